This design comes from an exercise in tuning for small area, a short achievable clock period and few clock cycles per item on the open sky130 flow, not from production work. The RTL was checked by simulation tests, not by an equivalence proof against the original design. Runs are listed by start time; runs that overlapped did not see each other's results, and the first one shown may already differ from the original design. Some runs may be left out. An edit can pass the tests and still lose a function that they never use. Power and IR drop assume default switching activity.

$ cat run.sh
#!/bin/bash
# synth_recipe.tcl (not shown) runs the flow's synth.tcl, then flattens the netlist and writes it again
# the make line also repeats each setting of config.mk as NAME=value (left out here)
make -C /OpenROAD-flow-scripts/flow DESIGN_CONFIG=/design/flow/config.mk WORK_HOME=/design/flow/orfs CLKGATE_MAP_FILE= SYNTH_SCRIPT=/design/flow/synth_recipe.tcl finish
$ cat config.mk
export PLATFORM = sky130hd
export DESIGN_NAME = data_stack_unit_with_rotate_core
export DESIGN_NICKNAME = data_stack_unit_with_rotate_core
export VERILOG_FILES = /design/flow/design.v
export SDC_FILE = /design/flow/constraint.sdc
export NUM_CORES = 4
export LEC_CHECK = 0
export CAP_MARGIN = 20
export CORE_MARGIN = 2
export CORE_UTILIZATION = 40
export SLEW_MARGIN = 20
$ cat constraint.sdc
create_clock -name core_clock -period 10.0 [get_ports {clk}]
set_input_delay 2.0000 -clock core_clock [delete_from_list [all_inputs] [get_ports {clk}]]
set_output_delay 2.0000 -clock core_clock [all_outputs]
set_load 0.01 [all_outputs]
$ cat design.v
package dsur_pkg;
	localparam int STACK_DEPTH = 16;
	localparam int AW = $clog2(STACK_DEPTH);
	localparam int CW = $clog2(STACK_DEPTH + 1);
	localparam int DW = 64;
	localparam logic [3:0] CMD_PUSH = 4'd0;
	localparam logic [3:0] CMD_ADD  = 4'd1;
	localparam logic [3:0] CMD_SUB  = 4'd2;
	localparam logic [3:0] CMD_MUL  = 4'd3;
	localparam logic [3:0] CMD_DIV  = 4'd4;
	localparam logic [3:0] CMD_DUP  = 4'd5;
	localparam logic [3:0] CMD_SWAP = 4'd6;
	localparam logic [3:0] CMD_OUTN = 4'd7;
	localparam logic [3:0] CMD_OUTC = 4'd8;
	localparam logic [3:0] CMD_ROL  = 4'd9;
	localparam logic [3:0] CMD_ROR  = 4'd10;
	localparam logic [1:0] ST_OK    = 2'd0;
	localparam logic [1:0] ST_UNDER = 2'd1;
	localparam logic [1:0] ST_OVER  = 2'd2;
	localparam logic [1:0] ST_DIVZ  = 2'd3;
	localparam logic [1:0] KIND_NONE = 2'd0;
	localparam logic [1:0] KIND_NUM  = 2'd1;
	localparam logic [1:0] KIND_CHAR = 2'd2;
	typedef struct packed {
		logic          start;
		logic [1:0]    op;
		logic [DW-1:0] a;
		logic [DW-1:0] b;
	} dsur_alu_req_t;
	localparam logic [1:0] OP_MUL = 2'd0;
	localparam logic [1:0] OP_DIV = 2'd1;
endpackage
module dsur_ram #(
	parameter int AW = 4,
	parameter int DW = 64
) (
	input  logic          clk,
	input  logic          we,
	input  logic [AW-1:0] waddr,
	input  logic [DW-1:0] wdata,
	input  logic [AW-1:0] raddr,
	output logic [DW-1:0] rdata
);
	logic [DW-1:0] mem [2**AW];
	always_ff @(posedge clk) begin
		if (we)
			mem[waddr] <= wdata;
		rdata <= mem[raddr];
	end
endmodule
module dsur_muldiv (
	input  logic                         clk,
	input  logic                         arst_n,
	input  dsur_pkg::dsur_alu_req_t      req,
	output logic                         done,
	output logic [dsur_pkg::DW-1:0]      res
);
	localparam int DW = dsur_pkg::DW;
	logic          busy_q;
	logic          isdiv_q;
	logic [6:0]    cnt_q;
	logic [DW-1:0] acc_q;
	logic [DW-1:0] mcand_q;
	logic [DW-1:0] mplier_q;
	logic [DW-1:0] rem_q;
	logic          neg_q;
	logic [DW:0]   trial;
	logic [DW-1:0] ua, ub;
	assign ua = req.a[DW-1] ? -req.a : req.a;
	assign ub = req.b[DW-1] ? -req.b : req.b;
	assign trial = {rem_q, mplier_q[DW-1]} - {1'b0, mcand_q};
	always_ff @(posedge clk or negedge arst_n) begin
		if (!arst_n) begin
			busy_q <= 1'b0;
			done   <= 1'b0;
			cnt_q  <= '0;
		end else begin
			done <= 1'b0;
			if (req.start) begin
				busy_q <= 1'b1;
				cnt_q  <= (req.op == dsur_pkg::OP_DIV) ? 7'd64 : 7'd4;
			end else if (busy_q) begin
				cnt_q <= cnt_q - 7'd1;
				if (cnt_q == 7'd1) begin
					busy_q <= 1'b0;
					done   <= 1'b1;
				end
			end
		end
	end
	always_ff @(posedge clk) begin
		if (req.start) begin
			isdiv_q <= (req.op == dsur_pkg::OP_DIV);
			acc_q   <= '0;
			rem_q   <= '0;
			neg_q   <= req.a[DW-1] ^ req.b[DW-1];
			if (req.op == dsur_pkg::OP_DIV) begin
				mcand_q  <= ua;
				mplier_q <= ub;
			end else begin
				mcand_q  <= req.b;
				mplier_q <= req.a;
			end
		end else if (busy_q) begin
			if (isdiv_q) begin
				if (!trial[DW]) begin
					rem_q    <= trial[DW-1:0];
					mplier_q <= {mplier_q[DW-2:0], 1'b1};
				end else begin
					rem_q    <= {rem_q[DW-2:0], mplier_q[DW-1]};
					mplier_q <= {mplier_q[DW-2:0], 1'b0};
				end
			end else begin
				acc_q    <= acc_q + DW'(mcand_q * {48'd0, mplier_q[15:0]});
				mcand_q  <= {mcand_q[DW-17:0], 16'd0};
				mplier_q <= {16'd0, mplier_q[DW-1:16]};
			end
		end
	end
	assign res = isdiv_q ? (neg_q ? -mplier_q : mplier_q) : acc_q;
endmodule
module data_stack_unit_with_rotate_core (
	input  logic        clk,
	input  logic        arst_n,
	input  logic        s_tvalid,
	output logic        s_tready,
	input  logic [71:0] s_tdata,   
	output logic        m_tvalid,
	input  logic        m_tready,
	output logic [71:0] m_tdata,   
	output logic [1:0]  m_tuser    
);
	localparam int AW = dsur_pkg::AW;
	localparam int CW = dsur_pkg::CW;
	localparam int DW = dsur_pkg::DW;
	localparam logic [2:0] S_IDLE = 3'd0;
	localparam logic [2:0] S_RD0  = 3'd1;
	localparam logic [2:0] S_RD1  = 3'd2;
	localparam logic [2:0] S_EXEC = 3'd3;
	localparam logic [2:0] S_WAIT = 3'd4;
	localparam logic [2:0] S_WB2  = 3'd5;
	localparam logic [2:0] S_OUT  = 3'd6;
	logic [2:0]    state_q;
	logic [3:0]    cmd_q;
	logic [CW-1:0] cnt_q;
	logic [AW-1:0] bot_q;
	logic [DW-1:0] a_q, b_q;
	logic          we;
	logic [AW-1:0] waddr, raddr;
	logic [DW-1:0] wdata, rdata;
	logic [AW-1:0] top_slot, sec_slot, new_slot, bot_m1;
	dsur_pkg::dsur_alu_req_t req;
	logic          md_done;
	logic [DW-1:0] md_res;
	logic [1:0]    kind_q, status_q;
	logic [DW-1:0] oval_q;
	assign top_slot = bot_q + AW'(cnt_q - CW'(1));
	assign sec_slot = bot_q + AW'(cnt_q - CW'(2));
	assign new_slot = bot_q + AW'(cnt_q);
	assign bot_m1   = bot_q - AW'(1);
	dsur_ram #(.AW(AW), .DW(DW)) u_ram (
		.clk(clk), .we(we), .waddr(waddr), .wdata(wdata), .raddr(raddr), .rdata(rdata)
	);
	dsur_muldiv u_md (.clk(clk), .arst_n(arst_n), .req(req), .done(md_done), .res(md_res));
	logic need2, need1;
	assign need2 = (cmd_q == dsur_pkg::CMD_ADD) || (cmd_q == dsur_pkg::CMD_SUB) ||
		(cmd_q == dsur_pkg::CMD_MUL) || (cmd_q == dsur_pkg::CMD_DIV) ||
		(cmd_q == dsur_pkg::CMD_SWAP);
	assign need1 = (cmd_q == dsur_pkg::CMD_DUP) || (cmd_q == dsur_pkg::CMD_OUTN) ||
		(cmd_q == dsur_pkg::CMD_OUTC) || (cmd_q == dsur_pkg::CMD_ROL) ||
		(cmd_q == dsur_pkg::CMD_ROR);
	always_comb begin
		raddr = top_slot;
		if (state_q == S_RD0 && cmd_q == dsur_pkg::CMD_ROR)
			raddr = bot_q;
		else if (state_q == S_RD0)
			raddr = sec_slot;
	end
	always_comb begin
		we    = 1'b0;
		waddr = top_slot;
		wdata = a_q;
		req   = '0;
		req.a = a_q;
		req.b = b_q;
		if (state_q == S_EXEC) begin
			case (cmd_q)
				dsur_pkg::CMD_ADD: begin
					we = 1'b1; waddr = sec_slot; wdata = b_q + a_q;
				end
				dsur_pkg::CMD_SUB: begin
					we = 1'b1; waddr = sec_slot; wdata = b_q - a_q;
				end
				dsur_pkg::CMD_MUL: begin
					req.start = 1'b1; req.op = dsur_pkg::OP_MUL;
				end
				dsur_pkg::CMD_DIV: begin
					req.start = (a_q != '0); req.op = dsur_pkg::OP_DIV;
				end
				dsur_pkg::CMD_SWAP: begin
					we = 1'b1; waddr = top_slot; wdata = b_q;
				end
				dsur_pkg::CMD_DUP: begin
					we = 1'b1; waddr = new_slot; wdata = a_q;
				end
				dsur_pkg::CMD_ROL: begin
					we = 1'b1; waddr = bot_m1; wdata = a_q;
				end
				dsur_pkg::CMD_ROR: begin
					we = 1'b1; waddr = new_slot; wdata = b_q;
				end
				default: ;
			endcase
		end else if (state_q == S_WAIT && md_done) begin
			we = 1'b1; waddr = sec_slot; wdata = md_res;
		end else if (state_q == S_WB2) begin
			we = 1'b1; waddr = sec_slot; wdata = a_q;
		end else if (state_q == S_IDLE && s_tvalid && s_tready && s_tdata[3:0] ==
			dsur_pkg::CMD_PUSH && cnt_q < CW'(dsur_pkg::STACK_DEPTH)) begin
			we = 1'b1; waddr = new_slot; wdata = s_tdata[67:4];
		end
	end
	assign s_tready = (state_q == S_IDLE) && !m_tvalid;
	always_ff @(posedge clk or negedge arst_n) begin
		if (!arst_n) begin
			state_q  <= S_IDLE;
			cnt_q    <= '0;
			bot_q    <= '0;
			m_tvalid <= 1'b0;
		end else begin
			if (m_tvalid && m_tready)
				m_tvalid <= 1'b0;
			unique case (state_q)
				S_IDLE: if (s_tvalid && s_tready) begin
					if (s_tdata[3:0] == dsur_pkg::CMD_PUSH) begin
						if (cnt_q < CW'(dsur_pkg::STACK_DEPTH))
							cnt_q <= cnt_q + CW'(1);
						m_tvalid <= 1'b1;
					end else
						state_q <= S_RD0;
				end
				S_RD0: begin
					if ((need2 && cnt_q < CW'(2)) || (need1 && cnt_q == '0) ||
						(cmd_q == dsur_pkg::CMD_DUP &&
						cnt_q == CW'(dsur_pkg::STACK_DEPTH)) || (!need1 && !need2)) begin
						state_q  <= S_IDLE;
						m_tvalid <= 1'b1;
					end else
						state_q <= S_RD1;
				end
				S_RD1: state_q <= S_EXEC;
				S_EXEC: begin
					state_q <= S_OUT;
					case (cmd_q)
						dsur_pkg::CMD_ADD, dsur_pkg::CMD_SUB: cnt_q <= cnt_q - CW'(1);
						dsur_pkg::CMD_MUL: state_q <= S_WAIT;
						dsur_pkg::CMD_DIV: if (a_q != '0) state_q <= S_WAIT;
						dsur_pkg::CMD_SWAP: state_q <= S_WB2;
						dsur_pkg::CMD_DUP: cnt_q <= cnt_q + CW'(1);
						dsur_pkg::CMD_OUTN, dsur_pkg::CMD_OUTC: cnt_q <= cnt_q - CW'(1);
						dsur_pkg::CMD_ROL: bot_q <= bot_m1;
						dsur_pkg::CMD_ROR: bot_q <= bot_q + AW'(1);
						default: ;
					endcase
				end
				S_WAIT: if (md_done) begin
					cnt_q   <= cnt_q - CW'(1);
					state_q <= S_OUT;
				end
				S_WB2: state_q <= S_OUT;
				S_OUT: begin
					m_tvalid <= 1'b1;
					state_q  <= S_IDLE;
				end
				default: state_q <= S_IDLE;
			endcase
		end
	end
	always_ff @(posedge clk) begin
		if (state_q == S_IDLE && s_tvalid && s_tready) begin
			cmd_q    <= s_tdata[3:0];
			kind_q   <= dsur_pkg::KIND_NONE;
			oval_q   <= '0;
			status_q <= (s_tdata[3:0] == dsur_pkg::CMD_PUSH &&
				cnt_q >= CW'(dsur_pkg::STACK_DEPTH)) ? dsur_pkg::ST_OVER : dsur_pkg::ST_OK;
		end
		if (state_q == S_RD0) begin
			if ((need2 && cnt_q < CW'(2)) || (need1 && cnt_q == '0))
				status_q <= dsur_pkg::ST_UNDER;
			else if (cmd_q == dsur_pkg::CMD_DUP && cnt_q == CW'(dsur_pkg::STACK_DEPTH))
				status_q <= dsur_pkg::ST_OVER;
			a_q <= rdata;
		end
		if (state_q == S_RD1)
			b_q <= rdata;
		if (state_q == S_EXEC) begin
			if (cmd_q == dsur_pkg::CMD_DIV && a_q == '0)
				status_q <= dsur_pkg::ST_DIVZ;
			if (cmd_q == dsur_pkg::CMD_OUTN) begin
				kind_q <= dsur_pkg::KIND_NUM; oval_q <= a_q;
			end
			if (cmd_q == dsur_pkg::CMD_OUTC) begin
				kind_q <= dsur_pkg::KIND_CHAR; oval_q <= a_q;
			end
		end
	end
	assign m_tdata = {1'b0, 5'(cnt_q), status_q, oval_q};
	assign m_tuser = kind_q;
endmodule
==> flow_metrics.tcl, run 1 <==
set metrics [dict create \
    seq_area_frac_synth 0.421 \
    route.detailed.drc 0 \
    worst_r2r_endpoint "u_md.acc_q[53]" \
    crit-reg2reg-launch "u_md.mplier_q[7]" \
    numClockSinks 1568 \
    hp-start "u_ram.rdata[62]" \
    dp_cells 13700 \
    cts.clk_slew.worst_paths_ns 0.06 \
    arrival_ns 9.25 \
    clock-skew-final_ns 0.0433 \
    crit_type "register to register" \
    syn_nets 11700 \
    syn-instance-count 10600 \
    maximum_number_of_pins_on_one_net_before_global_route_repair 190 \
    ys_seq_elements 1568 \
    timing.final.hold_violations 0 \
    dr.pass1.iters 6 \
    critical_path.max_fanout 41 \
    cell_area_after_synthesis_um2 105000 \
    die_x_um 518 \
    setup_tns_ns 0 \
    placeableCoreArea_um2 262000 \
    layoutNonFillerInstCount 14000 \
    synth_enable_flop_cells 1286 \
    grt_pass1_wl_um 519000 \
    clock_latency_ns 0.85 \
    share_of_final_layout_standard_cells_stronger_than_drive_strength_1 0.0528 \
    gp_congestion 0.979 \
    timing.final.crit_share 0.852 \
    cp_slowest_stage_delay_ns 1.00 \
    grt_antenna_before_repair 10 \
    design.die.area_um2 268000 \
    dr.max_layer_used "met5" \
    layout_common_cells "1804 x nand2_1, 1286 x edfxtp_1, 1147 x inv_1" \
    wl_met1_um 146000 \
    detail_route_antenna_nets 0 \
    rsz0062_at_grt "false" \
    dp.final_hpwl_um 249000 \
    ioPinCount 152 \
    die_h_um 518 \
    core.rowCount 188 \
    ff2ff_setup_slack_ns 1.48 \
    cts_made_buffers 163 \
    root_buffer "clkbuf_16" \
    synth_ff_type "edfxtp_1" \
    drv.max_cap_violation_count 0 \
    via_count 79200 \
    clock.fmax_mhz 117 \
    yosys_warnings 3 \
    route.final.wire_length_um 350000 \
    outcome "no timing/DRC/antenna violations" \
    wl_met3_um 20100 \
    min_delay_worst_endpoint "b_q[62]" \
    vias_in_the_first_global_route 78700 \
    slowest_stage "edfxtp_1" \
    worstRegToRegCells 24 \
    layout.cells.most_common "nand2_1" \
    cts_hold_repair.buffers 0 \
    gr-total-overflow 0 \
    cts-htree-levels 4 \
    worst_hold_path_type "register to register" \
    whs_path_depth 0 \
    met2_wirelength_um 165000 \
    detailedPlace.worstSlack_ns 1.61 \
    wire_per_inst_um 25.0 \
    cts_resized 0 \
    max-slew-margin-rel 0.210 \
    critical_path_required_ns 10.73 \
    report.final.setup_viol 0 \
    max_slew.worst_pin.slew_ns 1.18 \
    timing.final.max_slew_violations 0 \
    groute.usage.overall 0.257 \
    ys_async_sr_fraction 0.0140 \
    drtIter0Drc 7534 \
    filler_cell_count 24700 \
    buffer_ports.inserted 146 \
    route.detailed.vias_per_inst 5.66 \
    synth_cell_type_count 91 \
    postLayoutSetupSlackWorst_ns 1.48 \
    cts.repair_timing.setup_buffer_count 0 \
    tritoncts_clock_tree "built" \
    initial_utilization 0.402 \
    critical_path_cell_list "buf_4 > nand2_1 > fa_1 > inv_1 > fa_1 > fa_1 > fa_1 > fa_1 > inv_1 > fa_1 > inv_1 > ha_1 > nand2_1 > a21oi_1 > nor2_1 > o21ai_0 > a31oi_1 > nor3_1 > nand3_1 > o31ai_1 > a21oi_1 > a21oi_1 > nor4b_1 > a211o_1" \
    crit_top_cell "fa_1" \
    ctsLongestPathBuffers 3 \
    nature_of_the_critical_path_endpoint "register" \
    post_layout_nets 11500 \
    flow.area_growth_from_synthesis_pct 10.1 \
    post_synth.cell_area_avg_um2 9.99 \
    layout_min_cycle_time_ns 8.52 \
    startpoint_type "register" \
]
[flip-flops by register name, summed over array words and instances, names as in the netlist]
name           flops
u_md.cnt_q         7
kind_q             2
m_tvalid           1
u_md.mcand_q      64
u_ram.rdata       64
u_md.acc_q        64
bot_q              4
cnt_q              5
b_q               64
u_md.neg_q         1
u_md.mplier_q     64
u_md.isdiv_q       1
oval_q            64
cmd_q              4
status_q           2
state_q            3
u_md.rem_q        64
a_q               64
u_ram.mem       1024
u_md.busy_q        1
u_md.done          1
[final cells by class]
| class | count | area, µm² | share of cell area |
|---|---|---|---|
| repair buffers | 338 | 3090 | 0.0266 |
| diodes | 8 | 20.0 | 0.000172 |
| multi-input cells | 7104 | 54400 | 0.468 |
| clock inverters | 79 | 911 | 0.00784 |
| well taps | 3515 | 4400 | 0.0379 |
| inverters | 1149 | 4320 | 0.0372 |
| clock buffers | 229 | 4670 | 0.0402 |
| flip-flops and latches | 1568 | 44400 | 0.382 |
[synth_stat cells (all sizes together) (33+ instances only)]
library cell     n  area (µm²)
nand2         1812        6800
a21oi          583        2920
a221oi          47         412
o31ai           77         578
a21o           118         886
mux2i          113        1130
inv           1149        4310
o221ai          55         488
edfxtp        1286       38600
nor3            80         417
and3            36         225
a211oi         382        2870
nand2b          38         253
xnor2          186        1630
nand4           52         340
fa             819       16400
nor2b           33         206
buf             82         354
dfxtp          260        5200
o21ai          452        2260
a31oi          163        1020
a311oi         131        1150
nor2           338        1280
or3             40         273
clkbuf         658        2470
o21bai          34         255
ha             246        3080
and2           539        3370
nand3          116         581
a22oi           58         435
xor2           282        2480
[logic make-up after synthesis]
logic type,after synthesis,synth area share
adder cells (fa/ha/maj),1065,0.185
flip-flops,1568,0.421
multiplexers,115,0.0109
AND/OR/NAND/NOR,3176,0.137
XOR/XNOR,468,0.0389
AO/OA/AOI/OAI,2279,0.140
buffers and inverters,1889,0.0677
other,1,0.0000356
[through the flow]
| stage | cell area (µm²) | utilization | hold slack [ns] |
|---|---|---|---|
| 4_1_cts | 116000 | 0.443 | 0.417 |
| 6_report | 116000 | 0.443 | 0.414 |
| 5_1_grt | 116000 | 0.443 | 0.439 |
| 3_5_place_dp | 110000 | 0.421 | 0.414 |
| 2_1_floorplan | 105000 | - | 0.404 |
| 3_3_place_gp | 110000 | 0.421 | 0.408 |
[worst max-delay path, delay by kind of cell (launching register included)]
kind | cells | cell delay (ns)
DFF | 1 | 1.00
and+or+nand+nor | 6 | 1.12
buffers and inverters | 4 | 0.72
AOI/OAI and AO/OA | 7 | 1.97
adders and majority gates | 7 | 3.54
[worst max-delay path by stage]
stage,start,cells after the start,end
2_1_floorplan,s_tdata[1],10,u_ram.mem[13][0]
3_3_place_gp,u_md.mcand_q[8],23,u_md.acc_q[48]
3_5_place_dp,u_md.mcand_q[8],23,u_md.acc_q[48]
4_1_cts,u_md.mcand_q[8],23,u_md.acc_q[48]
5_1_grt,u_md.mplier_q[7],24,u_md.acc_q[53]
6_report,u_md.mplier_q[7],24,u_md.acc_q[53]
[per-layer routing]
metal / vias to the layer above / global-route usage
met3: 648 / 0.0291
met1: 40100 / 0.338
li1: 35500 / -
met2: 2903 / 0.420
met5: - / 0
met4: 2 / 0.129
Testbench counts, summed over its fixed seeds: cycles 78,874, items 12,000.
Power of run 1 is left out: the tool's default activity adds up to more than one toggle a clock period on the data nets, which glitch-free logic cannot reach.
==> run 2, diff against run 1 <==
==> design.v (replaced) <==
package dsur_pkg;
	localparam int STACK_DEPTH = 16;
	localparam int AW = $clog2(STACK_DEPTH);
	localparam int CW = $clog2(STACK_DEPTH + 1);
	localparam int DW = 64;
	localparam logic [3:0] CMD_PUSH = 4'd0;
	localparam logic [3:0] CMD_ADD  = 4'd1;
	localparam logic [3:0] CMD_SUB  = 4'd2;
	localparam logic [3:0] CMD_MUL  = 4'd3;
	localparam logic [3:0] CMD_DIV  = 4'd4;
	localparam logic [3:0] CMD_DUP  = 4'd5;
	localparam logic [3:0] CMD_SWAP = 4'd6;
	localparam logic [3:0] CMD_OUTN = 4'd7;
	localparam logic [3:0] CMD_OUTC = 4'd8;
	localparam logic [3:0] CMD_ROL  = 4'd9;
	localparam logic [3:0] CMD_ROR  = 4'd10;
	localparam logic [1:0] ST_OK    = 2'd0;
	localparam logic [1:0] ST_UNDER = 2'd1;
	localparam logic [1:0] ST_OVER  = 2'd2;
	localparam logic [1:0] ST_DIVZ  = 2'd3;
	localparam logic [1:0] KIND_NONE = 2'd0;
	localparam logic [1:0] KIND_NUM  = 2'd1;
	localparam logic [1:0] KIND_CHAR = 2'd2;
	typedef struct packed {
		logic          start;
		logic [1:0]    op;
		logic [DW-1:0] a;
		logic [DW-1:0] b;
	} dsur_alu_req_t;
	localparam logic [1:0] OP_MUL = 2'd0;
	localparam logic [1:0] OP_DIV = 2'd1;
endpackage
module dsur_ram #(
	parameter int DW = 64,
	parameter int NS = 14
) (
	input  logic          clk,
	input  logic [NS-1:0] we,      
	input  logic [DW-1:0] wdata,
	input  logic [NS-1:0] rsel,    
	output logic [DW-1:0] rdata
);
	logic [DW-1:0] mem [NS];
	always_ff @(posedge clk) begin
		for (int k = 0; k < NS; k++)
			if (we[k])
				mem[k] <= wdata;
	end
	always_comb begin
		rdata = '0;
		for (int k = 0; k < NS; k++)
			rdata = rdata | ({DW{rsel[k]}} & mem[k]);
	end
endmodule
module dsur_muldiv (
	input  logic [63:0] m,       
	input  logic [7:0]  q,       
	input  logic        p,       
	input  logic [63:0] acc_s,
	input  logic [63:0] acc_c,
	output logic [63:0] sum_s,
	output logic [63:0] sum_c
);
	logic [63:0] row [4];
	logic [3:0]  neg;
	always_comb begin
		for (int i = 0; i < 4; i++) begin
			logic b2, b1, b0, one, two;
			logic [63:0] sel;
			b2 = q[2*i+1];
			b1 = q[2*i];
			b0 = (i == 0) ? p : q[2*i-1];
			one = b1 ^ b0;
			two = (b2 & ~b1 & ~b0) | (~b2 & b1 & b0);
			sel = ({64{one}} & (m << (2*i))) | ({64{two}} & (m << (2*i+1)));
			row[i] = sel ^ {64{b2}};
			neg[i] = b2;
		end
	end
	function automatic logic [127:0] csa(input logic [63:0] a, input logic [63:0] b,
		input logic [63:0] c, input logic cin);
		logic [63:0] s, cy;
		s  = a ^ b ^ c;
		cy = (a & b) | (a & c) | (b & c);
		csa = {s, cy[62:0], cin};
	endfunction
	logic [63:0] s1, c1, s2, c2, s3, c3;
	assign {s1, c1} = csa(row[0], row[1], row[2], neg[0]);
	assign {s2, c2} = csa(row[3], acc_s, acc_c, neg[1]);
	assign {s3, c3} = csa(s1, c1, s2, neg[2]);
	assign {sum_s, sum_c} = csa(s3, c3, c2, neg[3]);
endmodule
module data_stack_unit_with_rotate_core (
	input  logic        clk,
	input  logic        arst_n,
	input  logic        s_tvalid,
	output logic        s_tready,
	input  logic [71:0] s_tdata,   
	output logic        m_tvalid,
	input  logic        m_tready,
	output logic [71:0] m_tdata,   
	output logic [1:0]  m_tuser    
);
	localparam int DW = dsur_pkg::DW;
	localparam int NS = dsur_pkg::STACK_DEPTH - 2;
	localparam int I_IDLE = 0;
	localparam int I_NEGD = 1;   
	localparam int I_MUL  = 2;   
	localparam int I_MADD = 3;   
	localparam int I_ABS1 = 4;   
	localparam int I_ABS2 = 5;   
	localparam int I_ALN  = 6;   
	localparam int I_DIT  = 7;   
	localparam int I_DNEG = 8;   
	localparam int I_MST  = 9;   
	localparam int NP = 10;
	localparam logic [NP-1:0] P_IDLE = NP'(1) << I_IDLE;
	localparam logic [NP-1:0] P_NEGD = NP'(1) << I_NEGD;
	localparam logic [NP-1:0] P_MUL  = NP'(1) << I_MUL;
	localparam logic [NP-1:0] P_MADD = NP'(1) << I_MADD;
	localparam logic [NP-1:0] P_ABS1 = NP'(1) << I_ABS1;
	localparam logic [NP-1:0] P_ABS2 = NP'(1) << I_ABS2;
	localparam logic [NP-1:0] P_ALN  = NP'(1) << I_ALN;
	localparam logic [NP-1:0] P_DIT  = NP'(1) << I_DIT;
	localparam logic [NP-1:0] P_DNEG = NP'(1) << I_DNEG;
	localparam logic [NP-1:0] P_MST  = NP'(1) << I_MST;
	logic [NP-1:0] ph_q;
	logic [4:0]    d_q;
	logic [13:0]   db_q, dt_q;   
	logic [DW-1:0] t_q, n_q;
	logic [DW-1:0] acc_s_q, acc_c_q;
	logic          p_q;
	logic          qneg_q;
	logic [5:0]    cnt_q;
	logic          rdy_q;
	function automatic logic [13:0] inc14(input logic [13:0] x);
		inc14 = {x[12:0], x[13]};
	endfunction
	function automatic logic [13:0] dec14(input logic [13:0] x);
		dec14 = {x[0], x[13:1]};
	endfunction
	logic [3:0]  cmd;
	logic [63:0] v;
	logic        acc;
	assign cmd = s_tdata[3:0];
	assign v   = s_tdata[67:4];
	logic        o_free;   
	logic        sk_v_q, sk_pend_q, pend_fire;
	assign s_tready = rdy_q;
	assign acc = s_tvalid & rdy_q;
	logic d0, d1, d2, dge2, dge3, dfull, tz;
	assign d0    = (d_q == 5'd0);
	assign d1    = (d_q == 5'd1);
	assign d2    = (d_q == 5'd2);
	assign dge2  = !d0 && !d1;
	assign dge3  = dge2 && !d2;
	assign dfull = d_q[4];
	assign tz    = (t_q == '0);
	logic c_push, c_add, c_sub, c_mul, c_div, c_dup, c_swap, c_out, c_rol, c_ror;
	assign c_push = acc && cmd == dsur_pkg::CMD_PUSH && !dfull;
	assign c_add  = acc && cmd == dsur_pkg::CMD_ADD && dge2;
	assign c_sub  = acc && cmd == dsur_pkg::CMD_SUB && dge2;
	assign c_mul  = acc && cmd == dsur_pkg::CMD_MUL && dge2;
	assign c_div  = acc && cmd == dsur_pkg::CMD_DIV && dge2 && !tz;
	assign c_dup  = acc && cmd == dsur_pkg::CMD_DUP && !d0 && !dfull;
	assign c_swap = acc && cmd == dsur_pkg::CMD_SWAP && dge2;
	logic c_out_req;
	assign c_out_req = acc && (cmd == dsur_pkg::CMD_OUTN || cmd == dsur_pkg::CMD_OUTC) && !d0;
	assign c_out  = (c_out_req && o_free) || pend_fire;
	assign c_rol  = acc && cmd == dsur_pkg::CMD_ROL && !d0;
	assign c_ror  = acc && cmd == dsur_pkg::CMD_ROR && !d0;
	logic [1:0] r_st, r_kind;
	logic [4:0] r_dep;
	logic [63:0] r_val;
	always_comb begin
		r_st = dsur_pkg::ST_OK;
		case (cmd)
			dsur_pkg::CMD_PUSH: if (dfull) r_st = dsur_pkg::ST_OVER;
			dsur_pkg::CMD_ADD, dsur_pkg::CMD_SUB, dsur_pkg::CMD_MUL, dsur_pkg::CMD_SWAP:
				if (!dge2) r_st = dsur_pkg::ST_UNDER;
			dsur_pkg::CMD_DIV:
				if (!dge2) r_st = dsur_pkg::ST_UNDER;
				else if (tz) r_st = dsur_pkg::ST_DIVZ;
			dsur_pkg::CMD_DUP:
				if (d0) r_st = dsur_pkg::ST_UNDER;
				else if (dfull) r_st = dsur_pkg::ST_OVER;
			dsur_pkg::CMD_OUTN, dsur_pkg::CMD_OUTC, dsur_pkg::CMD_ROL, dsur_pkg::CMD_ROR:
				if (d0) r_st = dsur_pkg::ST_UNDER;
			default: ;
		endcase
	end
	assign r_dep = (c_push || c_dup) ? d_q + 5'd1 :
		(c_add || c_sub || c_mul || c_div || c_out) ? d_q - 5'd1 : d_q;
	assign r_kind = !c_out_req ? dsur_pkg::KIND_NONE :
		(cmd == dsur_pkg::CMD_OUTN) ? dsur_pkg::KIND_NUM : dsur_pkg::KIND_CHAR;
	assign r_val = c_out ? t_q : '0;
	logic idle;
	assign idle = ph_q[I_IDLE];
	logic          we;
	logic [13:0]   waddr, raddr;
	logic [DW-1:0] wdata, rdata;
	logic [13:0]   dt_inc, db_dec;
	assign dt_inc = inc14(dt_q);
	assign db_dec = dec14(db_q);
	assign raddr  = (rdy_q && cmd == dsur_pkg::CMD_ROR) ? db_q : dt_q;
	dsur_ram #(.DW(DW), .NS(NS)) u_ram (
		.clk(clk), .we({NS{we}} & waddr), .wdata(wdata), .rsel(raddr), .rdata(rdata)
	);
	logic [DW-1:0] xin, sum, diff;
	logic          zx;
	logic [DW:0]   diff_w;
	assign zx     = ph_q[I_ABS1] || ph_q[I_ABS2] || ph_q[I_DNEG] ||
		ph_q[I_NEGD];
	assign xin    = zx ? '0 : n_q;
	logic          dv;
	logic [DW:0]   sum_w;
	assign dv     = ph_q[I_ALN] || ph_q[I_DIT];
	assign sum_w  = {1'b0, n_q} + {1'b0, dv ? ~{1'b0, t_q[DW-1:1]} : t_q} + {{DW{1'b0}}, dv};
	assign sum    = sum_w[DW-1:0];
	assign diff_w = {1'b0, xin} - {1'b0, t_q};
	assign diff   = diff_w[DW-1:0];
	logic [DW-1:0] ms, mc;
	logic          mul_on, mlast;
	assign mul_on = ph_q[I_MUL];
	dsur_muldiv u_md (
		.m(t_q), .q(n_q[7:0]), .p(mul_on & p_q),
		.acc_s(mul_on ? acc_s_q : '0), .acc_c(mul_on ? acc_c_q : '0),
		.sum_s(ms), .sum_c(mc)
	);
	assign mlast = (n_q[63:7] == '0) || (n_q[63:7] == '1);
	logic [7:0] fn, ft;
	logic       mswap;
	for (genvar j = 0; j < 7; j++) begin : g_f
		assign fn[j] = (n_q[63:8*j+7] == '0) || (n_q[63:8*j+7] == '1);
		assign ft[j] = (t_q[63:8*j+7] == '0) || (t_q[63:8*j+7] == '1);
	end
	assign fn[7] = 1'b1;
	assign ft[7] = 1'b1;
	always_comb begin
		mswap = 1'b0;
		for (int j = 0; j < 6; j++)
			if (ft[j] && !fn[j+1]) mswap = 1'b1;
	end
	logic [DW-1:0] nmask;
	always_comb begin
		nmask[DW-1] = n_q[DW-1];
		for (int i = DW - 2; i >= 0; i--)
			nmask[i] = nmask[i+1] | n_q[i];
	end
	logic q0, al8, al1, dge, dlast;
	assign q0  = |(t_q & ~nmask);
	assign al8 = (t_q[63:56] == '0) && ((t_q[55:0] & ~nmask[63:8]) == '0);
	assign al1 = !t_q[63] && ((t_q[62:0] & ~nmask[63:1]) == '0);
	assign dge = !diff_w[DW];   
	assign dlast = (cnt_q == '0);
	logic hge, two, dfin;
	assign hge  = sum_w[DW];                  
	assign two  = !dge && !dlast;             
	assign dfin = two ? (cnt_q == 6'd1) : dlast;
	logic [DW-1:0] qprev, quo;
	assign qprev = ph_q[I_DIT] ? acc_s_q : '0;
	assign quo   = two ? {qprev[DW-3:0], 1'b0, hge} : {qprev[DW-2:0], dge};
	logic mstep, mfin, mgo, aln8, aln1, dstep, dnext, dend, absx;
	assign mstep = ph_q[I_MUL] || ph_q[I_MST];
	assign mgo   = (c_mul && !mswap) || mstep;           
	assign mfin  = mgo && mlast;                         
	assign aln8  = ph_q[I_ALN] && !q0 && al8;
	assign aln1  = ph_q[I_ALN] && !q0 && !al8 && al1;
	assign dstep = ph_q[I_DIT] || (ph_q[I_ALN] && !q0 && !al8 && !al1);
	assign dend  = (dstep && dfin) || (ph_q[I_ALN] && q0);   
	assign dnext = dstep && !dfin;
	assign absx  = ph_q[I_ABS1] || ph_q[I_ABS2];
	logic t_v, t_sum, t_diff, t_mc, t_shl8, t_n, t_rd, t_shl1, t_shr1, t_shr2, t_quo, t_hold;
	assign t_v    = c_push;
	assign t_sum  = c_add || ph_q[I_MADD];
	assign t_diff = c_sub || ph_q[I_DNEG] || ph_q[I_NEGD];
	assign t_mc   = mfin;
	assign t_shl8 = (mgo && !mlast) || aln8;
	assign t_n    = c_out || c_swap || ((c_rol || c_ror) && d2) || (c_rol && dge3) ||
		(c_mul && mswap) || absx;
	assign t_rd   = c_ror && dge3;
	assign t_shl1 = aln1;
	assign t_shr1 = dnext && !two;
	assign t_shr2 = dnext && two;
	assign t_quo  = dend;
	assign t_hold = !(t_v || t_sum || t_diff || t_mc || t_shl8 || t_n || t_rd || t_shl1 ||
		t_shr1 || t_shr2 || t_quo);
	logic n_t, n_rd, n_ms, n_sar8, n_diff, n_sum, n_hold;
	assign n_t    = c_push || c_dup || c_swap || ((c_rol || c_ror) && d2) || (c_ror && dge3) ||
		(c_mul && mswap) || (absx && !t_q[63]);
	assign n_rd   = c_add || c_sub || c_out || (c_rol && dge3) || ph_q[I_MADD] || dend;
	assign n_ms   = mfin;
	assign n_sar8 = mgo && !mlast;
	assign n_diff = (absx && t_q[63]) || (dnext && !two);
	assign n_sum  = dnext && two && hge;
	assign n_hold = !(n_t || n_rd || n_ms || n_sar8 || n_diff || n_sum);
	logic [DW-1:0] t_d, n_d, acc_s_d;
	assign t_d =
		({DW{t_v}}    & v) |
		({DW{t_sum}}  & sum) |
		({DW{t_diff}} & diff) |
		({DW{t_mc}}   & mc) |
		({DW{t_shl8}} & (t_q << 8)) |
		({DW{t_n}}    & n_q) |
		({DW{t_rd}}   & rdata) |
		({DW{t_shl1}} & (t_q << 1)) |
		({DW{t_shr1}} & (t_q >> 1)) |
		({DW{t_shr2}} & (t_q >> 2)) |
		({DW{t_quo}}  & quo) |
		({DW{t_hold}} & t_q);
	assign n_d =
		({DW{n_t}}    & t_q) |
		({DW{n_rd}}   & rdata) |
		({DW{n_ms}}   & ms) |
		({DW{n_sar8}} & {{8{n_q[63]}}, n_q[63:8]}) |
		({DW{n_diff}} & diff) |
		({DW{n_sum}}  & sum) |
		({DW{n_hold}} & n_q);
	assign acc_s_d = dstep ? quo : ms;
	logic [NP-1:0] ph_d;
	logic [4:0]    d_d;
	logic [13:0]   db_d, dt_d;
	logic [5:0]    cnt_d;
	logic          fill;
	assign fill = ((c_add || c_sub || c_out || c_rol) && dge3) ||
		((ph_q[I_MADD] || dend) && d_q[4:1] != '0);
	always_comb begin
		ph_d = ph_q;
		if (idle) begin
			if (c_mul)
				ph_d = mswap ? P_MST : mlast ? P_MADD : P_MUL;
			if (c_div)
				ph_d = n_q[63] ? P_ABS1 : t_q[63] ? P_NEGD : P_ALN;
		end
		if (mstep)
			ph_d = mlast ? P_MADD : P_MUL;
		if (ph_q[I_MADD] || ph_q[I_DNEG])
			ph_d = P_IDLE;
		if (ph_q[I_ABS1])
			ph_d = P_ABS2;
		if (ph_q[I_ABS2] || ph_q[I_NEGD])
			ph_d = P_ALN;
		if (dnext)
			ph_d = P_DIT;
		if (dend)
			ph_d = (qneg_q && dstep) ? P_DNEG : P_IDLE;
		d_d = d_q;
		if (c_push || c_dup)
			d_d = d_q + 5'd1;
		if (c_add || c_sub || c_out || c_mul || c_div)
			d_d = d_q - 5'd1;
		we    = 1'b0;
		waddr = dt_inc;
		wdata = n_q;
		db_d  = db_q;
		dt_d  = dt_q;
		if (((c_push || c_dup) && dge2) || (c_ror && dge3)) begin
			we   = 1'b1;
			dt_d = dt_inc;
		end
		if (c_ror && dge3)
			db_d = inc14(db_q);
		if (c_rol && dge3) begin
			we    = 1'b1;
			waddr = db_dec;
			wdata = t_q;
			db_d  = db_dec;
		end
		if (fill)
			dt_d = dec14(dt_q);
		cnt_d = '0;
		if (aln8)
			cnt_d = cnt_q + 6'd8;
		else if (aln1)
			cnt_d = cnt_q + 6'd1;
		else if (dstep)
			cnt_d = two ? cnt_q - 6'd2 : cnt_q - 6'd1;
	end
	always_ff @(posedge clk) begin
		t_q     <= t_d;
		n_q     <= n_d;
		acc_s_q <= acc_s_d;
		acc_c_q <= mc;
		p_q     <= n_q[7];
		cnt_q   <= cnt_d;
		if (idle)
			qneg_q <= n_q[63] ^ t_q[63];
	end
	always_ff @(posedge clk or negedge arst_n) begin
		if (!arst_n) begin
			ph_q <= P_IDLE;
			d_q  <= '0;
			db_q <= 14'd1;
			dt_q <= 14'h2000;
		end else begin
			ph_q <= ph_d;
			d_q  <= d_d;
			db_q <= db_d;
			dt_q <= dt_d;
		end
	end
	logic [72:0] o_q, r_beat, o_d;
	logic        m_v_q, sk_v_d;
	logic [1:0]  sk_kind_q, sk_st_q;
	logic [4:0]  sk_dep_q;
	assign r_beat = {r_kind, r_dep, r_st, r_val};
	assign o_free = !m_v_q || m_tready;
	assign pend_fire = sk_v_q && sk_pend_q && o_free;
	assign sk_v_d = sk_v_q ? !o_free : (acc && !o_free);
	always_comb begin
		if (sk_v_q && sk_pend_q)
			o_d = {sk_kind_q, d_q - 5'd1, dsur_pkg::ST_OK, t_q};
		else if (sk_v_q)
			o_d = {dsur_pkg::KIND_NONE, sk_dep_q, sk_st_q, 64'd0};
		else
			o_d = r_beat;
	end
	always_ff @(posedge clk) begin
		if (o_free)
			o_q <= o_d;
		if (acc && !o_free) begin
			sk_kind_q <= r_kind;
			sk_dep_q  <= r_dep;
			sk_st_q   <= r_st;
		end
	end
	always_ff @(posedge clk or negedge arst_n) begin
		if (!arst_n) begin
			m_v_q     <= 1'b0;
			rdy_q     <= 1'b0;
			sk_v_q    <= 1'b0;
			sk_pend_q <= 1'b0;
		end else begin
			if (o_free)
				m_v_q <= acc || sk_v_q;
			sk_v_q <= sk_v_d;
			if (acc && !o_free)
				sk_pend_q <= c_out_req;
			rdy_q <= ph_d[I_IDLE] && !sk_v_d;
		end
	end
	assign m_tvalid = m_v_q;
	assign m_tdata  = {1'b0, o_q[70:0]};
	assign m_tuser  = o_q[72:71];
endmodule
--- a/config.mk
+++ b/config.mk
@@ -8,4 +8,6 @@
 export CAP_MARGIN = 20
 export CORE_MARGIN = 2
 export CORE_UTILIZATION = 40
+export SETUP_SLACK_MARGIN = 5
 export SLEW_MARGIN = 20
+export TNS_END_PERCENT = 5
==> run 2 against run 1 <==
  * Hold slack better by 0.13 ns
  * Critical endpoint is now n_q[52]
  * Setup slack better by 3.2 ns
  * Critical path depth is 8 lower
  * Maximum frequency is 61% higher
  * Cell area is 19% lower
  * Synthesized cell count is 19% lower
  * Cell count is 19% lower
  * Register-to-register slack better by 3.2 ns
  * Core utilization is 2.6 points higher
  * Routed wire length is 5.4% higher
==> flow_metrics.tcl, run 2 <==
set metrics [dict create \
    report.final.setup_viol 0 \
    seq_area_frac_synth 0.442 \
    layout.cells.most_common "edfxtp_1" \
    reported_leakage_power_nw 34.2 \
    max-slew-margin-rel 0.267 \
    outcome "no timing/DRC/antenna violations" \
    flow.area_growth_from_synthesis_pct 16.6 \
    wire_per_inst_um 32.8 \
    largest_register_ff_count 896 \
    synth_enable_flop_cells 982 \
    share_of_final_layout_standard_cells_stronger_than_drive_strength_1 0.126 \
    buffer_ports.inserted 146 \
    largest-register "u_ram.mem" \
    die_x_um 454 \
    combinational_family_with_the_most_area_after_synthesis "compound AO/OA/AOI/OAI gates" \
    vias_in_the_first_global_route 68200 \
    grt_pass1_wl_um 507000 \
    route.final.wire_length_um 369000 \
    grt_antenna_before_repair 9 \
    yosys-mux-area-fraction 0.0118 \
    synth_top_cells_by_count "982 x edfxtp_1, 914 x nand2_1, 888 x a21oi_1, 653 x clkbuf_1, 646 x nor2_1" \
    ctsLongestPathBuffers 3 \
    timing.final.max_slew_violations 0 \
    synth_ff_type "edfxtp_1" \
    maximum_number_of_pins_on_one_net_before_global_route_repair 139 \
    gr-total-overflow 0 \
    synth_cell_type_count 108 \
    synthTopCellsByArea "edfxtp_1 36%, dfxtp_1 6.4%, fa_1 6.3%" \
    layout_top_registers "u_ram.mem (896), o_q (73)" \
    ioPinCount 152 \
    hp-start "acc_s_q[0]" \
    root_buffer "clkbuf_16" \
    worst_r2r_endpoint "n_q[52]" \
    yosys_warnings 5 \
    critical_path.max_fanout 12 \
    dp.final_hpwl_um 234000 \
    route.detailed.vias_per_inst 6.67 \
    final_area_um2 94600 \
    post_layout_nets 8958 \
    postPlaceCellArea_um2 85200 \
    detail_route_antenna_nets 0 \
    p_total_mw 32.5 \
    via_count 75200 \
    design.die.area_um2 207000 \
    clock-skew-final_ns 0.0404 \
    worstRegToRegCells 16 \
    ys_async_sr_fraction 0.0365 \
    synth_top_cell_area_share 0.363 \
    cts_hold_repair.buffers 0 \
    layout_common_cells "982 x edfxtp_1, 893 x nand2_1, 871 x a21oi_1" \
    vdd.ir_drop.worst_v 0.000183 \
    core.rowCount 165 \
    placeableCoreArea_um2 202000 \
    drtIter0Drc 11000 \
    crit-reg2reg-launch "ph_q[5]" \
    cts-htree-levels 4 \
    min_delay_worst_endpoint "t_q[1]" \
    synth_top_area_cell "edfxtp_1" \
    die_h_um 454 \
    timing.final.hold_violations 0 \
    synth_fa_ha_area_frac 0.0849 \
    startpoint_type "register" \
    setup_tns_ns 0 \
    synth-xor-area-share 0.0161 \
    nature_of_the_critical_path_endpoint "register" \
    post_synth.cell_area_avg_um2 9.48 \
    syn_nets 9038 \
    clock_latency_ns 0.86 \
    tritoncts_clock_tree "built" \
    rsz0062_at_grt "true" \
    worst_hold_path_type "register to register" \
    cell_area_after_synthesis_um2 81200 \
    dp_cells 10800 \
    max_slew.worst_pin.slew_ns 1.10 \
    gp_congestion 1.07 \
    cts_made_buffers 139 \
    yosys.cell_count.top_type "edfxtp_1" \
    layout_min_cycle_time_ns 5.28 \
    timing.final.crit_share 0.528 \
    critical_path_required_ns 10.73 \
    layoutNonFillerInstCount 11300 \
    synth-simple-area-share 0.131 \
    syn-instance-count 8565 \
    ys_seq_elements 1288 \
    route.detailed.drc 0 \
    ff2ff_setup_slack_ns 4.72 \
    hold-worst-slack_ns 0.549 \
    clock.fmax_mhz 189 \
    numClockSinks 1288 \
    whs_path_depth 2 \
    dr.pass1.iters 10 \
    arrival_ns 6.01 \
    groute.usage.overall 0.338 \
    synth_compound_gate_area_share 0.254 \
    powerDensity_nw_per_um2 343 \
    initial_utilization 0.402 \
    drv.max_cap_violation_count 0 \
    cts.clk_slew.worst_paths_ns 0.07 \
    crit_type "register to register" \
]
[run 2: stage by stage]
| stage | setup slack, ns | utilization |
|---|---|---|
| 3_5_place_dp | 2.78 | 0.422 |
| 4_1_cts | 4.89 | 0.459 |
| 2_1_floorplan | 4.80 | - |
| 6_report | 4.72 | 0.469 |
| 5_1_grt | 4.74 | 0.469 |
| 3_3_place_gp | 2.82 | 0.422 |
[run 2: how the worst max path moves through the flow]
stage                         to  startpoint  slack, ns
3_3_place_gp             n_q[55]     ph_q[5]       2.82
5_1_grt        u_ram.mem[10][58]    s_tvalid       4.74
3_5_place_dp              t_q[6]  s_tdata[1]       2.78
2_1_floorplan            n_q[24]     ph_q[7]       4.80
4_1_cts                  n_q[47]      n_q[3]       4.89
6_report                 n_q[52]     ph_q[5]       4.72
[run 2: kinds of logic (layout without fill, tap and decap cells)]
family / count (synthesis) / after routing
mux: 89 / 100
other cells: 1 / 5
compound gates: 3031 / 3032
xor+xnor: 149 / 149
buf+inv: 1292 / 1301
flops: 1288 / 1288
fa+ha+maj: 398 / 398
simple gates: 2317 / 2322
[run 2: worst max-delay path, stage by stage (launching register included)]
cell and delay [ns]:
dfrtp_1 0.39, or2_4 0.27, or3_4 0.40, buf_12 0.18, buf_16 0.16, nor2_4 0.11
ha_4 0.21, and3_4 0.14, a221o_2 0.43, a221oi_4 0.37, a21oi_4 0.12, o21a_4 0.30
o21ai_4 0.29, a21o_2 0.39, a31o_2 0.74, o221ai_1 0.29, a211o_1 0.31
[run 2: metal layers]
layer | wire length (µm) | global-route usage | vias to the layer above
met4 | 21300 | 0.154 | 2
li1 | - | - | 31900
met1 | 147000 | 0.469 | 37100
met2 | 157000 | 0.493 | 5303
met3 | 44400 | 0.0855 | 912
met5 | 13 | 0 | -
[run 2: layout make-up]
| type | count | area (µm²) |
|---|---|---|
| diodes | 4 | 10.0 |
| clock buffers | 164 | 3660 |
| clock inverters | 83 | 936 |
| fillers | 18900 | 107000 |
| inverters | 455 | 1760 |
| multi-input cells | 6002 | 42700 |
| flip-flops and latches | 1288 | 35900 |
| well taps | 2672 | 3340 |
| repair buffers | 599 | 6340 |
[run 2: timing repair]
| item | in CTS | in global routing |
|---|---|---|
| pin swaps | 57 | 66 |
| cloned | 19 | 20 |
| setup buffers | 74 | 86 |
| gates resized for setup | 357 | 213 |
| endpoints found under the setup margin | 1148 | 618 |
[run 2: power breakdown]
part           internal [mW]  switching [mW]
clock                   2.90            2.35
sequential              6.61           0.704
combinational           6.72            13.2
Testbench counts for the RTL of run 2, summed over its fixed seeds: cycles 19,014, items 12,000.
==> run 3, diff against run 2 <==
--- a/design.v
+++ b/design.v
@@ -203,19 +203,39 @@
 	assign dt_inc = inc14(dt_q);
 	assign db_dec = dec14(db_q);
 	assign raddr  = (rdy_q && cmd == dsur_pkg::CMD_ROR) ? db_q : dt_q;
+	logic          wb_v_q;
+	logic [13:0]   wb_sel_q;
+	logic [DW-1:0] wb_data_q, ram_rdata;
 	dsur_ram #(.DW(DW), .NS(NS)) u_ram (
-		.clk(clk), .we({NS{we}} & waddr), .wdata(wdata), .rsel(raddr), .rdata(rdata)
+		.clk(clk), .we({NS{wb_v_q}} & wb_sel_q), .wdata(wb_data_q), .rsel(raddr),
+		.rdata(ram_rdata)
 	);
+	logic wb_hit;
+	assign wb_hit = wb_v_q && ((rdy_q && cmd == dsur_pkg::CMD_ROR) ? |(wb_sel_q & db_q) :
+		|(wb_sel_q & dt_q));
+	assign rdata = wb_hit ? wb_data_q : ram_rdata;
+	always_ff @(posedge clk) begin
+		wb_sel_q  <= waddr;
+		wb_data_q <= wdata;
+	end
+	always_ff @(posedge clk or negedge arst_n) begin
+		if (!arst_n)
+			wb_v_q <= 1'b0;
+		else
+			wb_v_q <= we;
+	end
 	logic [DW-1:0] xin, sum, diff;
 	logic          zx;
 	logic [DW:0]   diff_w;
-	assign zx     = ph_q[I_ABS1] || ph_q[I_ABS2] || ph_q[I_DNEG] ||
-		ph_q[I_NEGD];
+	logic          zx_q, dv_q;   
+	assign zx     = zx_q;
 	assign xin    = zx ? '0 : n_q;
 	logic          dv;
 	logic [DW:0]   sum_w;
-	assign dv     = ph_q[I_ALN] || ph_q[I_DIT];
-	assign sum_w  = {1'b0, n_q} + {1'b0, dv ? ~{1'b0, t_q[DW-1:1]} : t_q} + {{DW{1'b0}}, dv};
+	assign dv     = dv_q;
+	logic [DW+1:0] sum_x;
+	assign sum_x  = {1'b0, n_q, 1'b1} + {1'b0, dv ? ~{1'b0, t_q[DW-1:1]} : t_q, dv};
+	assign sum_w  = sum_x[DW+1:1];
 	assign sum    = sum_w[DW-1:0];
 	assign diff_w = {1'b0, xin} - {1'b0, t_q};
 	assign diff   = diff_w[DW-1:0];
@@ -389,11 +409,15 @@
 	always_ff @(posedge clk or negedge arst_n) begin
 		if (!arst_n) begin
 			ph_q <= P_IDLE;
+			zx_q <= 1'b0;
+			dv_q <= 1'b0;
 			d_q  <= '0;
 			db_q <= 14'd1;
 			dt_q <= 14'h2000;
 		end else begin
 			ph_q <= ph_d;
+			zx_q <= ph_d[I_ABS1] || ph_d[I_ABS2] || ph_d[I_DNEG] || ph_d[I_NEGD];
+			dv_q <= ph_d[I_ALN] || ph_d[I_DIT];
 			d_q  <= d_d;
 			db_q <= db_d;
 			dt_q <= dt_d;
==> flow/run.sh (new file) <==
#!/bin/bash
set -o pipefail
bash standard.sh SETUP_SLACK_MARGIN=6.5 TNS_END_PERCENT=5 finish > flow_make.log 2>&1
==> standard.sh (new file) <==
#!/bin/bash
# synth_recipe.tcl (not shown) runs the flow's synth.tcl, then flattens the netlist and writes it again
# the make line also repeats each setting of config.mk as NAME=value (left out here)
make -C /OpenROAD-flow-scripts/flow DESIGN_CONFIG=/design/flow/config.mk WORK_HOME=/design/flow/orfs CLKGATE_MAP_FILE= SYNTH_SCRIPT=/design/flow/synth_recipe.tcl "${@:-finish}"
removed: run.sh
==> run 3 against run 2 <==
  * First-iteration DRC count is 18% higher
  * Count of clock-buffer cells in the layout is 42 higher
  * Flip-flop and latch count is 81 higher
  * Cell area is 6.6% higher
  * Area after synthesis is 1.6% higher
  * Setup slack better by 0.54 ns
  * Global-route usage is 2.4 points higher
  * Die area is 1.6% higher
  * Critical path type is now input port to register
  * Non-clock buffer count is 203 higher
  * Critical endpoint is now t_q[32]
  * Maximum frequency is 11% higher
==> flow_metrics.tcl, run 3 <==
set metrics [dict create \
    outcome "no timing/DRC/antenna violations" \
    arrival_ns 5.44 \
    vias_in_the_first_global_route 71000 \
    critical_path.max_fanout 8 \
    numClockSinks 1369 \
    ctsLongestPathBuffers 3 \
    synth_top_cell_area_share 0.358 \
    cts.clk_slew.worst_paths_ns 0.07 \
    nature_of_the_critical_path_endpoint "register" \
    clock-skew-final_ns 0.0500 \
    dp.final_hpwl_um 232000 \
    ff2ff_setup_slack_ns 5.32 \
    largest_register_ff_count 896 \
    worst_r2r_endpoint "acc_s_q[0]" \
    placeableCoreArea_um2 205000 \
    synth_top_cells_by_count "982 x edfxtp_1, 904 x nand2_1, 632 x clkbuf_1, 596 x nor2_1, 579 x a21oi_1" \
    worst_hold_path_type "register to register" \
    ys_async_sr_fraction 0.0365 \
    critical_path_cell_list "buf_12 > and4bb_4 > buf_12 > buf_12 > nand2_8 > buf_12 > a211oi_4 > buf_12 > buf_8 > buf_16 > buf_4 > a21oi_2 > a222oi_1 > nand3_1 > a211oi_2 > o211ai_1" \
    share_of_final_layout_standard_cells_stronger_than_drive_strength_1 0.172 \
    seq_area_frac_synth 0.455 \
    setup_tns_ns 0 \
    layout.cells.most_common "edfxtp_1" \
    clock_latency_ns 0.85 \
    synth_ff_type "edfxtp_1" \
    largest-register "u_ram.mem" \
    route.final.wire_length_um 409000 \
    layout_common_cells "982 x edfxtp_1, 883 x nand2_1, 582 x nor2_1" \
    post_layout_nets 9061 \
    grt_pass1_wl_um 547000 \
    post_synth.cell_area_avg_um2 9.79 \
    dr.pass1.iters 8 \
    wire_per_inst_um 35.9 \
    cts_hold_repair.buffers 0 \
    synth_enable_flop_cells 982 \
    flow.area_growth_from_synthesis_pct 22.3 \
    design.die.area_um2 210000 \
    cell_area_after_synthesis_um2 82500 \
    max_slew.worst_pin.slew_ns 1.26 \
    syn_nets 8894 \
    critical_path_required_ns 10.69 \
    hold-worst-slack_ns 0.484 \
    layout_top_registers "u_ram.mem (896), o_q (73)" \
    cts_made_buffers 146 \
    cts-htree-levels 4 \
    multi_input_area_um2 43800 \
    crit-reg2reg-launch "dv_q" \
    ioPinCount 152 \
    buffer_ports.inserted 146 \
    grt_antenna_before_repair 29 \
    max-slew-margin-rel 0.152 \
    worstRegToRegCells 17 \
    startpoint_type "input port" \
    clock.fmax_mhz 211 \
    root_buffer "clkbuf_16" \
    synth_top_area_cell "edfxtp_1" \
    timing.final.max_slew_violations 0 \
    report.final.setup_viol 0 \
    drv.max_cap_violation_count 0 \
    gp_congestion 1.01 \
    crit_type "input port to register" \
    die_x_um 458 \
    critPathCapture "t_q[32]" \
    timing.final.hold_violations 0 \
    drtIter0Drc 13000 \
    route.detailed.drc 0 \
    cp_slowest_stage_delay_ns 0.59 \
    timing_startpoint_of_the_critical_path "s_tdata[0]" \
    ys_seq_elements 1369 \
    synth_cell_type_count 102 \
    crit_top_cell "buf_12" \
    synthTopCellsByArea "edfxtp_1 36%, dfxtp_1 8.2%, fa_1 6.2%" \
    maximum_number_of_pins_on_one_net_before_global_route_repair 101 \
    yosys.cell_count.top_type "edfxtp_1" \
    die_h_um 458 \
    area_taken_by_flip_flops_and_latches_um2 37600 \
    slowest_stage "a222oi_1" \
    filler_cell_count 18400 \
    initial_utilization 0.403 \
    layout_min_cycle_time_ns 4.74 \
    gr-total-overflow 0 \
    syn-instance-count 8421 \
    core.rowCount 166 \
    route.detailed.vias_per_inst 6.81 \
    detail_route_antenna_nets 0 \
    tritoncts_clock_tree "built" \
    rsz0062_at_grt "true" \
    timing.final.crit_share 0.474 \
    groute.usage.overall 0.362 \
    via_count 77700 \
    yosys_warnings 5 \
]
run 3: cell types whose count changed in the layout (fill, tap and decap cells not counted), moves of 39 or more:
cell / previous run / this run
dfxtp_1: 236 / 304
o21ai_0: 276 / 315
mux2i_1: 27 / 99
o211ai_1: 44 / 93
a221oi_2: 15 / 55
nor2b_1: 28 / 67
maj3_1: 1 / 58
buf_4: 321 / 411
a21oi_1: 871 / 561
o31ai_1: 116 / 23
a22oi_2: 3 / 42
nand2b_1: 26 / 77
run 3: stage by stage:
step / cells / utilization / area (µm²) / setup WS [ns]
final: 11400 / 0.493 / 101000 / 5.26
after global routing: 11400 / 0.492 / 101000 / 5.28
after detailed placement: 10700 / 0.422 / 86500 / 2.80
after CTS: 11200 / 0.474 / 97000 / 5.44
after floorplan: 8421 / - / 83000 / 5.21
after global placement: 10700 / 0.422 / 86500 / 2.84
run 3: how the worst min path moves through the flow:
stage / startpoint / to / cells after the start
2_1_floorplan: ph_q[5] / ph_q[4] / 1
3_3_place_gp: ph_q[5] / ph_q[4] / 1
3_5_place_dp: ph_q[5] / ph_q[4] / 1
4_1_cts: ph_q[5] / ph_q[4] / 1
5_1_grt: ph_q[5] / ph_q[4] / 1
6_report: ph_q[5] / ph_q[4] / 1
run 3: kinds of logic (layout without fill, tap and decap cells):
logic type                 Yosys count  after routing  synth area share
AOI/OAI and AO/OA                 2819           2821             0.238
and+or+nand+nor                   2211           2223             0.122
buffers and inverters             1259           1517            0.0593
muxes                              157            175            0.0197
other                                1             15         0.0000455
DFF                               1369           1369             0.455
adders and majority gates          455            455            0.0904
xor gates and xnor gates           150            150            0.0159
run 3: layout make-up:
type | count | area share
multi-input cells | 5825 | 0.434
flip-flops and latches | 1369 | 0.372
repair buffers | 802 | 0.0941
clock buffers | 206 | 0.0413
well taps | 2688 | 0.0333
inverters | 444 | 0.0176
clock inverters | 65 | 0.00706
diodes | 14 | 0.000347
run 3: critical path: cells and delay by family:
kind / cells / cell delay (ns)
AOI/OAI and AO/OA: 5 / 1.48
buffers and inverters: 8 / 1.19
and+or+nand+nor: 3 / 0.72
run 3: layer usage:
layer,part of all wire,global-route usage
met1,0.37,0.471
met2,0.42,0.536
met3,0.13,0.0994
met4,0.079,0.219
met5,0.00032,0
run 3: repair_timing:
action / CTS / global route
setup buffers: 206 / 151
setup endpoints to repair: 521 / 512
cloned: 56 / 42
pin swaps: 97 / 141
resized for setup: 526 / 338
Testbench counts for the RTL of run 3, summed over its fixed seeds: cycles 19,014, items 12,000.
Power of run 3 is not shown: the default activity estimate is doubtful for this run.
==> run 4, diff against run 3 <==
--- a/design.v
+++ b/design.v
@@ -289,6 +289,11 @@
 	assign dstep = ph_q[I_DIT] || (ph_q[I_ALN] && !q0 && !al8 && !al1);
 	assign dend  = (dstep && dfin) || (ph_q[I_ALN] && q0);   
 	assign dnext = dstep && !dfin;
+	logic e_go, e_two, e_fin1, e_fin2;
+	assign e_go   = dstep && !dlast;                     
+	assign e_two  = dstep && !dlast && (cnt_q != 6'd1);  
+	assign e_fin1 = dstep && dlast;
+	assign e_fin2 = dstep && !dlast && (cnt_q == 6'd1);
 	assign absx  = ph_q[I_ABS1] || ph_q[I_ABS2];
 	logic t_v, t_sum, t_diff, t_mc, t_shl8, t_n, t_rd, t_shl1, t_shr1, t_shr2, t_quo, t_hold;
 	assign t_v    = c_push;
@@ -300,20 +305,23 @@
 		(c_mul && mswap) || absx;
 	assign t_rd   = c_ror && dge3;
 	assign t_shl1 = aln1;
-	assign t_shr1 = dnext && !two;
-	assign t_shr2 = dnext && two;
-	assign t_quo  = dend;
+	assign t_shr1 = dge && e_go;
+	assign t_shr2 = !dge && e_two;
+	assign t_quo  = e_fin1 || (!dge && e_fin2) || (ph_q[I_ALN] && q0);
 	assign t_hold = !(t_v || t_sum || t_diff || t_mc || t_shl8 || t_n || t_rd || t_shl1 ||
-		t_shr1 || t_shr2 || t_quo);
+		dstep || (ph_q[I_ALN] && q0));
 	logic n_t, n_rd, n_ms, n_sar8, n_diff, n_sum, n_hold;
 	assign n_t    = c_push || c_dup || c_swap || ((c_rol || c_ror) && d2) || (c_ror && dge3) ||
 		(c_mul && mswap) || (absx && !t_q[63]);
-	assign n_rd   = c_add || c_sub || c_out || (c_rol && dge3) || ph_q[I_MADD] || dend;
+	assign n_rd   = c_add || c_sub || c_out || (c_rol && dge3) || ph_q[I_MADD] ||
+		e_fin1 || (!dge && e_fin2) || (ph_q[I_ALN] && q0);
 	assign n_ms   = mfin;
 	assign n_sar8 = mgo && !mlast;
-	assign n_diff = (absx && t_q[63]) || (dnext && !two);
-	assign n_sum  = dnext && two && hge;
-	assign n_hold = !(n_t || n_rd || n_ms || n_sar8 || n_diff || n_sum);
+	assign n_diff = (absx && t_q[63]) || (dge && e_go);
+	assign n_sum  = !dge && hge && e_two;
+	assign n_hold = !(n_t || n_ms || n_sar8 || absx || c_add || c_sub || c_out ||
+		(c_rol && dge3) || ph_q[I_MADD] || (ph_q[I_ALN] && q0) || dstep) ||
+		(!dge && !hge && e_two);
 	logic [DW-1:0] t_d, n_d, acc_s_d;
 	assign t_d =
 		({DW{t_v}}    & v) |
--- a/config.mk
+++ b/config.mk
@@ -8,6 +8,9 @@
 export CAP_MARGIN = 20
 export CORE_MARGIN = 2
 export CORE_UTILIZATION = 40
+export CTS_CLUSTER_DIAMETER = 100
+export CTS_CLUSTER_SIZE = 20
+export PLACE_DENSITY = 0.5
 export SETUP_SLACK_MARGIN = 5
 export SLEW_MARGIN = 20
 export TNS_END_PERCENT = 5
==> run 4 against run 3 <==
  * Still clean on timing, DRC and antenna
  * Area after synthesis is essentially flat
  * Setup slack got worse by 0.032 ns
  * Critical path depth shrank 1
  * First-iteration DRC count fell by 18%
  * Flip-flop and latch count stayed put
  * Non-clock buffer count fell by 13
  * Synthesized cell count increased by 1.1%
  * Global-route usage grew 1.3 points
  * Clock skew down 0.0016 ns
  * Die area is essentially flat
  * Via count is 2.6% lower
  * Count of clock-buffer cells in the layout is 73 lower
==> flow_metrics.tcl, run 4 <==
set metrics [dict create \
    max_slew.worst_pin.slew_ns 1.26 \
    syn_nets 8986 \
    synth_enable_flop_cells 982 \
    ctsLongestPathBuffers 3 \
    yosys.cell_count.top_type "edfxtp_1" \
    syn-instance-count 8513 \
    layout_min_cycle_time_ns 4.78 \
    gr-total-overflow 0 \
    die_h_um 458 \
    synthTopCellsByArea "edfxtp_1 36%, dfxtp_1 8.2%, fa_1 6.2%" \
    final_area_um2 99000 \
    ioPinCount 152 \
    vias_in_the_first_global_route 69800 \
    grt_antenna_before_repair 12 \
    largest_register_ff_count 896 \
    root_buffer "clkbuf_16" \
    multi_input_area_um2 43900 \
    drtIter0Drc 10700 \
    synth_top_area_cell "edfxtp_1" \
    tritoncts_clock_tree "built" \
    clock_latency_ns 0.81 \
    outcome "no timing/DRC/antenna violations" \
    maximum_number_of_pins_on_one_net_before_global_route_repair 95 \
    timing.final.hold_violations 0 \
    gp_congestion 0.999 \
    post_synth.cell_area_avg_um2 9.69 \
    setup_tns_ns 0 \
    design.die.area_um2 210000 \
    layout_top_registers "u_ram.mem (896), o_q (73)" \
    postLayoutCoreUtil 0.484 \
    initial_utilization 0.403 \
    route.detailed.drc 0 \
    ys_async_sr_fraction 0.0365 \
    area_taken_by_flip_flops_and_latches_um2 37600 \
    seq_area_frac_synth 0.454 \
    cts-htree-levels 3 \
    max-slew-margin-rel 0.152 \
    flow.area_growth_from_synthesis_pct 20.1 \
    worst_hold_path_type "register to register" \
    core.rowCount 166 \
    yosys_warnings 5 \
    report.final.setup_viol 0 \
    share_of_final_layout_standard_cells_stronger_than_drive_strength_1 0.164 \
    route.final.wire_length_um 411000 \
    route.detailed.vias_per_inst 6.67 \
    numClockSinks 1369 \
    cts.clk_slew.worst_paths_ns 0.09 \
    arrival_ns 5.42 \
    synth_top_cells_by_count "982 x edfxtp_1, 854 x nand2_1, 696 x a21oi_1, 655 x clkbuf_1, 648 x nor2_1" \
    dp.final_hpwl_um 245000 \
    via_count 75600 \
    groute.usage.overall 0.375 \
    nature_of_the_critical_path_endpoint "register" \
    post_layout_nets 9047 \
    critical_path_required_ns 10.65 \
    wire_per_inst_um 36.2 \
    crit_type "input port to register" \
    buffer_ports.inserted 146 \
    synth_top_cell_area_share 0.357 \
    largest-register "u_ram.mem" \
    placeableCoreArea_um2 205000 \
    synth_ff_type "edfxtp_1" \
    clock-skew-final_ns 0.0484 \
    filler_cell_count 18900 \
    timing.final.crit_share 0.478 \
    cts_made_buffers 88 \
    postPlaceCellArea_um2 86900 \
    startpoint_type "input port" \
    drv.max_cap_violation_count 0 \
    layout_common_cells "982 x edfxtp_1, 829 x nand2_1, 661 x a21oi_1" \
    detail_route_antenna_nets 0 \
    layout.cells.most_common "edfxtp_1" \
    timing.final.max_slew_violations 0 \
    rsz0062_at_grt "true" \
    critical_path.max_fanout 13 \
    dr.pass1.iters 9 \
    die_x_um 458 \
    cell_area_after_synthesis_um2 82500 \
    grt_pass1_wl_um 561000 \
    clock.fmax_mhz 209 \
    ys_seq_elements 1369 \
    synth_cell_type_count 105 \
]
==> run 4: metal layers <==
layer,wire (µm),up-vias,share of wire,GRT usage
li1,-,32000,-,-
met1,165000,38000,0.40,0.509
met2,176000,4703,0.43,0.559
met3,41400,968,0.10,0.0783
met4,28700,6,0.070,0.203
met5,97,-,0.00024,0
==> run 4: timing repair <==
action	4_1_cts	5_1_grt
pin swaps	106	108
gates resized for setup	676	294
hold buffers	0	0
setup buffers	211	96
cloned	72	21
endpoints found under the setup margin	524	503
==> run 4: stage by stage <==
stage                     hold WS (ns)  setup WS, ns  std cells
after floorplan                  0.459          5.19       8513
after global placement           0.482          2.39      10800
after detailed placement         0.492          2.42      10800
after CTS                        0.534          5.31      11200
after global routing             0.567          5.20      11300
final                            0.530          5.22      11300
==> run 4: cells by family (layout without fill, tap and decap cells) <==
family,Yosys count,in the layout,share of synthesized area
AO/OA/AOI/OAI,2875,2877,0.243
AND/OR/NAND/NOR,2289,2292,0.126
flip-flops,1369,1369,0.454
buffers and inverters,1290,1403,0.0600
adder cells (fa/ha/maj),397,397,0.0833
XOR/XNOR,151,151,0.0160
multiplexers,141,158,0.0176
other,1,10,0.0000455
==> run 4: worst max-delay path, stage by stage <==
cell and delay (ns):
buf_12 0.12, nor2b_4 0.14, nand3_4 0.15, buf_12 0.18, buf_16 0.14, mux2_8 0.40, buf_4 0.24, a22o_1 0.21
a221oi_1 0.25, nand3_1 0.17, o31ai_2 0.56, o21ai_1 0.25, a211oi_1 0.25, and3_1 0.18, o2111ai_1 0.14
==> run 4: layout make-up <==
cell class              instances  share of cell area
repair inverters                2            0.000202
multi-input cells            5876               0.443
clock buffers                 133              0.0240
clock inverters                31             0.00441
inverters                     448              0.0182
diodes                          9            0.000227
flip-flops and latches       1369               0.380
well taps                    2688              0.0340
repair buffers                789              0.0963
==> run 4: path summary, 6_finish.rpt <==
check                           slack [ns]  depth (start not counted)       start  endpoint
worst min-delay path                  0.53                          2      qneg_q   ph_q[8]
worst max-delay path                  5.22                         15  s_tdata[0]   t_q[15]
worst max register to register        5.25                         15     n_q[63]   n_q[63]
max in group asynchronous             8.14                          2      arst_n      zx_q
worst min register to register        0.53                          2      qneg_q   ph_q[8]
min in group asynchronous             1.33                          2      arst_n     m_v_q
Testbench counts for the RTL of run 4, summed over its fixed seeds: cycles 19,014, items 12,000.
Power of run 4 is not shown: the default activity estimate is doubtful for this run.
==> run 5, diff against run 4 <==
==> flow/run.sh (replaced) <==
#!/bin/bash
set -o pipefail
bash standard.sh SETUP_SLACK_MARGIN=6.5 TNS_END_PERCENT=0 finish > flow_make.log 2>&1
==> run 5 against run 4 <==
  * Still clean
  * Routed wire length down 6.0%
  * Hold slack improved by 0.0097 ns
  * Die area stayed put
  * First-iteration DRC count shrank 4.7%
  * Setup slack got worse by 0.11 ns
  * Cell area is 3.0% lower
  * Core utilization down 1.4 points
  * Critical path depth shrank 2
==> flow_metrics.tcl, run 5 <==
set metrics [dict create \
    clock_latency_ns 0.83 \
    final_area_um2 96100 \
    timing.final.crit_share 0.489 \
    initial_utilization 0.403 \
    synth-xor-area-share 0.0160 \
    crit-reg2reg-launch "n_q[36]" \
    ys_seq_elements 1369 \
    cp_slowest_stage_delay_ns 1.04 \
    synthTopCellsByArea "edfxtp_1 36%, dfxtp_1 8.2%, fa_1 6.2%" \
    post_synth.cell_area_avg_um2 9.69 \
    yosys_warnings 5 \
    route.detailed.drc 0 \
    groute.usage.overall 0.354 \
    design.die.area_um2 210000 \
    die_x_um 458 \
    detail_route_antenna_nets 0 \
    synth_fa_ha_area_frac 0.0833 \
    drtIter0Drc 10200 \
    share_of_final_layout_standard_cells_stronger_than_drive_strength_1 0.134 \
    critical_path_required_ns 10.66 \
    via_count 73800 \
    route.detailed.vias_per_inst 6.58 \
    largest_register_ff_count 896 \
    timing.final.max_slew_violations 0 \
    ctsLongestPathBuffers 3 \
    worst_hold_path_type "register to register" \
    grt_pass1_wl_um 535000 \
    synth_enable_flop_cells 982 \
    cts.clk_slew.worst_paths_ns 0.09 \
    numClockSinks 1369 \
    synth_ff_type "edfxtp_1" \
    synth_compound_gate_area_share 0.243 \
    cts_made_buffers 91 \
    postPlaceCellArea_um2 86700 \
    grt_antenna_before_repair 15 \
    cp.buffers_inverters 3 \
    layout_top_registers "u_ram.mem (896), o_q (73)" \
    clock-skew-final_ns 0.110 \
    synth_top_area_cell "edfxtp_1" \
    yosys-mux-area-fraction 0.0176 \
    route.final.wire_length_um 386000 \
    ioPinCount 152 \
    ff2ff_setup_slack_ns 5.15 \
    placeableCoreArea_um2 205000 \
    buffer_ports.inserted 146 \
    nature_of_the_critical_path_endpoint "register" \
    ys_async_sr_fraction 0.0365 \
    cell_area_after_synthesis_um2 82500 \
    setup_tns_ns 0 \
    die_h_um 458 \
    worst_r2r_endpoint "t_q[56]" \
    max_slew.worst_pin.slew_ns 1.24 \
    vias_in_the_first_global_route 69100 \
    syn-instance-count 8513 \
    timing.critical_path.max_delay_family "compound AO/OA/AOI/OAI gates" \
    drv.max_cap_violation_count 0 \
    root_buffer "clkbuf_16" \
    timing_startpoint_of_the_critical_path "s_tdata[1]" \
    rsz0062_at_grt "true" \
    startpoint_type "input port" \
    synth_top_cells_by_count "982 x edfxtp_1, 854 x nand2_1, 696 x a21oi_1, 655 x clkbuf_1, 648 x nor2_1" \
    worstRegToRegCells 12 \
    wire_per_inst_um 34.5 \
    synth_top_cell_area_share 0.357 \
    combinational_family_with_the_most_area_after_synthesis "compound AO/OA/AOI/OAI gates" \
    flow.area_growth_from_synthesis_pct 16.5 \
    layout.cells.most_common "edfxtp_1" \
    synth_cell_type_count 105 \
    syn_nets 8986 \
    timing.final.hold_violations 0 \
    core.rowCount 166 \
    crit_type "input port to register" \
    slowest_stage "a222oi_1" \
    largest-register "u_ram.mem" \
    post_layout_nets 8909 \
    layout_common_cells "982 x edfxtp_1, 845 x nand2_1, 670 x a21oi_1" \
    outcome "no timing/DRC/antenna violations" \
    dr.pass1.iters 9 \
    report.final.setup_viol 0 \
    arrival_ns 5.55 \
    cts_hold_repair.buffers 0 \
    dp.final_hpwl_um 242000 \
    maximum_number_of_pins_on_one_net_before_global_route_repair 94 \
    cts-htree-levels 3 \
    layout_min_cycle_time_ns 4.89 \
    gp_congestion 1.03 \
    synth-simple-area-share 0.126 \
    critical_path.max_fanout 8 \
    tritoncts_clock_tree "built" \
    critical_path_depth 13 \
    yosys.cell_count.top_type "edfxtp_1" \
    clock.fmax_mhz 205 \
    critical_path_cell_list "buf_12 > nor2b_4 > nand3_4 > buf_16 > mux2_4 > buf_4 > a221oi_1 > and3_1 > a31oi_4 > a222oi_1 > o211ai_1 > a21oi_2 > o2111ai_1" \
    gr-total-overflow 0 \
    max-slew-margin-rel 0.166 \
    seq_area_frac_synth 0.454 \
    critPathCapture "t_q[63]" \
]
[run 5: kinds of logic after synthesis]
group,after synthesis
and+or+nand+nor,2289
muxes,141
DFF,1369
adders and majority gates,397
AOI/OAI and AO/OA,2875
xor gates and xnor gates,151
buffers and inverters,1290
other,1
[run 5: worst reg2reg max path, delay by kind of cell (launching register included)]
family                 cells  cell delay (ns)
AOI/OAI and AO/OA          5             1.35
and+or+nand+nor            6             2.47
buffers and inverters      1             0.31
DFF                        1             0.64
[run 5: cell type report]
| type | count | area (µm²) |
|---|---|---|
| Multi-Input combinational cell | 5873 | 43000 |
| Tap cell | 2688 | 3360 |
| Clock buffer | 137 | 2530 |
| Clock inverter | 27 | 428 |
| Fill cell | 19100 | 109000 |
| Timing Repair Buffer | 653 | 7320 |
| Antenna cell | 12 | 30.0 |
| Sequential cell | 1369 | 37600 |
| Inverter | 448 | 1830 |
[run 5: what timing repair did]
item	CTS	global route
setup buffers	157	60
pin swaps	82	62
endpoints found under the setup margin	527	507
gates cloned	40	10
gates resized for setup	505	221
[run 5: metal layers]
layer | global-route usage | wire [µm] | vias up
met5 | 0 | 0 | -
met4 | 0.190 | 26400 | 0
met3 | 0.0683 | 36600 | 876
met2 | 0.534 | 167000 | 4317
met1 | 0.480 | 157000 | 36900
li1 | - | - | 31700
[run 5: through the flow]
step / cells / hold slack, ns / setup slack (ns) / utilization
CTS: 11100 / 0.543 / 5.30 / 0.460
finish: 11200 / 0.540 / 5.11 / 0.469
floorplan: 8513 / 0.459 / 5.19 / -
detailed placement: 10800 / 0.492 / 2.44 / 0.424
global route: 11200 / 0.570 / 5.23 / 0.469
global placement: 10800 / 0.491 / 2.47 / 0.423
[run 5: how the worst min path moves through the flow]
| stage | startpoint | end | cells past startpoint |
|---|---|---|---|
| 2_1_floorplan | db_q[0] | db_q[0] | 2 |
| 3_3_place_gp | db_q[0] | db_q[0] | 2 |
| 3_5_place_dp | db_q[0] | db_q[0] | 2 |
| 4_1_cts | qneg_q | ph_q[8] | 2 |
| 5_1_grt | acc_s_q[0] | acc_s_q[1] | 2 |
| 6_report | qneg_q | ph_q[8] | 2 |
Power of run 5 is not shown: default switching activity piles up to over one toggle a cycle in this logic, so the estimate is an artifact.
==> run 6, diff against run 5 <==
--- a/config.mk
+++ b/config.mk
@@ -8,8 +8,8 @@
 export CAP_MARGIN = 20
 export CORE_MARGIN = 2
 export CORE_UTILIZATION = 40
-export CTS_CLUSTER_DIAMETER = 100
-export CTS_CLUSTER_SIZE = 20
+export CTS_CLUSTER_DIAMETER = 120
+export CTS_CLUSTER_SIZE = 24
 export PLACE_DENSITY = 0.5
 export SETUP_SLACK_MARGIN = 5
 export SLEW_MARGIN = 20
==> run 6 against run 5 <==
  * Area after synthesis unchanged
  * Cell count decreased by 0.31%
  * Setup slack lost 0.0060 ns
  * Critical path type unchanged
  * Count of clock-buffer cells in the layout down 23
  * Clock skew shrank 0.063 ns
  * Non-clock buffer count decreased by 7
  * Synthesized cell count did not move
  * Maximum frequency fell by 0.12%
  * Global-route usage up 0.077 points
  * Flip-flop and latch count unchanged
  * First-iteration DRC count up 3.3%
==> flow_metrics.tcl, run 6 <==
set metrics [dict create \
    outcome "no timing/DRC/antenna violations" \
    grt_pass1_wl_um 536000 \
    cts_hold_repair.buffers 0 \
    root_buffer "clkbuf_16" \
    critical_path_required_ns 10.65 \
    synth_top_cell_area_share 0.357 \
    cts-htree-levels 3 \
    arrival_ns 5.54 \
    clock_latency_ns 0.79 \
    cp_slowest_stage_delay_ns 1.02 \
    gp_congestion 1.03 \
    startpoint_type "input port" \
    route.final.wire_length_um 387000 \
    crit_type "input port to register" \
    cp.buffers_inverters 3 \
    cts_made_buffers 76 \
    via_count 73900 \
    detail_route_antenna_nets 0 \
    layout.cells.most_common "edfxtp_1" \
    critical_path.max_fanout 8 \
    tritoncts_clock_tree "built" \
    filler_cell_count 19200 \
    drtIter0Drc 10500 \
    layout_common_cells "982 x edfxtp_1, 845 x nand2_1, 672 x a21oi_1" \
    worst_hold_path_type "register to register" \
    synth_ff_type "edfxtp_1" \
    vias_in_the_first_global_route 69100 \
    groute.usage.overall 0.355 \
    timing.final.max_slew_violations 0 \
    critical_path_cell_list "buf_12 > nor2b_4 > nand3_4 > buf_12 > buf_16 > mux2_4 > a221oi_1 > and3_1 > a31oi_4 > a222oi_1 > o211ai_1 > a21oi_2 > o2111ai_1" \
    layout_top_registers "u_ram.mem (896), o_q (73)" \
    crit_top_cell "buf_12" \
    drv.max_cap_violation_count 0 \
    syn-instance-count 8513 \
    design.die.area_um2 210000 \
    max_slew.worst_pin.slew_ns 1.23 \
    post_layout_nets 8885 \
    yosys.cell_count.top_type "edfxtp_1" \
    synth_top_cells_by_count "982 x edfxtp_1, 854 x nand2_1, 696 x a21oi_1, 655 x clkbuf_1, 648 x nor2_1" \
    buffer_ports.inserted 146 \
    gr-total-overflow 0 \
    synthTopCellsByArea "edfxtp_1 36%, dfxtp_1 8.2%, fa_1 6.2%" \
    initial_utilization 0.403 \
    die_h_um 458 \
    dp.final_hpwl_um 242000 \
    cts.clk_slew.worst_paths_ns 0.10 \
    timing.final.hold_violations 0 \
    nature_of_the_critical_path_endpoint "register" \
    dr.pass1.iters 9 \
    synth_cell_type_count 105 \
    wire_per_inst_um 34.7 \
    rsz0062_at_grt "true" \
    largest-register "u_ram.mem" \
    timing.critical_path.max_delay_family "compound AO/OA/AOI/OAI gates" \
    layout_min_cycle_time_ns 4.89 \
    numClockSinks 1369 \
    report.final.setup_viol 0 \
    route.detailed.drc 0 \
    timing.final.crit_share 0.489 \
    flow.area_growth_from_synthesis_pct 15.7 \
    synth_enable_flop_cells 982 \
    clock.fmax_mhz 204 \
    ys_async_sr_fraction 0.0365 \
    ctsLongestPathBuffers 3 \
    die_x_um 458 \
    cell_area_after_synthesis_um2 82500 \
    max-slew-margin-rel 0.180 \
    grt_antenna_before_repair 17 \
    ioPinCount 152 \
    route.detailed.vias_per_inst 6.61 \
    post_synth.cell_area_avg_um2 9.69 \
    largest_register_ff_count 896 \
    synth_top_area_cell "edfxtp_1" \
    ys_seq_elements 1369 \
    core.rowCount 166 \
    clock-skew-final_ns 0.0467 \
    maximum_number_of_pins_on_one_net_before_global_route_repair 94 \
    slowest_stage "a222oi_1" \
    yosys_warnings 5 \
    syn_nets 8986 \
    seq_area_frac_synth 0.454 \
    share_of_final_layout_standard_cells_stronger_than_drive_strength_1 0.132 \
    setup_tns_ns 0 \
    placeableCoreArea_um2 205000 \
]
run 6: cell counts after synthesis:
No cell type changed its count.
run 6: worst reg2reg max path, stage by stage, from the launching register on:
cell,delay (ns)
dfxtp_1,0.65
nand4_1,0.34
nor4_2,0.45
nand4_1,0.41
nor3_2,0.45
o32ai_2,0.17
nor3_4,0.39
o21ai_4,0.07
buf_4,0.34
a221o_1,0.76
a221oi_1,0.23
o2111ai_1,0.14
or3_1,0.33
run 6: metal layers:
layer	up-vias	part of all wire	wire length [µm]	global-route usage
met5	-	0.00012	47	0
met4	8	0.068	26400	0.188
met3	844	0.095	36800	0.0713
met2	4416	0.43	167000	0.537
met1	37000	0.40	157000	0.479
li1	31600	-	-	-
run 6: logic make-up after synthesis:
family                   share of synthesized area
XOR/XNOR                                    0.0160
buffers and inverters                       0.0600
AND/OR/NAND/NOR                              0.126
flip-flops                                   0.454
adder cells (fa/ha/maj)                     0.0833
multiplexers                                0.0176
AO/OA/AOI/OAI                                0.243
other                                    0.0000455
run 6: metrics by stage:
step / worst slack [ns] / instance area (µm²) / std cells / util / hold WS [ns]
6_report: 5.11 / 95500 / 11200 / 0.466 / 0.555
3_5_place_dp: 2.44 / 86700 / 10800 / 0.424 / 0.492
3_3_place_gp: 2.47 / 86700 / 10800 / 0.423 / 0.491
2_1_floorplan: 5.19 / 82900 / 8513 / - / 0.459
5_1_grt: 5.20 / 95500 / 11200 / 0.466 / 0.573
4_1_cts: 5.33 / 94000 / 11100 / 0.459 / 0.557
run 6: area by class of cell:
class / count / area [µm²] / share of cell area
antenna: 10 / 25.0 / 0.000262
clock buffer: 114 / 2110 / 0.0221
clock inverter: 26 / 383 / 0.00401
inverter: 448 / 1830 / 0.0191
multi-input combinational: 5871 / 43000 / 0.450
sequential: 1369 / 37600 / 0.393
tap: 2688 / 3360 / 0.0352
timing repair buffer: 646 / 7220 / 0.0756
run 6: repair_timing:
item,in CTS,in global routing
setup buffers,168,41
resized for setup,534,181
cloned,39,10
pin swaps,88,50
endpoints found under the setup margin,528,430
run 6: path summary, 6_finish.rpt:
check,slack (ns),to,depth (start not counted),start
setup / recovery,5.11,t_q[63],13,s_tdata[1]
hold / removal,0.56,ph_q[8],2,qneg_q
setup reg to reg,5.20,t_q[56],12,n_q[36]
hold reg to reg,0.56,ph_q[8],2,qneg_q
max in group asynchronous,8.13,zx_q,2,arst_n
min in group asynchronous,1.33,m_v_q,2,arst_n
Power of run 6 is not shown: the default activity estimate is doubtful for this run.
==> run 7, diff against run 6 <==
==> flow/run.sh (replaced) <==
#!/bin/bash
set -o pipefail
bash standard.sh SETUP_SLACK_MARGIN=6.0 TNS_END_PERCENT=0 finish > flow_make.log 2>&1
--- a/config.mk
+++ b/config.mk
@@ -8,8 +8,8 @@
 export CAP_MARGIN = 20
 export CORE_MARGIN = 2
 export CORE_UTILIZATION = 40
-export CTS_CLUSTER_DIAMETER = 120
-export CTS_CLUSTER_SIZE = 24
+export CTS_CLUSTER_DIAMETER = 100
+export CTS_CLUSTER_SIZE = 20
 export PLACE_DENSITY = 0.5
 export SETUP_SLACK_MARGIN = 5
 export SLEW_MARGIN = 20
==> run 7 against run 6 <==
  * Non-clock buffer count up 7
  * Setup slack better by 0.0060 ns
  * Via count fell by 0.14%
  * Core utilization is 0.30 points higher
  * Die area is the same
  * Critical endpoint unchanged
  * Highest routed layer is now met4
==> flow_metrics.tcl, run 7 <==
set metrics [dict create \
    outcome "no timing/DRC/antenna violations" \
    multi_input_area_um2 43000 \
    clock.fmax_mhz 205 \
    crit_type "input port to register" \
    seq_area_frac_synth 0.454 \
    route.final.wire_length_um 386000 \
    synth_top_area_cell "edfxtp_1" \
    gr-total-overflow 0 \
    synth-xor-area-share 0.0160 \
    groute.usage.overall 0.354 \
    cts_made_buffers 91 \
    area_taken_by_flip_flops_and_latches_um2 37600 \
    grtUsageMet2 0.534 \
    hold-worst-slack_ns 0.540 \
    post_synth.cell_area_avg_um2 9.69 \
    ys_seq_elements 1369 \
    dp.final_hpwl_um 242000 \
    cts-htree-levels 3 \
    max-slew-margin-rel 0.166 \
    cp_slowest_stage_delay_ns 1.04 \
    route.detailed.vias_per_inst 6.58 \
    vias_in_the_first_global_route 69100 \
    worst_hold_path_type "register to register" \
    design.die.area_um2 210000 \
    layout_min_cycle_time_ns 4.89 \
    detail_route_antenna_nets 0 \
    layout_top_registers "u_ram.mem (896), o_q (73)" \
    layout_common_cells "982 x edfxtp_1, 845 x nand2_1, 670 x a21oi_1" \
    flow.area_growth_from_synthesis_pct 16.5 \
    critical_path.max_fanout 8 \
    report.final.setup_viol 0 \
    critical_path_required_ns 10.66 \
    syn-instance-count 8513 \
    synthTopCellsByArea "edfxtp_1 36%, dfxtp_1 8.2%, fa_1 6.2%" \
    startpoint_type "input port" \
    worstRegToRegCells 12 \
    yosys.cell_count.top_type "edfxtp_1" \
    filler_cell_count 19100 \
    initial_utilization 0.403 \
    global_route.usage.met1 0.480 \
    grt_antenna_before_repair 15 \
    route.detailed.drc 0 \
    clock-skew-final_ns 0.110 \
    tritoncts_clock_tree "built" \
    ys_async_sr_fraction 0.0365 \
    largest-register "u_ram.mem" \
    drv.max_cap_violation_count 0 \
    cell_area_after_synthesis_um2 82500 \
    ctsLongestPathBuffers 3 \
    placeableCoreArea_um2 205000 \
    setup_tns_ns 0 \
    dr.pass1.iters 9 \
    die_x_um 458 \
    ff2ff_setup_slack_ns 5.15 \
    arrival_ns 5.55 \
    via_count 73800 \
    clock_latency_ns 0.83 \
    synth_top_cells_by_count "982 x edfxtp_1, 854 x nand2_1, 696 x a21oi_1, 655 x clkbuf_1, 648 x nor2_1" \
    cts.clk_slew.worst_paths_ns 0.09 \
    postLayoutCoreUtil 0.469 \
    hp-start "qneg_q" \
    slowest_stage "a222oi_1" \
    nature_of_the_critical_path_endpoint "register" \
    yosys-mux-area-fraction 0.0176 \
    share_of_final_layout_standard_cells_stronger_than_drive_strength_1 0.134 \
    combinational_family_with_the_most_area_after_synthesis "compound AO/OA/AOI/OAI gates" \
    timing.final.max_slew_violations 0 \
    synth_top_cell_area_share 0.357 \
    numClockSinks 1369 \
    whs_path_depth 2 \
    max_slew.worst_pin.slew_ns 1.24 \
    top_usage_layer "met2" \
    ioPinCount 152 \
    core.rowCount 166 \
    drtIter0Drc 10200 \
    synth_ff_type "edfxtp_1" \
    worst_r2r_endpoint "t_q[56]" \
    wire_per_inst_um 34.5 \
    cp.buffers_inverters 3 \
    min_delay_worst_endpoint "ph_q[8]" \
    yosys_warnings 5 \
    critical_path_cell_list "buf_12 > nor2b_4 > nand3_4 > buf_16 > mux2_4 > buf_4 > a221oi_1 > and3_1 > a31oi_4 > a222oi_1 > o211ai_1 > a21oi_2 > o2111ai_1" \
    synth_compound_gate_area_share 0.243 \
    post_layout_nets 8909 \
    synth_enable_flop_cells 982 \
    synth_cell_type_count 105 \
    gp_congestion 1.03 \
    synth_fa_ha_area_frac 0.0833 \
    layout.cells.most_common "edfxtp_1" \
    largest_register_ff_count 896 \
    die_h_um 458 \
    timing.final.hold_violations 0 \
    timing.final.crit_share 0.489 \
    root_buffer "clkbuf_16" \
    syn_nets 8986 \
    buffer_ports.inserted 146 \
    timing.critical_path.max_delay_family "compound AO/OA/AOI/OAI gates" \
    maximum_number_of_pins_on_one_net_before_global_route_repair 94 \
    crit-reg2reg-launch "n_q[36]" \
    grtUsageMet3 0.0683 \
    rsz0062_at_grt "true" \
    synth-simple-area-share 0.126 \
    grt_pass1_wl_um 535000 \
]
==> run 7: cell counts after synthesis <==
Identical to the previous run, type by type.
==> run 7: timing repair <==
action / 4_1_cts / 5_1_grt
gates resized for setup: 505 / 221
cloned: 40 / 10
endpoints found under the setup margin: 393 / 248
pin swaps: 82 / 62
setup buffers: 157 / 60
hold buffers: 0 / 0
==> run 7: worst min-delay path, delay by kind of cell (launching register included) <==
kind / cells / cell delay [ns]
AO/OA/AOI/OAI: 1 / 0.06
flip-flops: 1 / 0.36
buffers and inverters: 1 / 0.08
==> run 7: final cells by class <==
type / count / area share
Timing Repair Buffer: 653 / 0.0762
Sequential cell: 1369 / 0.391
Antenna cell: 12 / 0.000312
Clock buffer: 137 / 0.0264
Multi-Input combinational cell: 5873 / 0.448
Tap cell: 2688 / 0.0350
Clock inverter: 27 / 0.00445
Inverter: 448 / 0.0190
==> run 7: per-layer routing <==
| layer | wire length, µm | up-vias |
|---|---|---|
| li1 | - | 31700 |
| met5 | 0 | - |
| met2 | 167000 | 4317 |
| met1 | 157000 | 36900 |
| met4 | 26400 | 0 |
| met3 | 36600 | 876 |
==> run 7: cells by family after synthesis <==
family	count (synthesis)
DFF	1369
adders and majority gates	397
xor gates and xnor gates	151
AOI/OAI and AO/OA	2875
buffers and inverters	1290
and+or+nand+nor	2289
other	1
muxes	141
==> run 7: worst max path at each step <==
stage                    start       to  slack (ns)  depth (start not counted)
finish              s_tdata[1]  t_q[63]        5.11                         13
global route            n_q[3]  n_q[37]        5.23                         17
CTS                 s_tdata[2]  t_q[63]        5.30                         14
detailed placement  s_tdata[1]  t_q[37]        2.44                         13
global placement    s_tdata[1]  t_q[37]        2.47                         13
floorplan           s_tdata[1]  t_q[36]        5.19                         15
==> run 7: metrics by stage <==
stage               worst slack [ns]  instance area [µm²]  instances
finish                          5.11                96100      11200
global route                    5.23                96100      11200
CTS                             5.30                94300      11100
detailed placement              2.44                86700      10800
global placement                2.47                86700      10800
floorplan                       5.19                82900       8513
Power of run 7 is not shown: default switching activity piles up to over one toggle a cycle in this logic, so the estimate is an artifact.

## afterwards: timing with drivers on the ports
No port has a modelled driver above. Below, the same layouts with a new extraction and two added sets of constraints. Step 1 (the two cells are an assumption about what drives the block):
set clk [get_ports {clk}]
set_driving_cell -lib_cell sky130_fd_sc_hd__clkbuf_16 $clk
set_driving_cell -lib_cell sky130_fd_sc_hd__buf_2 [delete_from_list [all_inputs] $clk]
Step 2 times the ports against the registers' clock, not the clock port: input delays grow and output delays shrink by t, the midpoint of the rising clock arrivals with the driver on. Slacks: ideal ports / drivers / drivers and shift; pairs: ideal ports / drivers.
run | t (ns) | setup slack, ns | hold WS [ns]
run 1 | 0.918 | 1.479 / 1.479 / 1.479 | 0.414 / 0.414 / 0.414
run 2 | 0.919 | 4.717 / 4.717 / 3.982 | 0.549 / 0.549 / 0.549
run 3 | 0.913 | 5.257 / 5.258 / 4.344 | 0.484 / 0.484 / 0.484
run 4 | 0.876 | 5.224 / 5.249 / 4.384 | 0.530 / 0.530 / 0.530
run 5 | 0.860 | 5.113 / 5.102 / 4.242 | 0.540 / 0.540 / 0.540
run 6 | 0.861 | 5.107 / 5.099 / 4.238 | 0.555 / 0.555 / 0.555
run 7 | 0.860 | 5.113 / 5.102 / 4.242 | 0.540 / 0.540 / 0.540
After both steps setup and hold are still met in every run listed. The setup slack of run 3, which loses most, moves by +0.001 ns with the drivers and by -0.913 ns with both steps.
